This design comes from an exercise in tuning for small area on the open sky130 flow, not from production work.
In this exercise RTL edits were held to simulation tests only and were not proved equivalent to the original.
Order is by start time. A run may have started before the one above it ended, and the first run may already hold edits.
Some runs may be left out. An edit can pass the tests and still lose a function that they never use.
Power figures rest on the tool's default switching activity, not on a simulated workload.

**design/flow/run.sh**
```bash
#!/bin/bash
# synth_recipe.tcl (not shown) runs the flow's synth.tcl, then flattens the netlist and writes it again
# the make line also repeats each setting of config.mk as NAME=value (left out here)
make -C /OpenROAD-flow-scripts/flow DESIGN_CONFIG=/design/flow/config.mk WORK_HOME=/design/flow/orfs CLKGATE_MAP_FILE= SYNTH_SCRIPT=/design/flow/synth_recipe.tcl finish
```
**design/flow/config.mk**
```make
export PLATFORM = sky130hd
export DESIGN_NAME = rv32i_mbox_reg_file
export DESIGN_NICKNAME = rv32i_mbox_reg_file
export VERILOG_FILES = /design/flow/design.v
export SDC_FILE = /design/flow/constraint.sdc
export NUM_CORES = 4
export LEC_CHECK = 0
export CAP_MARGIN = 20
export CORE_MARGIN = 2
export CORE_UTILIZATION = 40
export PLACE_DENSITY = 0.6
export SLEW_MARGIN = 20
```
**design/flow/constraint.sdc**
```tcl
create_clock -name core_clock -period 6.0 [get_ports {clk}]
set_input_delay 1.2000 -clock core_clock [delete_from_list [all_inputs] [get_ports {clk}]]
set_output_delay 1.2000 -clock core_clock [all_outputs]
set_load 0.01 [all_outputs]
```
**design/flow/design.v**
```verilog
package rv32i_rf_pkg;
  typedef enum logic [1:0] {
    ST_IDLE = 2'd0,
    ST_RUN  = 2'd1,
    ST_DONE = 2'd2
  } mbox_state_e;
  localparam int DEF_IN_BASE    = 28;
  localparam int DEF_N_IN       = 2;
  localparam int DEF_START_REG  = 31;
  localparam int DEF_RESULT_REG = 10;
endpackage
module rv32i_mbox_ctrl
#(
  parameter int XLEN = 32,
  parameter int N_IN = rv32i_rf_pkg::DEF_N_IN
) (
  input  logic                       clk,
  input  logic                       rst_n,
  input  logic                       req_valid,
  output logic                       req_ready,
  input  logic [N_IN*XLEN-1:0]       req_opnd,
  output logic                       res_valid,
  input  logic                       res_ready,
  output logic [XLEN-1:0]            res_data,
  output logic                       busy,
  input  logic                       result_we,
  input  logic                       abort_we,
  input  logic [XLEN-1:0]            wdata,
  output logic                       run,
  output logic [N_IN-1:0][XLEN-1:0]  opnd
);
  rv32i_rf_pkg::mbox_state_e                state_q, state_d;
  logic [N_IN-1:0][XLEN-1:0]  opnd_q, opnd_d;
  logic [XLEN-1:0]            res_data_q, res_data_d;
  always_comb begin
    state_d    = state_q;
    opnd_d     = opnd_q;
    res_data_d = res_data_q;
    case (state_q)
      rv32i_rf_pkg::ST_IDLE: begin
        if (req_valid) begin
          opnd_d  = req_opnd;
          state_d = rv32i_rf_pkg::ST_RUN;
        end
      end
      rv32i_rf_pkg::ST_RUN: begin
        if (result_we) begin
          res_data_d = wdata;
          state_d    = rv32i_rf_pkg::ST_DONE;
        end else if (abort_we) begin
          state_d = rv32i_rf_pkg::ST_IDLE;
        end
      end
      rv32i_rf_pkg::ST_DONE: begin
        if (res_ready) state_d = rv32i_rf_pkg::ST_IDLE;
      end
      default: state_d = rv32i_rf_pkg::ST_IDLE;
    endcase
  end
  always_ff @(posedge clk or negedge rst_n) begin
    if (!rst_n) begin
      state_q    <= rv32i_rf_pkg::ST_IDLE;
      opnd_q     <= '0;
      res_data_q <= '0;
    end else begin
      state_q    <= state_d;
      opnd_q     <= opnd_d;
      res_data_q <= res_data_d;
    end
  end
  assign req_ready = (state_q == rv32i_rf_pkg::ST_IDLE);
  assign res_valid = (state_q == rv32i_rf_pkg::ST_DONE);
  assign busy      = (state_q != rv32i_rf_pkg::ST_IDLE);
  assign run       = (state_q == rv32i_rf_pkg::ST_RUN);
  assign res_data  = res_data_q;
  assign opnd      = opnd_q;
endmodule
module rv32i_mbox_reg_file
#(
  parameter int XLEN       = 32,
  parameter int NREGS      = 32,
  parameter int IN_BASE    = rv32i_rf_pkg::DEF_IN_BASE,
  parameter int N_IN       = rv32i_rf_pkg::DEF_N_IN,
  parameter int START_REG  = rv32i_rf_pkg::DEF_START_REG,
  parameter int RESULT_REG = rv32i_rf_pkg::DEF_RESULT_REG
) (
  input  logic                       clk,
  input  logic                       rst_n,
  input  logic [$clog2(NREGS)-1:0]   rs1_addr,
  input  logic [$clog2(NREGS)-1:0]   rs2_addr,
  output logic [XLEN-1:0]            rs1_data,
  output logic [XLEN-1:0]            rs2_data,
  input  logic                       rd_we,
  input  logic [$clog2(NREGS)-1:0]   rd_addr,
  input  logic [XLEN-1:0]            rd_data,
  input  logic                       req_valid,
  output logic                       req_ready,
  input  logic [N_IN*XLEN-1:0]       req_opnd,
  output logic                       res_valid,
  input  logic                       res_ready,
  output logic [XLEN-1:0]            res_data,
  output logic                       busy
);
  localparam int AW = $clog2(NREGS);
  localparam logic [AW-1:0] START_A  = AW'(START_REG);
  localparam logic [AW-1:0] RESULT_A = AW'(RESULT_REG);
  if (IN_BASE < 1 || N_IN < 1 || IN_BASE + N_IN > NREGS ||
      START_REG < 1 || START_REG >= NREGS ||
      RESULT_REG < 1 || RESULT_REG >= NREGS || START_REG == RESULT_REG ||
      (START_REG  >= IN_BASE && START_REG  < IN_BASE + N_IN) ||
      (RESULT_REG >= IN_BASE && RESULT_REG < IN_BASE + N_IN)) begin : g_param_err
    $error("rv32i_mbox_reg_file: illegal mailbox register placement");
  end
  function automatic logic is_opnd(input logic [AW-1:0] a);
    is_opnd = (32'(a) >= IN_BASE) && (32'(a) < IN_BASE + N_IN);
  endfunction
  function automatic logic is_writable(input logic [AW-1:0] a);
    is_writable = (a != '0) && !is_opnd(a) && (a != START_A);
  endfunction
  logic                       run;
  logic [N_IN-1:0][XLEN-1:0]  opnd;
  logic                       result_we, abort_we;
  assign result_we = rd_we && (rd_addr == RESULT_A);
  assign abort_we  = rd_we && (rd_addr == START_A) && !rd_data[0];
  rv32i_mbox_ctrl #(.XLEN(XLEN), .N_IN(N_IN)) u_ctrl (
    .clk       (clk),
    .rst_n     (rst_n),
    .req_valid (req_valid),
    .req_ready (req_ready),
    .req_opnd  (req_opnd),
    .res_valid (res_valid),
    .res_ready (res_ready),
    .res_data  (res_data),
    .busy      (busy),
    .result_we (result_we),
    .abort_we  (abort_we),
    .wdata     (rd_data),
    .run       (run),
    .opnd      (opnd)
  );
  logic [NREGS-1:0][XLEN-1:0] regs_q;
  logic [NREGS-1:0][XLEN-1:0] regs_d;
  always_comb begin
    regs_d = regs_q;
    if (rd_we && is_writable(rd_addr)) regs_d[rd_addr] = rd_data;
  end
  always_ff @(posedge clk or negedge rst_n) begin
    if (!rst_n) begin
      for (int i = 0; i < NREGS; i++) regs_q[i] <= '0;
    end else begin
      regs_q <= regs_d;
    end
  end
  logic [1:0][AW-1:0]   rs_addr;
  logic [1:0][XLEN-1:0] rs_data;
  assign rs_addr = {rs2_addr, rs1_addr};
  for (genvar p = 0; p < 2; p++) begin : g_rd
    logic [XLEN-1:0] rd_val;
    always_comb begin
      rd_val = regs_q[rs_addr[p]];
      for (int k = 0; k < N_IN; k++) begin
        if (32'(rs_addr[p]) == IN_BASE + k) rd_val = opnd[k];
      end
      if (rs_addr[p] == START_A) rd_val = {{(XLEN-1){1'b0}}, run};
      if (rs_addr[p] == '0)      rd_val = '0;
    end
    assign rs_data[p] = rd_val;
  end
  assign rs1_data = rs_data[0];
  assign rs2_data = rs_data[1];
endmodule
```
==> summary.txt, run 1 <==
DP HPWL: 123 mm
Root Buffer: clkbuf_16
Total CTS buffers: 134
Global route overflow: 0
Max-cap violation count: 0
Vias in the first global route: 39000
CTS tree: done
Dominant cell by count in the synthesized netlist: dfrtp_1
Critical Path Source Type: input port
Core Area: 147000 um^2
Minimum clock period: 5.51 ns
Worst vdd ir: 0.000204 V
RSZ-0062 raised after global routing: false
Worst skew pair latency: 0.76 ns
Gpl congestion: 0.842
EDFF count, synth: 0
Die Span X: 389 um
CTS max path bufs: 3
DIE AREA: 151000 um^2
Synthesized-area fraction occupied by adder cells: 0.0845%
Met3 Resource Use GR: 5.13%
Setup Viol. Count Final: 0
Yosys Warn Count: 2
Complex-gate fraction of the synthesized area: 4.13%
Min-Delay Startpoint: regs_q[23]
Top-area cell type share of the netlist area: 47.4%
Final antenna-violating net count: 0
Crit path required time: 4.80 ns
Crit. End Element: output port
XOR/XNOR Fraction of Synth Area: 0.0296%
Critical path fanouts, max: 28
Netlist Area Pre-Place: 59200 um^2
Global-route wire length before repair: 289 mm
Leak: 0.0293 uW
Layer with the highest usage: met2
Cts repair resizes: 0
Die Span Y: 389 um
Fill count: 12900
FF+latch count, synth: 1122
Main combinational cell family by area after synthesis: multiplexers
Arrival time worst endpoint: 4.31 ns
Setup TNS: 0 ns
Area leader, netlist: dfrtp_1
Commonest cells post-synth: dfrtp_1 (1122), mux2_2 (1083), mux4_2 (534), clkbuf_1 (250), buf_2 (151)
Tcrit/Tclk final: 91.8%
Row count: 141
Worst setup path category: in -> out
Top cells by area, synth: dfrtp_1 (47%), mux2_2 (21%), mux4_2 (20%), clkbuf_1 (1.6%), buf_2 (1.3%)
Clk sink count: 1122
Setup Skew: 0.0186 ns
Simple-Gate Fraction of Synth Area: 2.13%
Placed cell areas: 64100 um^2
Reg clk slew, reported paths: 0.06 ns
# hold bufs at CTS: 0
Fin area: 68500 um^2
Post-synthesis mux area share: 42.9%
Area delta synth->final: 15.6%
Effective utilization at floorplan: 40.2%
Register area share after synthesis: 47.4%
Final WL: 199 mm
Drt initial violations: 3610
Post-CTS Setup Bufs: 0
Slew @ Worst Pin: 1.11 ns
Syn_nets: 4003
Tot Pwr: 25400 uW
Main synth FF type: dfrtp_1
Pin count of the biggest net entering global routing: 157
Crit path launch: rs2_addr[2]
# H-tree levels: 4
Maximum clock frequency: 0.181 GHz
DR WL/cell: 33.1 um
Nets@finish: 4110
FFs w/ async S/R, synth: 100%
FF-to-FF Start: u_ctrl.state_q[0]
Hold Path Class: reg -> reg
Top Ports: 215
Rel. slew slack: 26.3%
Initial antenna violation count: 11
Vias per cell: 6.39
Synth Instances: 3883
Total GRT Usage: 26.4%
1st-pass router iterations: 7
Vias: 38500
Proportion of layout cells with a drive suffix above 1: 51.3%
Max Slew Vio Count: 0
Yosys cell types: 60
Pwr Density: 371 nW/um^2
Met1 global-route usage: 37.6%
Residual DRC: 0
Synth Area per Inst: 15.2 um^2
Status: finished clean
Port bufs: 214
Final Core Density: 46.5%
GR Util met2: 40.3%
Final hold vios: 0
per-layer routing:
metal	routed length (um)	vias to the layer above
li1	-	15400
met1	84700	21100
met2	91500	1614
met3	15800	372
met4	7370	4
met5	27	-
per-stage QoR:
| stage | instances | worst slack, ns | hold slack [ns] |
|---|---|---|---|
| CTS | 6019 | 0.604 | 0.396 |
| detailed placement | 5783 | 0.616 | 0.382 |
| global route | 6020 | 0.472 | 0.407 |
| floorplan | 3883 | 1.81 | 0.424 |
| global placement | 5783 | 0.611 | 0.377 |
| finish | 6024 | 0.490 | 0.394 |
cell families (layout without fill, tap and decap cells):
group,after synthesis,count (layout)
mux,1732,1732
flops,1122,1122
buf+inv,447,654
compound gates,346,346
simple gates,230,230
fa+ha+maj,4,4
xor+xnor,2,2
other cells,0,4
critical path, stage by stage:
cell             delay (ns)
buf_6                  0.36
nand2_1                0.21
o21ai_1                0.73
buf_4                  0.29
nor2_1                 0.06
nor4_1                 0.69
clkdlybuf4s50_1        0.68
layout by cell type (no fill, tap or decap), drive strengths merged, types with 5 or more instances in the layout:
cell type and n:
o22ai 30, mux2 1125, clkbuf 197, o211a 21, inv 15, mux2i 73
o21ai 60, a211oi 97, clkinvlp 5, nand3 19, a21oi 35, buf 227
clkinv 19, mux4 534, and2 8, nand2 27, clkdlybuf4s50 184, dfrtp 1122
nor4 17, nor2b 49, o22a 6, a22oi 46, o221ai 35, bufinv 7
nor2 57, nor3 29
power by group:
part / leakage (uW) / total [uW] / internal, uW / switching, uW
Clock: 0.00213 / 8130 / 4810 / 3320
Combinational: 0.0127 / 6060 / 3770 / 2300
Sequential: 0.0144 / 11200 / 9600 / 1590
Total: 0.0293 / 25400 / 18200 / 7210
final cells by class:
type	instances	area, um^2	share of cell area [%]
Tap cell	1930	2410	3.53
Multi-Input combinational cell	2314	29500	43.0
Sequential cell	1122	28100	41.0
Timing Repair Buffer	411	4110	6.01
Inverter	7	26.3	0.0384
Clock buffer	197	3900	5.70
Antenna cell	4	10.0	0.0146
Clock inverter	39	458	0.669
state kept, by name, indices dropped and copies added, names as in the netlist:
signal,count
u_ctrl.state_q,2
u_ctrl.opnd_q,64
regs_q,1024
u_ctrl.res_data_q,32
path summary, 6_finish.rpt:
| path | to | slack [ns] | depth (start not counted) |
|---|---|---|---|
| setup / recovery | rs2_data[2] | 0.49 | 7 |
| hold / removal | regs_q[23] | 0.39 | 0 |
| setup reg to reg | u_ctrl.opnd_q[20] | 3.48 | 5 |
| hold reg to reg | regs_q[23] | 0.39 | 0 |
| max in group asynchronous | regs_q[380] | 4.12 | 2 |
| min in group asynchronous | regs_q[922] | 0.45 | 1 |
==> run 2: changes to the inputs <==
--- a/design/flow/design.v
+++ b/design/flow/design.v
@@ -27,53 +27,70 @@
   input  logic                       abort_we,
   input  logic [XLEN-1:0]            wdata,
   output logic                       run,
+  output logic                       opnd_vld,
   output logic [N_IN-1:0][XLEN-1:0]  opnd
 );
-  rv32i_rf_pkg::mbox_state_e                state_q, state_d;
-  logic [N_IN-1:0][XLEN-1:0]  opnd_q, opnd_d;
+  logic                       run_q, done_q, opnd_vld_q;
+  logic [N_IN*XLEN-1:0]       opnd_q, opnd_d;
   logic [XLEN-1:0]            res_data_q, res_data_d;
-  always_comb begin
-    state_d    = state_q;
-    opnd_d     = opnd_q;
-    res_data_d = res_data_q;
-    case (state_q)
-      rv32i_rf_pkg::ST_IDLE: begin
-        if (req_valid) begin
-          opnd_d  = req_opnd;
-          state_d = rv32i_rf_pkg::ST_RUN;
-        end
-      end
-      rv32i_rf_pkg::ST_RUN: begin
-        if (result_we) begin
-          res_data_d = wdata;
-          state_d    = rv32i_rf_pkg::ST_DONE;
-        end else if (abort_we) begin
-          state_d = rv32i_rf_pkg::ST_IDLE;
-        end
-      end
-      rv32i_rf_pkg::ST_DONE: begin
-        if (res_ready) state_d = rv32i_rf_pkg::ST_IDLE;
-      end
-      default: state_d = rv32i_rf_pkg::ST_IDLE;
-    endcase
+  logic                       accept, accept_n, complete, complete_n;
+  assign accept     = req_valid && !run_q && !done_q;
+  assign accept_n   = !accept;
+  assign complete   = run_q && result_we;
+  assign complete_n = !complete;
+  for (genvar b = 0; b < N_IN*XLEN; b++) begin : g_opnd
+    rv32i_rf_ao22 u_mux (.a1(req_opnd[b]), .a2(accept), .b1(opnd_q[b]), .b2(accept_n),
+                         .y(opnd_d[b]));
+  end
+  for (genvar b = 0; b < XLEN; b++) begin : g_res
+    rv32i_rf_ao22 u_mux (.a1(wdata[b]), .a2(complete), .b1(res_data_q[b]), .b2(complete_n),
+                         .y(res_data_d[b]));
   end
   always_ff @(posedge clk or negedge rst_n) begin
     if (!rst_n) begin
-      state_q    <= rv32i_rf_pkg::ST_IDLE;
-      opnd_q     <= '0;
+      run_q      <= 1'b0;
+      done_q     <= 1'b0;
+      opnd_vld_q <= 1'b0;
       res_data_q <= '0;
     end else begin
-      state_q    <= state_d;
-      opnd_q     <= opnd_d;
+      if (accept)                                run_q <= 1'b1;
+      else if (run_q && (result_we || abort_we)) run_q <= 1'b0;
+      if (complete)                              done_q <= 1'b1;
+      else if (res_ready)                        done_q <= 1'b0;
+      if (accept)                                opnd_vld_q <= 1'b1;
       res_data_q <= res_data_d;
     end
   end
-  assign req_ready = (state_q == rv32i_rf_pkg::ST_IDLE);
-  assign res_valid = (state_q == rv32i_rf_pkg::ST_DONE);
-  assign busy      = (state_q != rv32i_rf_pkg::ST_IDLE);
-  assign run       = (state_q == rv32i_rf_pkg::ST_RUN);
+  always_ff @(posedge clk) begin
+    opnd_q <= opnd_d;
+  end
+  assign req_ready = !run_q && !done_q;
+  assign res_valid = done_q;
+  assign busy      = run_q || done_q;
+  assign run       = run_q;
+  assign opnd_vld  = opnd_vld_q;
   assign res_data  = res_data_q;
   assign opnd      = opnd_q;
+endmodule
+module rv32i_rf_ao22 (
+  input  logic a1, a2, b1, b2,
+  output logic y
+);
+  assign y = (a1 & a2) | (b1 & b2);
+endmodule
+module rv32i_rf_aoi222 (
+  input  logic a1, a2, b1, b2, c1, c2,
+  output logic y
+);
+  assign y = ~((a1 & a2) | (b1 & b2) | (c1 & c2));
+endmodule
+module rv32i_rf_nand #(
+  parameter int N = 10
+) (
+  input  logic [N-1:0] n,
+  output logic         y
+);
+  assign y = ~&n;
 endmodule
 module rv32i_mbox_reg_file
 #(
@@ -111,13 +128,26 @@
       (RESULT_REG >= IN_BASE && RESULT_REG < IN_BASE + N_IN)) begin : g_param_err
     $error("rv32i_mbox_reg_file: illegal mailbox register placement");
   end
-  function automatic logic is_opnd(input logic [AW-1:0] a);
-    is_opnd = (32'(a) >= IN_BASE) && (32'(a) < IN_BASE + N_IN);
+  function automatic logic is_opnd(input int a);
+    is_opnd = (a >= IN_BASE) && (a < IN_BASE + N_IN);
   endfunction
-  function automatic logic is_writable(input logic [AW-1:0] a);
-    is_writable = (a != '0) && !is_opnd(a) && (a != START_A);
+  function automatic logic is_writable(input int a);
+    is_writable = (a != 0) && !is_opnd(a) && (a != START_REG);
   endfunction
-  logic                       run;
+  function automatic int src_reg(input int s);
+    int n;
+    src_reg = -1;
+    n = 0;
+    for (int i = 0; i < NREGS; i++) begin
+      if (is_writable(i) || is_opnd(i)) begin
+        if (n == s) src_reg = i;
+        n++;
+      end
+    end
+  endfunction
+  localparam int NSRC = NREGS - 2;
+  localparam int NGRP = (NSRC + 2) / 3;
+  logic                       run, opnd_vld;
   logic [N_IN-1:0][XLEN-1:0]  opnd;
   logic                       result_we, abort_we;
   assign result_we = rd_we && (rd_addr == RESULT_A);
@@ -136,35 +166,72 @@
     .abort_we  (abort_we),
     .wdata     (rd_data),
     .run       (run),
+    .opnd_vld  (opnd_vld),
     .opnd      (opnd)
   );
-  logic [NREGS-1:0][XLEN-1:0] regs_q;
-  logic [NREGS-1:0][XLEN-1:0] regs_d;
-  always_comb begin
-    regs_d = regs_q;
-    if (rd_we && is_writable(rd_addr)) regs_d[rd_addr] = rd_data;
-  end
-  always_ff @(posedge clk or negedge rst_n) begin
-    if (!rst_n) begin
-      for (int i = 0; i < NREGS; i++) regs_q[i] <= '0;
-    end else begin
-      regs_q <= regs_d;
+  logic [NREGS-1:0][XLEN-1:0] src_q;
+  logic [NREGS-1:0]           src_vld;
+  for (genvar i = 0; i < NREGS; i++) begin : g_reg
+    if (is_writable(i)) begin : g_st
+      logic            we, we_n, vld_q;
+      logic [XLEN-1:0] q, d;
+      assign we   = rd_we && (rd_addr == AW'(i));
+      assign we_n = !we;
+      for (genvar b = 0; b < XLEN; b++) begin : g_bit
+        rv32i_rf_ao22 u_mux (.a1(rd_data[b]), .a2(we), .b1(q[b]), .b2(we_n), .y(d[b]));
+      end
+      always_ff @(posedge clk) begin
+        q <= d;
+      end
+      always_ff @(posedge clk or negedge rst_n) begin
+        if (!rst_n)  vld_q <= 1'b0;
+        else if (we) vld_q <= 1'b1;
+      end
+      assign src_q[i]   = q;
+      assign src_vld[i] = vld_q;
+    end else if (is_opnd(i)) begin : g_op
+      assign src_q[i]   = opnd[i - IN_BASE];
+      assign src_vld[i] = opnd_vld;
+    end else begin : g_none
+      assign src_q[i]   = '0;
+      assign src_vld[i] = 1'b0;
     end
   end
   logic [1:0][AW-1:0]   rs_addr;
   logic [1:0][XLEN-1:0] rs_data;
   assign rs_addr = {rs2_addr, rs1_addr};
+  logic [3*NGRP*XLEN-1:0] src;
+  logic [2*3*NGRP-1:0]    sel;
+  logic [1:0]             st_n;
+  for (genvar s = 0; s < 3*NGRP; s++) begin : g_src
+    localparam int R = src_reg(s);
+    if (R >= 0) begin : g_on
+      assign src[s*XLEN +: XLEN] = src_q[R];
+      assign sel[s]              = (rs_addr[0] == AW'(R)) && src_vld[R];
+      assign sel[3*NGRP + s]     = (rs_addr[1] == AW'(R)) && src_vld[R];
+    end else begin : g_off
+      assign src[s*XLEN +: XLEN] = '0;
+      assign sel[s]              = 1'b0;
+      assign sel[3*NGRP + s]     = 1'b0;
+    end
+  end
   for (genvar p = 0; p < 2; p++) begin : g_rd
-    logic [XLEN-1:0] rd_val;
-    always_comb begin
-      rd_val = regs_q[rs_addr[p]];
-      for (int k = 0; k < N_IN; k++) begin
-        if (32'(rs_addr[p]) == IN_BASE + k) rd_val = opnd[k];
-      end
-      if (rs_addr[p] == START_A) rd_val = {{(XLEN-1){1'b0}}, run};
-      if (rs_addr[p] == '0)      rd_val = '0;
-    end
-    assign rs_data[p] = rd_val;
+    assign st_n[p] = !((rs_addr[p] == START_A) && run);
+    for (genvar b = 0; b < XLEN; b++) begin : g_bit
+      logic [NGRP-1:0] part_n;
+      for (genvar g = 0; g < NGRP; g++) begin : g_grp
+        rv32i_rf_aoi222 u_aoi (
+          .a1(sel[3*NGRP*p + 3*g]),   .a2(src[(3*g)*XLEN + b]),
+          .b1(sel[3*NGRP*p + 3*g+1]), .b2(src[(3*g+1)*XLEN + b]),
+          .c1(sel[3*NGRP*p + 3*g+2]), .c2(src[(3*g+2)*XLEN + b]),
+          .y (part_n[g]));
+      end
+      if (b == 0) begin : g_st
+        rv32i_rf_nand #(.N(NGRP + 1)) u_or (.n({st_n[p], part_n}), .y(rs_data[p][b]));
+      end else begin : g_dt
+        rv32i_rf_nand #(.N(NGRP)) u_or (.n(part_n), .y(rs_data[p][b]));
+      end
+    end
   end
   assign rs1_data = rs_data[0];
   assign rs2_data = rs_data[1];
--- a/design/flow/config.mk
+++ b/design/flow/config.mk
@@ -10,3 +10,4 @@
 export CORE_UTILIZATION = 40
 export PLACE_DENSITY = 0.6
 export SLEW_MARGIN = 20
+export SYNTH_HIERARCHICAL = 1
==> summary.txt, run 2 <==
Dominant cell by count in the synthesized netlist: a22o_1
Simple-Gate Fraction of Synth Area: 6.49%
Root Buffer: clkbuf_16
End of the critical path: rs1_data[0]
Arrival time worst endpoint: 4.87 ns
Core Area: 96300 um^2
Max Slew Vio Count: 0
Fill count: 8608
Global-route wire length before repair: 254 mm
Crit. End Element: output port
Vias in the first global route: 35600
Port bufs: 214
1st-pass router iterations: 15
Netlist Area Pre-Place: 38700 um^2
# H-tree levels: 3
Layer with the highest usage: met2
Worst skew pair latency: 0.71 ns
Slew @ Worst Pin: 1.23 ns
Drt initial violations: 9535
# hold bufs at CTS: 0
Critical R2R Capture: u_ctrl.res_data_q[24]
Proportion of layout cells with a drive suffix above 1: 10.5%
RSZ-0062 raised after global routing: false
Global route overflow: 0
Crit path required time: 4.80 ns
Commonest non-fill, non-tap cells in the layout: a22o_1 (992), dfxtp_1 (960), a222oi_1 (640), clkdlybuf4s50_1 (211), buf_4 (138)
Status: failed layout checks
XOR/XNOR Fraction of Synth Area: 0%
Setup TNS: -0.0932 ns
Hold_ws: 0.471 ns
Initial antenna violation count: 3
CTS tree: done
Tcrit/Tclk final: 101%
Crit path launch: rs1_addr[2]
FFs w/ async S/R, synth: 6.16%
Met3 Resource Use GR: 10.4%
Register area share after synthesis: 53.7%
Yosys cell types: 33
Residual DRC: 0
Hold Path Class: reg -> reg
Final hold vios: 0
Yosys Warn Count: 8
Effective utilization at floorplan: 40.2%
Main synth FF type: dfxtp_1
Gpl congestion: 0.962
FF+latch count, synth: 1023
Final antenna-violating net count: 0
Top cells by area, synth: dfxtp_1 (50%), a22o_1 (22%), a222oi_1 (17%), dfrtp_1 (4.1%), nand4_1 (2.1%)
Maximum clock frequency: 0.165 GHz
Die Span X: 315 um
Met1 global-route usage: 47.3%
Setup Skew: 0.0178 ns
DIE AREA: 99300 um^2
Worst setup path category: in -> out
Top Ports: 215
Vias: 38000
Most common cell after layout, fill and taps aside: a22o_1
GR Util met2: 48.5%
Top flop regs: g.g_st.q: 896 flops, u_ctrl.opnd_q: 64 flops, u_ctrl.res_data_q: 32 flops
Area leader, netlist: dfxtp_1
Critical Path Source Type: input port
EDFF count, synth: 0
Worst setup margin: -0.0669 ns
Post-CTS Setup Bufs: 0
Top-area cell type share of the netlist area: 49.6%
Rel. slew slack: 17.7%
DR WL/cell: 36.0 um
Die Span Y: 315 um
Leak: 0.0197 uW
Pwr Density: 400 nW/um^2
CTS max path bufs: 3
Max-cap violation count: 0
Worst vdd ir: 0.000243 V
Synth Area per Inst: 12.3 um^2
Syn_nets: 3265
FF-to-FF Start: u_ctrl.run_q
Synthesized-area fraction occupied by adder cells: 0%
Nets@finish: 3734
Post-synthesis mux area share: 0%
Setup Viol. Count Final: 2
Synth Instances: 3149
Main combinational cell family by area after synthesis: compound AO/OA/AOI/OAI gates
Complex-gate fraction of the synthesized area: 39.6%
Critical path fanouts, max: 22
Total CTS buffers: 106
R2R Setup Slk: 4.11 ns
Most flops, register: g.g_st.q
Pin count of the biggest net entering global routing: 67
Total GRT Usage: 34.4%
FF-to-FF path depth: 5
Area delta synth->final: 23.8%
Minimum clock period: 6.07 ns
Fail Reasons: negative setup slack
Final WL: 179 mm
Reg clk slew, reported paths: 0.06 ns
Row count: 114
Vias per cell: 7.64
Max reg flops: 896
DP HPWL: 103 mm
Clk sink count: 1023
Commonest cells post-synth: a22o_1 (992), dfxtp_1 (960), a222oi_1 (640), nand4_1 (129), nand2_1 (93)
[run 2: power by group]
part,internal (uW),switching (uW)
registers,8310,1250
clock network,4070,2880
logic,1530,1140
total,13900,5260
[run 2: timing repair]
action | in CTS | in global routing
pin swaps | 3 | 2
endpoints found under the setup margin | 2 | 1
gates resized for setup | 2 | 3
[run 2: logic make-up after synthesis]
logic type,after synthesis
buffers and inverters,26
AOI/OAI and AO/OA,1662
DFF,1023
and+or+nand+nor,438
[run 2: Yosys stat by module, one instance, submodules excluded, a selection]
module | cells inside | flops+latches | cell area, um^2
rv32i_rf_ao22 | 1 | 0 | 8.76
rv32i_mbox_reg_file | 1151 | 924 | 20000
rv32i_rf_aoi222 | 1 | 0 | 10.0
[run 2: final cells by class]
class | instances | area (um^2) | share of cell area (%)
Multi-Input combinational cell | 2100 | 18100 | 37.7
Antenna cell | 1 | 2.50 | 0.00522
Inverter | 4 | 15.0 | 0.0313
Timing Repair Buffer | 383 | 3830 | 7.98
Sequential cell | 1023 | 20800 | 43.4
Clock buffer | 160 | 3240 | 6.75
Clock inverter | 34 | 423 | 0.882
Tap cell | 1276 | 1600 | 3.33
[run 2: metal layers]
metal / vias up / wire [um]
met4: 4 / 10600
met2: 3406 / 73000
li1: 15600 / -
met3: 576 / 26300
met1: 18500 / 69200
met5: - / 49
[run 2: worst min path at each step]
stage | start | slack, ns | cells past startpoint | end
after floorplan | g_reg[10].g_st.vld_q | 0.43 | 1 | g_reg[10].g_st.vld_q
after global placement | g_reg[22].g_st.vld_q | 0.45 | 1 | g_reg[22].g_st.vld_q
after detailed placement | g_reg[12].g_st.vld_q | 0.46 | 1 | g_reg[12].g_st.vld_q
after CTS | g_reg[12].g_st.vld_q | 0.47 | 1 | g_reg[12].g_st.vld_q
after global routing | g_reg[12].g_st.vld_q | 0.48 | 1 | g_reg[12].g_st.vld_q
final | g_reg[27].g_st.vld_q | 0.47 | 1 | g_reg[27].g_st.vld_q
[run 2: through the flow]
stage | cell area [um^2] | total power (uW) | setup slack [ns] | cells | utilization, %
final | 48000 | 19200 | -0.0669 | 4981 | 49.8
after global routing | 48000 | 19800 | 0.0186 | 4980 | 49.8
after CTS | 47800 | 19100 | 0.0171 | 4975 | 49.7
after detailed placement | 44200 | 12200 | -0.106 | 4781 | 45.9
after global placement | 44100 | 12200 | -0.126 | 4780 | 45.8
after floorplan | 38700 | 10900 | 0.816 | 3149 | -
[run 2: critical path, cell delays in order]
cell and delay [ns]:
clkdlybuf4s50_1 0.59, and3b_1 0.28, and3_4 0.34, buf_4 0.22, a222oi_1 0.77, nand4_1 0.44, or3_1 0.51, clkdlybuf4s50_1 0.51
==> run 3: changes to the inputs <==
==> design/flow/flow/run.sh (new file) <==
#!/bin/bash
set -e
export BUFFER_PORTS_ARGS="-buffer_cell sky130_fd_sc_hd__buf_1"
export CTS_ARGS="-sink_clustering_enable -repair_clock_nets -dont_use_dummy_load -buf_list {sky130_fd_sc_hd__clkbuf_8 sky130_fd_sc_hd__clkbuf_16} -root_buf sky130_fd_sc_hd__clkbuf_16 -tree_buf sky130_fd_sc_hd__clkbuf_16 -sink_clustering_buffer sky130_fd_sc_hd__clkbuf_8 -sink_clustering_size 16 -sink_clustering_max_diameter 80"
bash standard.sh > flow.log 2>&1
==> design/flow/standard.sh (new file) <==
#!/bin/bash
# synth_recipe.tcl (not shown) runs the flow's synth.tcl, then flattens the netlist and writes it again
# the make line also repeats each setting of config.mk as NAME=value (left out here)
make -C /OpenROAD-flow-scripts/flow DESIGN_CONFIG=/design/flow/config.mk WORK_HOME=/design/flow/orfs CLKGATE_MAP_FILE= SYNTH_SCRIPT=/design/flow/synth_recipe.tcl "${@:-finish}"
--- a/design/flow/config.mk
+++ b/design/flow/config.mk
@@ -6,6 +6,8 @@
 export NUM_CORES = 4
 export LEC_CHECK = 0
 export CAP_MARGIN = 20
+export CELL_PAD_IN_SITES_DETAIL_PLACEMENT = 1
+export CELL_PAD_IN_SITES_GLOBAL_PLACEMENT = 1
 export CORE_MARGIN = 2
 export CORE_UTILIZATION = 40
 export PLACE_DENSITY = 0.6
removed: design/flow/run.sh
==> summary.txt, run 3 <==
Yosys Warn Count: 8
Yosys cell types: 33
Drt initial violations: 8027
Pwr Density: 356 nW/um^2
Port bufs: 214
Die Span X: 315 um
Dominant cell by count in the synthesized netlist: a22o_1
FFs w/ async S/R, synth: 6.16%
DP HPWL: 120 mm
Setup Viol. Count Final: 0
Top flop regs: g.g_st.q: 896 flops, u_ctrl.opnd_q: 64 flops, u_ctrl.res_data_q: 32 flops
Top cells by area, synth: dfxtp_1 (50%), a22o_1 (22%), a222oi_1 (17%), dfrtp_1 (4.1%), nand4_1 (2.1%)
Post-CTS Setup Bufs: 0
RSZ-0062 raised after global routing: false
Rel. slew slack: 21.6%
Critical path fanouts, max: 32
Vias: 39000
Total GRT Usage: 38.9%
Root Buffer: clkbuf_16
Max reg flops: 896
Pin count of the biggest net entering global routing: 68
Clk sink count: 1023
Status: finished clean
Hold Path Class: reg -> reg
Main synth FF type: dfxtp_1
DR WL/cell: 41.4 um
Synth Instances: 3149
Fill count: 10200
Core Area: 96300 um^2
Max Slew Vio Count: 0
Total CTS buffers: 74
Cts repair resizes: 0
Slew @ Worst Pin: 1.17 ns
EDFF count, synth: 0
Met1 global-route usage: 51.4%
Arrival time worst endpoint: 4.19 ns
Max-cap violation count: 0
Synth Area per Inst: 12.3 um^2
Placed cell areas: 42800 um^2
Residual DRC: 0
CTS tree: done
# hold bufs at CTS: 0
Global-route wire length before repair: 285 mm
Minimum clock period: 5.39 ns
Proportion of layout cells with a drive suffix above 1: 8.03%
Most flops, register: g.g_st.q
GR Util met2: 58.2%
Leak: 0.0178 uW
Layer with the highest usage: met2
Worst skew pair latency: 0.66 ns
# H-tree levels: 3
Slowest-stage cell, CP: a222oi_1
Worst setup path category: in -> out
Tcrit/Tclk final: 89.8%
Row count: 114
CTS max path bufs: 3
Top Ports: 215
Crit. End Element: output port
Crit path cell chain: buf_1, and3b_1, and3_1, buf_4, a222oi_1, nand4_1, or3_1, buf_1
Vias in the first global route: 39300
Setup Skew: 0.0190 ns
Area leader, netlist: dfxtp_1
Met3 Resource Use GR: 8.58%
DIE AREA: 99300 um^2
Fin area: 43900 um^2
Final antenna-violating net count: 0
Final WL: 201 mm
Post-Place Worst Slack: 0.695 ns
Maximum clock frequency: 0.186 GHz
Reg clk slew, reported paths: 0.08 ns
Setup TNS: 0 ns
Final hold vios: 0
Global route overflow: 0
Crit path required time: 4.80 ns
Most used cell, CP: buf_1
Max incr delay on CP: 0.76 ns
Tot Pwr: 15700 uW
Register area share after synthesis: 53.7%
Vias per cell: 8.03
Nets@finish: 3694
Worst setup margin: 0.612 ns
Initial antenna violation count: 7
Worst vdd ir: 0.000209 V
Final Core Density: 45.6%
Top-area cell type share of the netlist area: 49.6%
1st-pass router iterations: 13
Gpl congestion: 0.951
Netlist Area Pre-Place: 38700 um^2
Critical Path Source Type: input port
Area delta synth->final: 13.5%
Die Span Y: 315 um
Effective utilization at floorplan: 40.2%
FF+latch count, synth: 1023
Commonest cells post-synth: a22o_1 (992), dfxtp_1 (960), a222oi_1 (640), nand4_1 (129), nand2_1 (93)
Syn_nets: 3265
Most common cell after layout, fill and taps aside: a22o_1
Commonest non-fill, non-tap cells in the layout: a22o_1 (992), dfxtp_1 (960), a222oi_1 (640), buf_1 (207), buf_4 (139)
==> run 3: final timing paths <==
check,from,end,slack [ns],depth (start not counted)
hold / removal,g_reg[12].g_st.vld_q,g_reg[12].g_st.vld_q,0.47,1
min in group asynchronous,rst_n,u_ctrl.res_data_q[21],0.76,1
max in group asynchronous,rst_n,g_reg[16].g_st.vld_q,4.57,1
hold reg to reg,g_reg[12].g_st.vld_q,g_reg[12].g_st.vld_q,0.47,1
setup / recovery,rs2_addr[0],rs2_data[0],0.61,8
setup reg to reg,u_ctrl.run_q,u_ctrl.opnd_q[40],2.97,4
==> run 3: cells by family after synthesis <==
kind of cell    after synthesis  synth area share, %
flops                      1023                 53.7
compound gates             1662                 39.6
buf+inv                      26                0.271
simple gates                438                 6.49
==> run 3: final cells by class <==
cell class	count	area, um^2	share of cell area, %
inverters	4	16.3	0.0370
flip-flops and latches	1023	20800	47.3
clock buffers	74	1120	2.55
multi-input cells	2100	18100	41.1
diodes	4	10.0	0.0228
well taps	1276	1600	3.63
repair buffers	375	2350	5.34
==> run 3: routing by layer <==
| metal | share of wire (%) | vias up | wire length, um |
|---|---|---|---|
| met2 | 43 | 3052 | 86900 |
| met3 | 12 | 590 | 23600 |
| li1 | - | 15400 | - |
| met5 | 0.018 | - | 36 |
| met4 | 6.3 | 6 | 12700 |
| met1 | 39 | 20000 | 77600 |
==> run 3: per-module statistics from Yosys, one instance, submodules excluded, excerpt <==
module,flip-flops and latches,area [um^2],cells inside,copies in the design
rv32i_mbox_reg_file,924,20000,1151,1
rv32i_rf_ao22,0,8.76,1,992
rv32i_rf_aoi222,0,10.0,1,640
==> run 3: report_power, final <==
group	switching (uW)	total [uW]	internal, uW
Combinational	1200	2490	1300
Sequential	1310	9600	8290
Clock	2310	3570	1260
==> run 3: stage by stage <==
stage               cells  hold slack [ns]
detailed placement   4778            0.456
floorplan            3149            0.433
CTS                  4852            0.475
finish               4856            0.475
global placement     4768            0.458
global route         4852            0.502
==> run 3: critical path, delay by kind of cell <==
kind	cells	cell delay [ns]
simple gates	4	1.37
compound gates	1	0.76
buf+inv	3	0.86
==> run 4: changes to the inputs <==
--- a/design/flow/config.mk
+++ b/design/flow/config.mk
@@ -10,6 +10,6 @@
 export CELL_PAD_IN_SITES_GLOBAL_PLACEMENT = 1
 export CORE_MARGIN = 2
 export CORE_UTILIZATION = 40
-export PLACE_DENSITY = 0.6
+export PLACE_DENSITY = 0.7
 export SLEW_MARGIN = 20
 export SYNTH_HIERARCHICAL = 1
==> summary.txt, run 4 <==
Main combinational cell family by area after synthesis: compound AO/OA/AOI/OAI gates
Arrival time worst endpoint: 4.25 ns
Area leader, netlist: dfxtp_1
Synth Area per Inst: 12.3 um^2
Global route overflow: 0
Rel. slew slack: 16.9%
FF+latch count, synth: 1023
Hold Path Class: in -> async
Yosys cell types: 33
Max incr delay on CP: 0.71 ns
Slew @ Worst Pin: 1.25 ns
Setup Viol. Count Final: 0
Final antenna-violating net count: 0
Critical Path Source Type: input port
1st-pass router iterations: 15
Global-route wire length before repair: 282 mm
Leak: 0.0178 uW
Top Ports: 215
Synth Instances: 3149
Commonest non-fill, non-tap cells in the layout: a22o_1 (992), dfxtp_1 (960), a222oi_1 (640), buf_1 (211), buf_4 (150)
Tot Pwr: 15700 uW
# hold bufs at CTS: 0
Yosys Warn Count: 8
Combinational power share: 16.0%
Crit. End Element: output port
Switch Pwr: 4870 uW
DP HPWL: 116 mm
Simple-Gate Fraction of Synth Area: 6.49%
Complex-gate fraction of the synthesized area: 39.6%
Die Span Y: 315 um
Syn_nets: 3265
Max reg flops: 896
Effective utilization at floorplan: 40.2%
# H-tree levels: 3
Vias: 39800
Vias in the first global route: 40600
Gpl congestion: 0.939
Post-CTS Setup Bufs: 0
Seq pwr share: 61.2%
Synthesized-area fraction occupied by adder cells: 0%
Initial antenna violation count: 3
Final hold vios: 0
Netlist Area Pre-Place: 38700 um^2
Minimum clock period: 5.45 ns
Tcrit/Tclk final: 90.8%
Main synth FF type: dfxtp_1
CTS max path bufs: 3
Area delta synth->final: 13.0%
Total GRT Usage: 38.2%
Proportion of layout cells with a drive suffix above 1: 8.01%
FFs w/ async S/R, synth: 6.16%
Dominant cell by count in the synthesized netlist: a22o_1
Top-area cell type share of the netlist area: 49.6%
Crit path cell chain: buf_1, nor3_1, and3_1, buf_4, a222oi_1, nand4_1, or3_1, buf_1
Nets@finish: 3699
Total CTS buffers: 75
Setup TNS: 0 ns
CP top delay family: simple AND/OR/NAND/NOR gates
Register area share after synthesis: 53.7%
Buf/Inv on CP: 3
Slowest-stage cell, CP: a222oi_1
Clock network power share: 22.9%
Pwr Density: 359 nW/um^2
Fill count: 10200
Drt initial violations: 8676
Clk sink count: 1023
Max-cap violation count: 0
EDFF count, synth: 0
Critical path fanouts, max: 20
Status: finished clean
Core Area: 96300 um^2
Worst skew pair latency: 0.65 ns
Top cells by area, synth: dfxtp_1 (50%), a22o_1 (22%), a222oi_1 (17%), dfrtp_1 (4.1%), nand4_1 (2.1%)
Max Slew Vio Count: 0
Most common cell after layout, fill and taps aside: a22o_1
Die Span X: 315 um
Maximum clock frequency: 0.184 GHz
Residual DRC: 0
Vias per cell: 8.19
Cts repair resizes: 0
DIE AREA: 99300 um^2
Post-synthesis mux area share: 0%
Crit path required time: 4.80 ns
CTS tree: done
Number of diodes: 0
Worst vdd ir: 0.000200 V
RSZ-0062 raised after global routing: false
Commonest cells post-synth: a22o_1 (992), dfxtp_1 (960), a222oi_1 (640), nand4_1 (129), nand2_1 (93)
Row count: 114
Cell-internal power: 10900 uW
Top flop regs: g.g_st.q: 896 flops, u_ctrl.opnd_q: 64 flops, u_ctrl.res_data_q: 32 flops
XOR/XNOR Fraction of Synth Area: 0%
Pin count of the biggest net entering global routing: 68
Root Buffer: clkbuf_16
Port bufs: 214
DR WL/cell: 40.7 um
Worst setup path category: in -> out
Final WL: 198 mm
Reg clk slew, reported paths: 0.10 ns
Hold_ws: 0.393 ns
Most used cell, CP: buf_1
Switching portion of total power: 31.0%
Setup Skew: 0.0519 ns
Most flops, register: g.g_st.q
==> run 4: cell counts after synthesis <==
Identical to the previous run, type by type.
==> run 4: power groups by stage <==
stage | logic [uW] | clock network, uW | registers [uW]
after detailed placement | 2450 | 0 | 9670
after floorplan | 1590 | 0 | 9260
after global placement | 2320 | 0 | 9530
final | 2510 | 3600 | 9630
after CTS | 2460 | 3610 | 9550
after global routing | 2670 | 3870 | 9770
==> run 4: per-stage QoR <==
step / cell area, um^2 / std cells / utilization (%) / setup slack (ns)
final: 43800 / 4857 / 45.5 / 0.551
after global routing: 43800 / 4857 / 45.5 / 0.567
after CTS: 43700 / 4852 / 45.4 / 0.754
after detailed placement: 42500 / 4777 / 44.2 / 0.761
after global placement: 42500 / 4775 / 44.1 / 0.777
after floorplan: 38700 / 3149 / - / 0.816
==> run 4: final timing paths <==
path / startpoint / end / slack (ns) / cells after the start
worst max register to register: u_ctrl.run_q / u_ctrl.opnd_q[21] / 2.94 / 4
worst min-delay path: rst_n / g_reg[25].g_st.vld_q / 0.39 / 1
worst min register to register: g_reg[12].g_st.vld_q / g_reg[12].g_st.vld_q / 0.48 / 1
min in group core_clock: g_reg[12].g_st.vld_q / g_reg[12].g_st.vld_q / 0.48 / 1
worst max-delay path: rs2_addr[1] / rs2_data[31] / 0.55 / 8
max in group asynchronous: rst_n / u_ctrl.res_data_q[22] / 4.42 / 2
==> run 4: area by class of cell <==
cell class                      count  area [um^2]  area share, %
Multi-Input combinational cell   2100        18000           41.1
Sequential cell                  1023        20800           47.5
Inverter                            4         16.3         0.0372
Clock buffer                       75         1130           2.59
Timing Repair Buffer              379         2240           5.13
Tap cell                         1276         1600           3.65
==> run 4: cell families (layout without fill, tap and decap cells) <==
family | count (synthesis) | count (layout)
AO/OA/AOI/OAI | 1662 | 1662
flip-flops | 1023 | 1023
buffers and inverters | 26 | 458
AND/OR/NAND/NOR | 438 | 438
==> run 4: worst register-to-register path, stage by stage (launching register included) <==
cell and delay, ns:
dfrtp_1 0.54, nor3b_4 0.25, buf_4 0.60, clkinv_2 1.02, a22o_1 0.54
==> run 4: per-layer routing <==
layer  global-route usage, %  part of all wire, %  routed length [um]
met3                    11.3                   14               27500
met2                    54.5                   42               82100
met4                    25.5                  7.2               14100
met1                    49.8                   37               73900
met5                  0.0967               0.0076                  15
==> run 4: modules after synthesis, one instance, submodules excluded, excerpt <==
| module | area, um^2 | copies in the design | cells | flops+latches |
|---|---|---|---|---|
| rv32i_mbox_reg_file | 20000 | 1 | 1151 | 924 |
| rv32i_rf_aoi222 | 10.0 | 640 | 1 | 0 |
| rv32i_rf_ao22 | 8.76 | 992 | 1 | 0 |
==> run 5: changes to the inputs <==
==> design/flow/config.mk (replaced) <==
export PLATFORM = sky130hd
export DESIGN_NAME = rv32i_mbox_reg_file
export DESIGN_NICKNAME = rv32i_mbox_reg_file
export VERILOG_FILES = /design/flow/design.v
export SDC_FILE = /design/flow/constraint.sdc
export NUM_CORES = 4
export LEC_CHECK = 0
export CAP_MARGIN = 10
export CELL_PAD_IN_SITES_DETAIL_PLACEMENT = 1
export CELL_PAD_IN_SITES_GLOBAL_PLACEMENT = 1
export CORE_MARGIN = 2
export CORE_UTILIZATION = 40
export PLACE_DENSITY = 0.6
export SLEW_MARGIN = 10
export SYNTH_HIERARCHICAL = 1
==> summary.txt, run 5 <==
Status: finished clean
Total GRT Usage: 38.8%
Fill count: 10200
Critical path fanouts, max: 16
Worst skew pair latency: 0.66 ns
Initial antenna violation count: 7
Effective utilization at floorplan: 40.2%
Final antenna-violating net count: 0
Root Buffer: clkbuf_16
Crit. End Element: output port
Setup TNS: 0 ns
Core Area: 96300 um^2
Global route overflow: 0
Syn_nets: 3265
Setup Viol. Count Final: 0
DIE AREA: 99300 um^2
Residual DRC: 0
Synth Instances: 3149
Tcrit/Tclk final: 89.5%
Cts repair resizes: 0
Pin count of the biggest net entering global routing: 68
Clk sink count: 1023
Tot Pwr: 15700 uW
Placed cell areas: 42600 um^2
Top-area cell type share of the netlist area: 49.6%
Hold_ws: 0.481 ns
EDFF count, synth: 0
Max-cap violation count: 0
Max reg flops: 896
Commonest non-fill, non-tap cells in the layout: a22o_1 (992), dfxtp_1 (960), a222oi_1 (640), buf_1 (207), buf_4 (139)
Yosys cell types: 33
FFs w/ async S/R, synth: 6.16%
Drt initial violations: 8092
Netlist Area Pre-Place: 38700 um^2
Area leader, netlist: dfxtp_1
Critical Path Source Type: input port
Global-route wire length before repair: 284 mm
Final hold vios: 0
# hold bufs at CTS: 0
Fin area: 43700 um^2
Setup Skew: 0.0302 ns
Pwr Density: 358 nW/um^2
# H-tree levels: 3
Top cells by area, synth: dfxtp_1 (50%), a22o_1 (22%), a222oi_1 (17%), dfrtp_1 (4.1%), nand4_1 (2.1%)
DR WL/cell: 41.4 um
Minimum clock period: 5.37 ns
Arrival time worst endpoint: 4.17 ns
Commonest cells post-synth: a22o_1 (992), dfxtp_1 (960), a222oi_1 (640), nand4_1 (129), nand2_1 (93)
Rel. slew slack: 9.17%
Top Ports: 215
1st-pass router iterations: 13
Nets@finish: 3687
Top flop regs: g.g_st.q: 896 flops, u_ctrl.opnd_q: 64 flops, u_ctrl.res_data_q: 32 flops
Maximum clock frequency: 0.186 GHz
FF+latch count, synth: 1023
Most flops, register: g.g_st.q
Vias: 38900
Area delta synth->final: 13.0%
Proportion of layout cells with a drive suffix above 1: 7.76%
Register area share after synthesis: 53.7%
Fin cells: 4850
Max Slew Vio Count: 0
Post-CTS Setup Bufs: 0
Leak: 0.0178 uW
Cells after DPL: 4768
Hold Path Class: reg -> reg
Total CTS buffers: 75
Reg clk slew, reported paths: 0.07 ns
Dominant cell by count in the synthesized netlist: a22o_1
Row count: 114
RSZ-0062 raised after global routing: false
Main synth FF type: dfxtp_1
Worst vdd ir: 0.000189 V
Final WL: 201 mm
Worst setup path category: in -> out
DP HPWL: 119 mm
Synth Area per Inst: 12.3 um^2
Gpl congestion: 0.951
Yosys Warn Count: 8
CTS max path bufs: 3
CTS tree: done
Vias in the first global route: 39300
Crit path required time: 4.80 ns
Vias per cell: 8.03
Die Span Y: 315 um
Port bufs: 214
Die Span X: 315 um
Most common cell after layout, fill and taps aside: a22o_1
Slew @ Worst Pin: 1.36 ns
-- run 5: critical path, cell delays in order --
cell	delay [ns]
buf_1	0.23
and3b_1	0.28
and3_1	0.66
buf_4	0.42
a222oi_1	0.41
nand4_1	0.37
or3_1	0.45
buf_1	0.15
-- run 5: area by class of cell --
cell class | count | area, um^2 | area share, %
diodes | 5 | 12.5 | 0.0286
clock buffers | 75 | 1130 | 2.59
inverters | 4 | 15.0 | 0.0343
multi-input cells | 2100 | 18000 | 41.3
flip-flops and latches | 1023 | 20800 | 47.5
well taps | 1276 | 1600 | 3.65
repair buffers | 367 | 2150 | 4.91
-- run 5: routing by layer --
metal  wire, um  up-vias  GRT usage [%]
li1           -    15400              -
met1      78000    19900           51.4
met2      87000     3066           58.1
met3      23800      595           9.12
met4      11900        6           21.7
met5         40        -              0
-- run 5: cell families after synthesis --
kind of cell	Yosys count	synth area share, %
AOI/OAI and AO/OA	1662	39.6
DFF	1023	53.7
and+or+nand+nor	438	6.49
buffers and inverters	26	0.271
-- run 5: per-stage QoR --
stage,util [%],setup WS [ns]
6_report,45.4,0.631
3_3_place_gp,44.2,0.668
3_5_place_dp,44.2,0.639
2_1_floorplan,-,0.816
5_1_grt,45.4,0.650
4_1_cts,45.4,0.638
-- run 5: Yosys stat by module, one instance, submodules excluded, excerpt --
module               flip-flops and latches  cells  copies in the design  area [um^2]
rv32i_rf_ao22                             0      1                   992         8.76
rv32i_mbox_reg_file                     924   1151                     1        20000
rv32i_rf_aoi222                           0      1                   640         10.0
-- run 5: final timing paths --
kind	startpoint	endpoint	slack, ns	cells after the start
worst max-delay path	rs1_addr[4]	rs1_data[6]	0.63	8
worst max register to register	u_ctrl.run_q	u_ctrl.opnd_q[40]	3.60	5
min in group asynchronous	rst_n	u_ctrl.res_data_q[17]	0.76	1
max in group asynchronous	rst_n	g_reg[16].g_st.vld_q	4.55	1
worst min register to register	g_reg[12].g_st.vld_q	g_reg[12].g_st.vld_q	0.48	1
worst min-delay path	g_reg[12].g_st.vld_q	g_reg[12].g_st.vld_q	0.48	1
-- run 5: power by group --
part / leakage, uW / internal [uW] / switching (uW)
clock network: 0.000585 / 1270 / 2320
registers: 0.00877 / 8290 / 1300
logic: 0.00840 / 1300 / 1200
total: 0.0178 / 10900 / 4820
==> run 6: changes to the inputs <==
--- a/design/flow/config.mk
+++ b/design/flow/config.mk
@@ -9,7 +9,7 @@
 export CELL_PAD_IN_SITES_DETAIL_PLACEMENT = 1
 export CELL_PAD_IN_SITES_GLOBAL_PLACEMENT = 1
 export CORE_MARGIN = 2
-export CORE_UTILIZATION = 40
-export PLACE_DENSITY = 0.6
+export CORE_UTILIZATION = 45
+export PLACE_DENSITY = 0.7
 export SLEW_MARGIN = 10
 export SYNTH_HIERARCHICAL = 1
==> summary.txt, run 6 <==
Status: finished clean
Initial antenna violation count: 3
Critical Path Source Type: input port
DP HPWL: 112 mm
CTS max path bufs: 3
Max reg flops: 896
Rel. slew slack: 9.99%
Most used cell, CP: buf_1
Post-CTS Setup Bufs: 0
Setup Viol. Count Final: 0
Top-area cell type share of the netlist area: 49.6%
Minimum clock period: 5.90 ns
Area delta synth->final: 12.2%
Leak: 0.0178 uW
Vias per cell: 8.36
Core Area: 85300 um^2
Fill count: 8950
Final antenna-violating net count: 0
Top flop regs: g.g_st.q: 896 flops, u_ctrl.opnd_q: 64 flops, u_ctrl.res_data_q: 32 flops
Tcrit/Tclk final: 98.3%
Final hold vios: 0
FFs w/ async S/R, synth: 6.16%
Tot Pwr: 15700 uW
Row count: 107
Total GRT Usage: 41.4%
Register area share after synthesis: 53.7%
Cts repair resizes: 0
Setup TNS: 0 ns
EDFF count, synth: 0
RSZ-0062 raised after global routing: false
Nets@finish: 3698
Arrival time worst endpoint: 4.70 ns
Yosys Warn Count: 8
Die Span X: 297 um
Hold Path Class: reg -> reg
DR WL/cell: 40.8 um
Yosys cell types: 33
# H-tree levels: 3
Max Slew Vio Count: 0
Final WL: 193 mm
Max-cap violation count: 0
Top Ports: 215
Crit path cell chain: buf_1, nor2b_1, and3_1, buf_4, a222oi_1, nand4_1, or3_1, buf_1
Slew @ Worst Pin: 1.35 ns
Total CTS buffers: 74
Main synth FF type: dfxtp_1
Gpl congestion: 0.958
Reg clk slew, reported paths: 0.09 ns
Pwr Density: 360 nW/um^2
Drt initial violations: 8198
Global-route wire length before repair: 275 mm
Residual DRC: 0
Most flops, register: g.g_st.q
Worst skew pair latency: 0.64 ns
Port bufs: 214
Synth Instances: 3149
Pin count of the biggest net entering global routing: 68
Max incr delay on CP: 0.90 ns
Critical path fanouts, max: 14
Number of diodes: 0
Crit path required time: 4.80 ns
Clk sink count: 1023
# hold bufs at CTS: 0
Netlist Area Pre-Place: 38700 um^2
Commonest non-fill, non-tap cells in the layout: a22o_1 (992), dfxtp_1 (960), a222oi_1 (640), buf_1 (213), buf_4 (156)
Top cells by area, synth: dfxtp_1 (50%), a22o_1 (22%), a222oi_1 (17%), dfrtp_1 (4.1%), nand4_1 (2.1%)
Worst vdd ir: 0.000211 V
CTS tree: done
Setup Skew: 0.0298 ns
Slowest-stage cell, CP: a222oi_1
DIE AREA: 88400 um^2
FF+latch count, synth: 1023
1st-pass router iterations: 10
Die Span Y: 297 um
Hold path depth: 1
R2R Setup Slk: 3.68 ns
Worst setup path category: in -> out
Effective utilization at floorplan: 45.4%
Root Buffer: clkbuf_16
Vias: 39500
Global route overflow: 0
Area leader, netlist: dfxtp_1
Vias in the first global route: 39600
Most common cell after layout, fill and taps aside: a22o_1
Proportion of layout cells with a drive suffix above 1: 7.82%
Syn_nets: 3265
Commonest cells post-synth: a22o_1 (992), dfxtp_1 (960), a222oi_1 (640), nand4_1 (129), nand2_1 (93)
Maximum clock frequency: 0.170 GHz
FF-to-FF path depth: 5
Synth Area per Inst: 12.3 um^2
Crit. End Element: output port
Dominant cell by count in the synthesized netlist: a22o_1
[run 6: cell type report]
| class | instances | area [um^2] | share of cell area [%] |
|---|---|---|---|
| multi-input cells | 2100 | 17900 | 41.3 |
| inverters | 4 | 15.0 | 0.0345 |
| clock buffers | 74 | 1120 | 2.58 |
| well taps | 1144 | 1430 | 3.29 |
| repair buffers | 379 | 2160 | 4.97 |
| flip-flops and latches | 1023 | 20800 | 47.8 |
[run 6: report_power, final]
| group | total (uW) | switching, uW | internal, uW |
|---|---|---|---|
| Clock | 3560 | 2300 | 1260 |
| Sequential | 9600 | 1310 | 8290 |
| Combinational | 2490 | 1190 | 1300 |
| Total | 15700 | 4810 | 10800 |
[run 6: path summary, 6_finish.rpt]
check / endpoint / start
setup / recovery: rs2_data[0] / rs2_addr[3]
setup reg to reg: u_ctrl.opnd_q[8] / u_ctrl.run_q
max in group asynchronous: g_reg[30].g_st.vld_q / rst_n
min in group asynchronous: u_ctrl.res_data_q[16] / rst_n
hold reg to reg: g_reg[25].g_st.vld_q / g_reg[25].g_st.vld_q
hold / removal: g_reg[25].g_st.vld_q / g_reg[25].g_st.vld_q
[run 6: worst max-delay path, delay by kind of cell]
family,cells,cell delay [ns]
AOI/OAI and AO/OA,1,0.90
buffers and inverters,3,0.83
and+or+nand+nor,4,1.77
[run 6: layer usage]
metal / routed length [um] / track usage (%) / share of wire (%)
met5: 129 / 0.866 / 0.067
met4: 13300 / 25.4 / 6.9
met3: 25800 / 10.6 / 13
met2: 81600 / 60.6 / 42
met1: 72100 / 54.6 / 37
[run 6: logic make-up (layout without fill, tap and decap cells)]
kind of cell | after synthesis | after routing | share of synthesized area, %
AO/OA/AOI/OAI | 1662 | 1662 | 39.6
flip-flops | 1023 | 1023 | 53.7
AND/OR/NAND/NOR | 438 | 438 | 6.49
buffers and inverters | 26 | 457 | 0.271
[run 6: through the flow]
stage | hold WS (ns) | setup WS (ns) | cell area, um^2 | util [%] | cells
after floorplan | 0.433 | 0.816 | 38700 | - | 3149
after global placement | 0.448 | 0.427 | 42300 | 49.6 | 4649
after detailed placement | 0.453 | 0.337 | 42300 | 49.6 | 4649
after CTS | 0.475 | 0.331 | 43400 | 50.9 | 4723
after global routing | 0.500 | 0.218 | 43500 | 51.0 | 4724
final | 0.472 | 0.105 | 43500 | 51.0 | 4724
[run 6: Yosys stat by module (local to each module, per instance), a selection]
module,cell area [um^2],cells inside,copies in the design,flip-flops and latches
rv32i_rf_aoi222,10.0,1,640,0
rv32i_rf_ao22,8.76,1,992,0
rv32i_mbox_reg_file,20000,1151,1,924
==> run 7: changes to the inputs <==
--- a/design/flow/config.mk
+++ b/design/flow/config.mk
@@ -9,7 +9,7 @@
 export CELL_PAD_IN_SITES_DETAIL_PLACEMENT = 1
 export CELL_PAD_IN_SITES_GLOBAL_PLACEMENT = 1
 export CORE_MARGIN = 2
-export CORE_UTILIZATION = 45
-export PLACE_DENSITY = 0.7
+export CORE_UTILIZATION = 55
+export PLACE_DENSITY = 0.75
 export SLEW_MARGIN = 10
 export SYNTH_HIERARCHICAL = 1
==> summary.txt, run 7 <==
Worst vdd ir: 0.000311 V
Core Area: 69900 um^2
Multi-input gate area: 17900 um^2
Final Core Density: 61.6%
Minimum clock period: 5.42 ns
Storage cell area: 20800 um^2
Final WL: 187 mm
FFs w/ async S/R, synth: 6.16%
Area delta synth->final: 11.2%
Synth Area per Inst: 12.3 um^2
Area leader, netlist: dfxtp_1
Slowest-stage cell, CP: and3_2
# H-tree levels: 3
Residual DRC: 0
Vias in the first global route: 40600
Critical Path Source Type: input port
Most flops, register: g.g_st.q
Row count: 97
Setup Viol. Count Final: 0
Yosys cell types: 33
Final hold vios: 0
Effective utilization at floorplan: 55.4%
Placed cell areas: 41900 um^2
Commonest non-fill, non-tap cells in the layout: a22o_1 (992), dfxtp_1 (960), a222oi_1 (640), buf_1 (213), buf_4 (156)
Hold Path Class: reg -> reg
Max incr delay on CP: 0.62 ns
Post-CTS Setup Bufs: 0
Worst skew pair latency: 0.64 ns
Top-area cell type share of the netlist area: 49.6%
Tot Pwr: 15700 uW
1st-pass router iterations: 13
Top Ports: 215
Rel. slew slack: 14.3%
Slew @ Worst Pin: 1.29 ns
Setup TNS: 0 ns
Most used cell, CP: buf_1
Register area share after synthesis: 53.7%
Fin area: 43100 um^2
Initial antenna violation count: 6
Cts repair resizes: 0
Top cells by area, synth: dfxtp_1 (50%), a22o_1 (22%), a222oi_1 (17%), dfrtp_1 (4.1%), nand4_1 (2.1%)
Total CTS buffers: 74
Critical path fanouts, max: 32
Synth Instances: 3149
Vias per cell: 8.90
Vias: 40200
Pwr Density: 364 nW/um^2
Drt initial violations: 9819
Tcrit/Tclk final: 90.3%
Arrival time worst endpoint: 4.22 ns
Syn_nets: 3265
Netlist Area Pre-Place: 38700 um^2
Worst setup margin: 0.584 ns
Main synth FF type: dfxtp_1
Global route overflow: 0
Max-cap violation count: 0
Reg clk slew, reported paths: 0.07 ns
Max reg flops: 896
RSZ-0062 raised after global routing: false
EDFF count, synth: 0
CTS tree: done
Status: finished clean
Clk sink count: 1023
Gpl congestion: 0.978
DIE AREA: 72600 um^2
Root Buffer: clkbuf_16
Total GRT Usage: 49.0%
CTS max path bufs: 3
Crit path cell chain: buf_1, and3b_1, and3_2, a222oi_1, nand4_1, or3_1, buf_1
Proportion of layout cells with a drive suffix above 1: 7.61%
Crit. End Element: output port
FF+latch count, synth: 1023
Post-Place Worst Slack: 0.837 ns
DR WL/cell: 41.4 um
Nets@finish: 3691
Top flop regs: g.g_st.q: 896 flops, u_ctrl.opnd_q: 64 flops, u_ctrl.res_data_q: 32 flops
Fill count: 7115
Die Span Y: 269 um
Dominant cell by count in the synthesized netlist: a22o_1
Crit path required time: 4.80 ns
Yosys Warn Count: 8
Final antenna-violating net count: 0
Global-route wire length before repair: 271 mm
Die Span X: 269 um
Max Slew Vio Count: 0
Setup Skew: 0.0380 ns
DP HPWL: 109 mm
Leak: 0.0177 uW
Most common cell after layout, fill and taps aside: a22o_1
Maximum clock frequency: 0.185 GHz
Worst setup path category: in -> out
# hold bufs at CTS: 0
Pin count of the biggest net entering global routing: 65
Commonest cells post-synth: a22o_1 (992), dfxtp_1 (960), a222oi_1 (640), nand4_1 (129), nand2_1 (93)
Port bufs: 214
==> run 7: cell counts after synthesis <==
No cell type changed its count.
==> run 7: final cells by class <==
type	count	area share (%)
repair buffers	372	4.68
inverters	4	0.0378
well taps	940	2.73
multi-input cells	2100	41.6
clock buffers	74	2.60
diodes	2	0.0116
flip-flops and latches	1023	48.3
==> run 7: stage by stage <==
stage / hold slack [ns] / std cells
6_report: 0.476 / 4515
5_1_grt: 0.493 / 4514
4_1_cts: 0.473 / 4513
3_5_place_dp: 0.454 / 4439
3_3_place_gp: 0.444 / 4439
2_1_floorplan: 0.433 / 3149
==> run 7: worst max-delay path: cells and delay by family <==
kind | cells | cell delay (ns)
compound gates | 1 | 0.56
simple gates | 4 | 1.89
buf+inv | 2 | 0.51
==> run 7: path summary, 6_finish.rpt <==
check / from / endpoint / slack (ns) / depth (start not counted)
worst max-delay path: rs2_addr[0] / rs2_data[10] / 0.58 / 7
worst max register to register: u_ctrl.run_q / u_ctrl.res_data_q[30] / 3.68 / 4
min in group asynchronous: rst_n / u_ctrl.res_data_q[1] / 0.62 / 1
worst min register to register: g_reg[3].g_st.vld_q / g_reg[3].g_st.vld_q / 0.48 / 1
worst min-delay path: g_reg[3].g_st.vld_q / g_reg[3].g_st.vld_q / 0.48 / 1
max in group asynchronous: rst_n / g_reg[18].g_st.vld_q / 4.30 / 2
==> run 7: cell families (layout without fill, tap and decap cells) <==
| kind of cell | count (synthesis) | in the layout | synth area share, % |
|---|---|---|---|
| AOI/OAI and AO/OA | 1662 | 1662 | 39.6 |
| buffers and inverters | 26 | 450 | 0.271 |
| and+or+nand+nor | 438 | 438 | 6.49 |
| DFF | 1023 | 1023 | 53.7 |
| other | 0 | 2 | 0 |
==> run 7: power by group <==
| part | internal, uW | switching, uW |
|---|---|---|
| clock | 1260 | 2250 |
| combinational | 1290 | 1210 |
| sequential | 8290 | 1380 |
| total | 10800 | 4840 |
==> run 7: modules after synthesis, one instance, submodules excluded, excerpt <==
module / cells inside / flip-flops and latches / copies in the design
rv32i_rf_aoi222: 1 / 0 / 640
rv32i_mbox_reg_file: 1151 / 924 / 1
rv32i_rf_ao22: 1 / 0 / 992
==> run 7: per-layer routing <==
metal  wire length [um]  part of all wire, %  track usage (%)
met5                 23                0.012            0.132
met4              17400                  9.3             36.8
met3              30100                   16             14.7
met2              76100                   41             69.9
met1              63200                   34             62.4
==> run 8: changes to the inputs <==
--- a/design/flow/design.v
+++ b/design/flow/design.v
@@ -92,6 +92,19 @@
 );
   assign y = ~&n;
 endmodule
+module rv32i_rf_wdec (
+  input  logic hi, lo,
+  output logic we, we_n
+);
+  assign we   = hi & lo;
+  assign we_n = ~(hi & lo);
+endmodule
+module rv32i_rf_rsel (
+  input  logic hi, lo, vld,
+  output logic sel
+);
+  assign sel = hi & lo & vld;
+endmodule
 module rv32i_mbox_reg_file
 #(
   parameter int XLEN       = 32,
@@ -169,14 +182,29 @@
     .opnd_vld  (opnd_vld),
     .opnd      (opnd)
   );
+  localparam int NLO = 4;
+  localparam int NHI = NREGS / NLO;
+  logic [NHI-1:0]      wr_hi;
+  logic [NLO-1:0]      wr_lo;
+  logic [1:0][NHI-1:0] rs_hi;
+  logic [1:0][NLO-1:0] rs_lo;
+  for (genvar k = 0; k < NHI; k++) begin : g_hi
+    assign wr_hi[k]    = rd_we && (rd_addr[AW-1:2] == (AW-2)'(k));
+    assign rs_hi[0][k] = (rs1_addr[AW-1:2] == (AW-2)'(k));
+    assign rs_hi[1][k] = (rs2_addr[AW-1:2] == (AW-2)'(k));
+  end
+  for (genvar j = 0; j < NLO; j++) begin : g_lo
+    assign wr_lo[j]    = (rd_addr[1:0] == 2'(j));
+    assign rs_lo[0][j] = (rs1_addr[1:0] == 2'(j));
+    assign rs_lo[1][j] = (rs2_addr[1:0] == 2'(j));
+  end
   logic [NREGS-1:0][XLEN-1:0] src_q;
   logic [NREGS-1:0]           src_vld;
   for (genvar i = 0; i < NREGS; i++) begin : g_reg
     if (is_writable(i)) begin : g_st
       logic            we, we_n, vld_q;
       logic [XLEN-1:0] q, d;
-      assign we   = rd_we && (rd_addr == AW'(i));
-      assign we_n = !we;
+      rv32i_rf_wdec u_dec (.hi(wr_hi[i / NLO]), .lo(wr_lo[i % NLO]), .we(we), .we_n(we_n));
       for (genvar b = 0; b < XLEN; b++) begin : g_bit
         rv32i_rf_ao22 u_mux (.a1(rd_data[b]), .a2(we), .b1(q[b]), .b2(we_n), .y(d[b]));
       end
@@ -207,8 +235,10 @@
     localparam int R = src_reg(s);
     if (R >= 0) begin : g_on
       assign src[s*XLEN +: XLEN] = src_q[R];
-      assign sel[s]              = (rs_addr[0] == AW'(R)) && src_vld[R];
-      assign sel[3*NGRP + s]     = (rs_addr[1] == AW'(R)) && src_vld[R];
+      rv32i_rf_rsel u_sel1 (.hi(rs_hi[0][R / NLO]), .lo(rs_lo[0][R % NLO]), .vld(src_vld[R]),
+                            .sel(sel[s]));
+      rv32i_rf_rsel u_sel2 (.hi(rs_hi[1][R / NLO]), .lo(rs_lo[1][R % NLO]), .vld(src_vld[R]),
+                            .sel(sel[3*NGRP + s]));
     end else begin : g_off
       assign src[s*XLEN +: XLEN] = '0;
       assign sel[s]              = 1'b0;
--- a/design/flow/config.mk
+++ b/design/flow/config.mk
@@ -9,7 +9,7 @@
 export CELL_PAD_IN_SITES_DETAIL_PLACEMENT = 1
 export CELL_PAD_IN_SITES_GLOBAL_PLACEMENT = 1
 export CORE_MARGIN = 2
-export CORE_UTILIZATION = 55
-export PLACE_DENSITY = 0.75
+export CORE_UTILIZATION = 45
+export PLACE_DENSITY = 0.7
 export SLEW_MARGIN = 10
 export SYNTH_HIERARCHICAL = 1
==> summary.txt, run 8 <==
Status: finished clean
Rel. slew slack: 17.9%
Top-area cell type share of the netlist area: 49.9%
Fin cells: 4716
Initial antenna violation count: 11
Post-CTS Setup Bufs: 0
Slowest-stage cell, CP: a222oi_1
Main combinational cell family by area after synthesis: compound AO/OA/AOI/OAI gates
Total CTS buffers: 74
Worst setup path category: in -> out
Slew @ Worst Pin: 1.23 ns
Yosys cell types: 27
Maximum clock frequency: 0.184 GHz
FFs w/ async S/R, synth: 6.16%
CTS tree: done
Reg clk slew, reported paths: 0.11 ns
Worst vdd ir: 0.000260 V
Core Area: 85000 um^2
Die Span Y: 297 um
Effective utilization at floorplan: 45.3%
XOR/XNOR Fraction of Synth Area: 0%
# H-tree levels: 3
CP top delay family: simple AND/OR/NAND/NOR gates
Dominant cell by count in the synthesized netlist: a22o_1
Drt initial violations: 7999
Yosys Warn Count: 8
Complex-gate fraction of the synthesized area: 39.2%
Total GRT Usage: 41.8%
Area delta synth->final: 12.5%
1st-pass router iterations: 13
Cts repair resizes: 0
Critical Path Source Type: input port
Max reg flops: 896
Commonest non-fill, non-tap cells in the layout: a22o_1 (992), dfxtp_1 (960), a222oi_1 (640), buf_1 (212), buf_4 (155)
Setup Viol. Count Final: 0
DR WL/cell: 40.7 um
RSZ-0062 raised after global routing: false
Most flops, register: g.g_st.q
Pin count of the biggest net entering global routing: 68
Global route overflow: 0
Worst setup margin: 0.557 ns
Max incr delay on CP: 0.98 ns
Placed cell areas: 42200 um^2
Critical path fanouts, max: 32
Clk sink count: 1023
Most common cell after layout, fill and taps aside: a22o_1
Residual DRC: 0
Max Slew Vio Count: 0
Top Ports: 215
Top flop regs: g.g_st.q: 896 flops, u_ctrl.opnd_q: 64 flops, u_ctrl.res_data_q: 32 flops
Arrival time worst endpoint: 4.24 ns
Vias per cell: 8.25
Syn_nets: 3230
Port bufs: 214
Vias: 38900
Global-route wire length before repair: 271 mm
Pwr Density: 360 nW/um^2
Simple-Gate Fraction of Synth Area: 6.76%
Final WL: 192 mm
Gpl congestion: 0.890
Leak: 0.0178 uW
Nets@finish: 3689
Tcrit/Tclk final: 90.7%
Synth Area per Inst: 12.4 um^2
Synth Instances: 3114
Minimum clock period: 5.44 ns
Proportion of layout cells with a drive suffix above 1: 8.01%
Root Buffer: clkbuf_16
Final hold vios: 0
CTS max path bufs: 3
Register area share after synthesis: 54.0%
Worst skew pair latency: 0.63 ns
Crit path required time: 4.80 ns
Max-cap violation count: 0
Netlist Area Pre-Place: 38500 um^2
Vias in the first global route: 39300
Post-Place Worst Slack: 0.642 ns
Setup TNS: 0 ns
# hold bufs at CTS: 0
Commonest cells post-synth: a22o_1 (992), dfxtp_1 (960), a222oi_1 (640), nand4_1 (128), nand2_1 (94)
Top cells by area, synth: dfxtp_1 (50%), a22o_1 (23%), a222oi_1 (17%), dfrtp_1 (4.1%), nand4_1 (2.1%)
Crit. End Element: output port
Row count: 107
Hold Path Class: reg -> reg
DP HPWL: 113 mm
Crit path cell chain: buf_1, and3b_1, and3_1, buf_4, a222oi_1, nand4_1, or3_1, buf_1
Die Span X: 297 um
Fin area: 43300 um^2
DIE AREA: 88000 um^2
Synthesized-area fraction occupied by adder cells: 0%
Area leader, netlist: dfxtp_1
Buf/Inv on CP: 3
Main synth FF type: dfxtp_1
EDFF count, synth: 0
FF+latch count, synth: 1023
Setup Skew: 0.0183 ns
Cells after DPL: 4641
Final Core Density: 51.0%
Post-synthesis mux area share: 0%
Most used cell, CP: buf_1
Final antenna-violating net count: 0
run 8: cell count changes in the layout (fill, tap and decap cells not counted), moves of 5 or more:
cell	change
nor2_2	-29
a21o_1	-28
or2_2	+27
and2_1	+25
buf_12	+12
nor2_1	+7
nand2_2	+6
and3_1	+5
nor2b_1	-5
run 8: per-layer routing:
metal,track usage (%),up-vias,part of all wire (%)
li1,-,15300,-
met1,54.2,19600,36
met2,62.0,3331,43
met3,11.4,678,14
met4,25.4,2,6.7
met5,0.222,-,0.0036
run 8: cells by family (layout without fill, tap and decap cells):
| family | after synthesis | after routing |
|---|---|---|
| other | 0 | 1 |
| flip-flops | 1023 | 1023 |
| buffers and inverters | 5 | 462 |
| AND/OR/NAND/NOR | 452 | 452 |
| AO/OA/AOI/OAI | 1634 | 1634 |
run 8: per-module statistics from Yosys (local to each module, per instance), excerpt:
| module | flip-flops and latches | copies in the design | area, um^2 |
|---|---|---|---|
| rv32i_mbox_reg_file | 924 | 1 | 19100 |
| rv32i_rf_aoi222 | 0 | 640 | 10.0 |
| rv32i_rf_wdec | 0 | 28 | 10.0 |
| rv32i_rf_ao22 | 0 | 992 | 8.76 |
| rv32i_rf_rsel | 0 | 60 | 6.26 |
run 8: worst reg2reg max path: stages, from the launching register on:
cell     delay [ns]
dfrtp_1        0.49
nor3b_4        0.21
buf_4          0.57
inv_2          0.69
a22o_1         0.48
run 8: cell type report:
| type | count | area (um^2) |
|---|---|---|
| flip-flops and latches | 1023 | 20800 |
| fillers | 8912 | 41700 |
| repair buffers | 383 | 2250 |
| clock buffers | 74 | 1120 |
| diodes | 1 | 2.50 |
| well taps | 1144 | 1430 |
| multi-input cells | 2086 | 17700 |
| inverters | 5 | 18.8 |
run 8: final timing paths:
path / startpoint / end / slack, ns / cells past startpoint
hold / removal: g_reg[14].g_st.vld_q / g_reg[14].g_st.vld_q / 0.50 / 1
setup / recovery: rs1_addr[3] / rs1_data[0] / 0.56 / 8
min in group asynchronous: rst_n / u_ctrl.res_data_q[8] / 0.52 / 1
max in group asynchronous: rst_n / g_reg[26].g_st.vld_q / 4.37 / 2
setup reg to reg: u_ctrl.run_q / u_ctrl.opnd_q[26] / 3.44 / 4
hold reg to reg: g_reg[14].g_st.vld_q / g_reg[14].g_st.vld_q / 0.50 / 1
run 8: where the power goes:
| part | total, uW | switching, uW | internal, uW | leakage (uW) |
|---|---|---|---|---|
| Clock | 3550 | 2290 | 1260 | 0.000578 |
| Combinational | 2470 | 1180 | 1300 | 0.00841 |
| Sequential | 9600 | 1300 | 8290 | 0.00877 |
| Total | 15600 | 4770 | 10800 | 0.0178 |
run 8: metrics by stage:
step | hold WS (ns) | power [uW]
3_5_place_dp | 0.475 | 12100
3_3_place_gp | 0.464 | 11800
2_1_floorplan | 0.448 | 10800
5_1_grt | 0.507 | 16200
4_1_cts | 0.501 | 15500
6_report | 0.501 | 15600
==> run 9: changes to the inputs <==
--- a/design/flow/config.mk
+++ b/design/flow/config.mk
@@ -9,7 +9,7 @@
 export CELL_PAD_IN_SITES_DETAIL_PLACEMENT = 1
 export CELL_PAD_IN_SITES_GLOBAL_PLACEMENT = 1
 export CORE_MARGIN = 2
-export CORE_UTILIZATION = 45
-export PLACE_DENSITY = 0.7
+export CORE_UTILIZATION = 55
+export PLACE_DENSITY = 0.75
 export SLEW_MARGIN = 10
 export SYNTH_HIERARCHICAL = 1
==> summary.txt, run 9 <==
Status: finished clean
DIE AREA: 72200 um^2
FF-to-FF path depth: 4
Residual DRC: 0
Most used cell, CP: buf_1
Top-area cell type share of the netlist area: 49.9%
Hold path depth: 1
Synth Area per Inst: 12.4 um^2
Drt initial violations: 9387
Yosys Warn Count: 8
DR WL/cell: 40.6 um
Top flop regs: g.g_st.q: 896 flops, u_ctrl.opnd_q: 64 flops, u_ctrl.res_data_q: 32 flops
Final WL: 183 mm
Crit path cell chain: buf_1, nor3b_1, and3_1, buf_12, a222oi_1, nand4_1, or3_1, buf_1
Fill count: 7125
Tcrit/Tclk final: 93.0%
Clk sink count: 1023
Buf/Inv on CP: 3
Max incr delay on CP: 1.01 ns
Initial antenna violation count: 5
Multi-input gate area: 17700 um^2
Critical R2R Capture: u_ctrl.res_data_q[18]
Netlist Area Pre-Place: 38500 um^2
Synth Instances: 3114
DP HPWL: 107 mm
Most common cell after layout, fill and taps aside: a22o_1
Crit. End Element: output port
Rel. slew slack: 15.6%
Vias in the first global route: 39300
Worst skew pair latency: 0.62 ns
Vias per cell: 8.82
Gpl congestion: 0.980
Die Span X: 269 um
R2R Setup Slk: 3.78 ns
Storage cell area: 20800 um^2
RSZ-0062 raised after global routing: false
Critical Path Source Type: input port
Most flops, register: g.g_st.q
CTS tree: done
Reg clk slew, reported paths: 0.11 ns
Minimum clock period: 5.58 ns
Final antenna-violating net count: 0
Max Slew Vio Count: 0
Global-route wire length before repair: 262 mm
Nets@finish: 3683
Area leader, netlist: dfxtp_1
# H-tree levels: 3
Max reg flops: 896
Commonest non-fill, non-tap cells in the layout: a22o_1 (992), dfxtp_1 (960), a222oi_1 (640), buf_1 (213), buf_4 (161)
CP top delay family: simple AND/OR/NAND/NOR gates
Dominant cell by count in the synthesized netlist: a22o_1
Total GRT Usage: 48.5%
Die Span Y: 269 um
Worst setup path category: in -> out
FFs w/ async S/R, synth: 6.16%
Pwr Density: 364 nW/um^2
Top Ports: 215
Pin count of the biggest net entering global routing: 67
Total CTS buffers: 73
Area delta synth->final: 11.4%
Setup Viol. Count Final: 0
Setup TNS: 0 ns
Setup Skew: 0.0258 ns
Slew @ Worst Pin: 1.27 ns
Hold Path Class: reg -> reg
Slowest-stage cell, CP: and3_1
Final hold vios: 0
EDFF count, synth: 0
Main synth FF type: dfxtp_1
Maximum clock frequency: 0.179 GHz
Root Buffer: clkbuf_16
Global route overflow: 0
Register area share after synthesis: 54.0%
Proportion of layout cells with a drive suffix above 1: 7.99%
Post-CTS Setup Bufs: 0
Max-cap violation count: 0
Commonest cells post-synth: a22o_1 (992), dfxtp_1 (960), a222oi_1 (640), nand4_1 (128), nand2_1 (94)
# hold bufs at CTS: 0
FF-to-FF Start: u_ctrl.run_q
Critical path fanouts, max: 18
Cts repair resizes: 0
Yosys cell types: 27
Port bufs: 214
Hold EP: g_reg[14].g_st.vld_q
CTS max path bufs: 3
Row count: 97
Syn_nets: 3230
Worst vdd ir: 0.000298 V
Core Area: 69700 um^2
1st-pass router iterations: 15
Crit path required time: 4.80 ns
Arrival time worst endpoint: 4.38 ns
Top cells by area, synth: dfxtp_1 (50%), a22o_1 (23%), a222oi_1 (17%), dfrtp_1 (4.1%), nand4_1 (2.1%)
Hold_ws: 0.497 ns
Leak: 0.0177 uW
Vias: 39700
Min-Delay Startpoint: g_reg[14].g_st.vld_q
FF+latch count, synth: 1023
Effective utilization at floorplan: 55.3%
run 9: cell counts after synthesis:
Identical to the previous run, type by type.
run 9: how the worst max path moves through the flow:
stage | startpoint | slack [ns] | cells after the start | endpoint
2_1_floorplan | req_valid | 0.98 | 3 | u_ctrl.opnd_q[0]
5_1_grt | rs2_addr[4] | 0.57 | 8 | rs2_data[30]
4_1_cts | rs1_addr[2] | 0.81 | 8 | rs1_data[13]
3_5_place_dp | rs1_addr[2] | 0.82 | 8 | rs1_data[13]
6_report | rs2_addr[4] | 0.42 | 8 | rs2_data[30]
3_3_place_gp | rs1_addr[2] | 0.90 | 8 | rs1_data[29]
run 9: logic make-up after synthesis:
| kind of cell | count (synthesis) | share of synthesized area [%] |
|---|---|---|
| DFF | 1023 | 54.0 |
| AOI/OAI and AO/OA | 1634 | 39.2 |
| buffers and inverters | 5 | 0.0487 |
| and+or+nand+nor | 452 | 6.76 |
run 9: per-stage QoR:
step	cell area, um^2	std cells	worst slack, ns	power (uW)	utilization (%)
after floorplan	38500	3114	0.975	10800	-
after global placement	41800	4432	0.901	11800	60.0
after detailed placement	41800	4432	0.822	12100	60.0
after CTS	42900	4505	0.810	15400	61.6
after global routing	42900	4505	0.569	16100	61.6
final	42900	4508	0.420	15600	61.6
run 9: area by class of cell:
class                      instances  share of cell area (%)
multi-input combinational       2086                    41.3
inverter                           5                  0.0437
timing repair buffer             378                    4.83
clock buffer                      73                    2.58
antenna                            3                  0.0175
sequential                      1023                    48.4
tap                              940                    2.74
run 9: layer usage:
metal	routed length [um]	part of all wire [%]	GRT usage, %	up-vias
met4	14900	8.2	32.6	6
met5	50	0.027	0	-
li1	-	-	-	15300
met3	29200	16	15.7	940
met1	63700	35	61.9	19500
met2	75100	41	70.1	4042
run 9: power by group:
group	total, uW	internal, uW	switching (uW)
clock	3490	1240	2250
combinational	2490	1290	1190
sequential	9660	8290	1370
run 9: modules after synthesis, one instance, submodules excluded, excerpt:
module               cell area, um^2  cells inside  copies in the design
rv32i_rf_rsel                   6.26             1                    60
rv32i_mbox_reg_file            19100          1000                     1
rv32i_rf_aoi222                 10.0             1                   640
rv32i_rf_wdec                   10.0             2                    28
rv32i_rf_ao22                   8.76             1                   992
==> run 10: changes to the inputs <==
--- a/design/flow/config.mk
+++ b/design/flow/config.mk
@@ -9,7 +9,7 @@
 export CELL_PAD_IN_SITES_DETAIL_PLACEMENT = 1
 export CELL_PAD_IN_SITES_GLOBAL_PLACEMENT = 1
 export CORE_MARGIN = 2
-export CORE_UTILIZATION = 55
-export PLACE_DENSITY = 0.75
+export CORE_UTILIZATION = 62
+export PLACE_DENSITY = 0.8
 export SLEW_MARGIN = 10
 export SYNTH_HIERARCHICAL = 1
==> summary.txt, run 10 <==
Switch Pwr: 4940 uW
Crit. End Element: output port
Cts repair resizes: 0
CTS max path bufs: 3
Die Span X: 253 um
Crit path cell chain: buf_1, nor2_1, and3_1, buf_4, a222oi_1, nand4_1, or3_1, buf_1
Max reg flops: 896
Cells after DPL: 4310
Die Span Y: 253 um
DR WL/cell: 43.3 um
Most used cell, CP: buf_1
Vias per cell: 9.47
Minimum clock period: 5.88 ns
Min-Delay Startpoint: g_reg[24].g_st.vld_q
Final antenna-violating net count: 0
Cell-internal power: 10800 uW
Setup Viol. Count Final: 0
Reg clk slew, reported paths: 0.10 ns
RSZ-0062 raised after global routing: false
Post-Place Worst Slack: 0.851 ns
Global-route wire length before repair: 274 mm
Area delta synth->final: 10.9%
Yosys Warn Count: 8
Final WL: 190 mm
Rel. slew slack: 11.3%
Hold path depth: 1
Proportion of layout cells with a drive suffix above 1: 7.67%
# hold bufs at CTS: 0
Pwr Density: 369 nW/um^2
Top Ports: 215
Synth Area per Inst: 12.4 um^2
Main synth FF type: dfxtp_1
Slowest-stage cell, CP: nand4_1
Vias: 41500
Hold_ws: 0.496 ns
DIE AREA: 64200 um^2
Row count: 91
Root Buffer: clkbuf_16
Worst vdd ir: 0.000269 V
Global route overflow: 0
DP HPWL: 109 mm
Post-CTS Setup Bufs: 0
Hold Path Class: reg -> reg
FF-to-FF Start: u_ctrl.run_q
Crit path required time: 4.80 ns
Area leader, netlist: dfxtp_1
Critical R2R Capture: u_ctrl.opnd_q[22]
Most common cell after layout, fill and taps aside: a22o_1
Worst setup path category: in -> out
Residual DRC: 0
Clk sink count: 1023
Leak: 0.0176 uW
Combinational power share: 16.4%
Fin cells: 4386
Pin count of the biggest net entering global routing: 65
Clock network power share: 22.1%
FF+latch count, synth: 1023
Register area share after synthesis: 54.0%
Syn_nets: 3230
Commonest non-fill, non-tap cells in the layout: a22o_1 (992), dfxtp_1 (960), a222oi_1 (640), buf_1 (213), buf_4 (138)
Total GRT Usage: 57.1%
Effective utilization at floorplan: 62.5%
Maximum clock frequency: 0.170 GHz
Buf/Inv on CP: 3
Critical Path Source Type: input port
Seq pwr share: 61.6%
Tcrit/Tclk final: 97.9%
Status: finished clean
Drt initial violations: 11100
Worst path depth: 8
# H-tree levels: 3
Vias in the first global route: 42300
Arrival time worst endpoint: 4.68 ns
Final hold vios: 0
Top cells by area, synth: dfxtp_1 (50%), a22o_1 (23%), a222oi_1 (17%), dfrtp_1 (4.1%), nand4_1 (2.1%)
Worst skew pair latency: 0.63 ns
Top-area cell type share of the netlist area: 49.9%
Synth Instances: 3114
Hold EP: g_reg[24].g_st.vld_q
Yosys cell types: 27
Port bufs: 214
Max-cap violation count: 0
CTS tree: done
Slew @ Worst Pin: 1.33 ns
1st-pass router iterations: 17
Commonest cells post-synth: a22o_1 (992), dfxtp_1 (960), a222oi_1 (640), nand4_1 (128), nand2_1 (94)
FFs w/ async S/R, synth: 6.16%
Most flops, register: g.g_st.q
EDFF count, synth: 0
Top flop regs: g.g_st.q: 896 flops, u_ctrl.opnd_q: 64 flops, u_ctrl.res_data_q: 32 flops
FF-to-FF path depth: 3
Switching portion of total power: 31.3%
R2R Setup Slk: 3.72 ns
Worst setup margin: 0.123 ns
Max incr delay on CP: 0.71 ns
Dominant cell by count in the synthesized netlist: a22o_1
Critical path fanouts, max: 25
Setup Skew: 0.0149 ns
Initial antenna violation count: 12
Multi-input gate area: 17800 um^2
Max Slew Vio Count: 0
Setup TNS: 0 ns
Storage cell area: 20800 um^2
Total CTS buffers: 73
Fill count: 6021
CP top delay family: simple AND/OR/NAND/NOR gates
Nets@finish: 3664
Core Area: 61600 um^2
Gpl congestion: 0.944
Netlist Area Pre-Place: 38500 um^2
## run 10: area by class of cell
class	count	area share (%)
repair buffers	359	4.64
well taps	837	2.45
flip-flops and latches	1023	48.7
inverters	5	0.0439
diodes	3	0.0176
multi-input cells	2086	41.6
clock buffers	73	2.59
## run 10: kinds of logic (layout without fill, tap and decap cells)
group	Yosys count	after routing	share of synthesized area [%]
other cells	0	3	0
compound gates	1634	1634	39.2
buf+inv	5	437	0.0487
simple gates	452	452	6.76
flops	1023	1023	54.0
## run 10: worst max-delay path by stage
| stage | slack (ns) | to | from |
|---|---|---|---|
| global placement | 0.82 | rs1_data[0] | rs1_addr[3] |
| floorplan | 0.98 | u_ctrl.opnd_q[0] | req_valid |
| CTS | 0.84 | rs1_data[2] | rs1_addr[4] |
| finish | 0.12 | rs1_data[2] | rs1_addr[4] |
| global route | 0.31 | rs1_data[2] | rs1_addr[4] |
| detailed placement | 0.85 | rs1_data[0] | rs1_addr[3] |
## run 10: power by group through the flow
stage / logic (uW) / registers [uW] / clock network (uW)
global placement: 2230 / 9490 / 0
CTS: 2460 / 9600 / 3410
detailed placement: 2420 / 9720 / 0
finish: 2580 / 9710 / 3480
global route: 2660 / 9810 / 3660
floorplan: 1580 / 9260 / 0
## run 10: Yosys stat by module (local to each module, per instance), excerpt
module               times used  area [um^2]  flip-flops and latches
rv32i_rf_aoi222             640         10.0                       0
rv32i_mbox_reg_file           1        19100                     924
rv32i_rf_rsel                60         6.26                       0
rv32i_rf_ao22               992         8.76                       0
rv32i_rf_wdec                28         10.0                       0
## run 10: through the flow
stage	util [%]	power [uW]	area, um^2
floorplan	-	10800	38500
global placement	67.5	11700	41600
detailed placement	67.5	12100	41600
CTS	69.3	15500	42700
global route	69.3	16100	42700
finish	69.3	15800	42700
## run 10: routing by layer
metal | global-route usage (%) | routed length [um] | up-vias
met1 | 67.9 | 59500 | 19700
li1 | - | - | 15200
met3 | 23.4 | 33900 | 1669
met4 | 47.7 | 20800 | 14
met2 | 80.1 | 75800 | 4923
met5 | 0.695 | 109 | -

==> re-timing with driven ports <==
No port has a modelled driver above. Below, the same layouts with a new extraction and two added sets of constraints.
Step 1 sets driving cells, clkbuf_16 on the clock port and buf_2 on the other inputs (assumed; they add their load-dependent delay and slew).
Step 2 times the ports against the registers' clock, not the clock port: input delays grow and output delays shrink by t, the midpoint of the rising clock arrivals with the driver on.
a / b / c = ideal ports / drivers / drivers and shift; a / b = the first two.
run | t (ns) | setup WS [ns] | cell pins on the clock port's net
run 1 | 0.831 | 0.490 / 0.449 / 0.449 | 1
run 2 | 0.770 | -0.067 / -0.098 / -0.098 | 1
run 3 | 0.712 | 0.612 / 0.581 / 0.581 | 1
run 4 | 0.699 | 0.551 / 0.523 / 0.523 | 1
run 5 | 0.708 | 0.631 / 0.604 / 0.604 | 1
run 6 | 0.699 | 0.105 / 0.081 / 0.081 | 1
run 7 | 0.679 | 0.584 / 0.559 / 0.559 | 1
run 8 | 0.690 | 0.557 / 0.525 / 0.525 | 1
run 9 | 0.683 | 0.420 / 0.393 / 0.393 | 1
run 10 | 0.692 | 0.123 / 0.096 / 0.096 | 1
For run 1, which loses most, drivers alone change the setup slack by -0.041 ns; drivers and shift together by -0.041 ns.
